This is an optimization exercise on Yosys and OpenROAD, whose aim is small area, a short achievable clock period and few clock cycles per item, not a production implementation.
In this exercise RTL edits were held to simulation tests only and were not proved equivalent to the original.
Order is by start time. A run may have started before the one above it ended, and the first run may already hold edits.
Some runs may be left out. An edit can pass the tests and still lose a function that they never use.
No activity file was given, so power comes from the tool's default toggle rates.

[flow/config.mk]
export PLATFORM = sky130hd
export DESIGN_NAME = buddy_block_allocate_core
export DESIGN_NICKNAME = buddy_block_allocate_core
export VERILOG_FILES = /design/flow/design.v
export SDC_FILE = /design/flow/constraint.sdc
export NUM_CORES = 4
export LEC_CHECK = 0
export CAP_MARGIN = 20
export CORE_MARGIN = 2
export CORE_UTILIZATION = 40
export SLEW_MARGIN = 20
[flow/constraint.sdc]
create_clock -name core_clock -period 10.0 [get_ports {clk}]
set_input_delay 2.0000 -clock core_clock [delete_from_list [all_inputs] [get_ports {clk}]]
set_output_delay 2.0000 -clock core_clock [all_outputs]
set_load 0.01 [all_outputs]
[flow/design.v]
`timescale 1ns / 1ps
package bba_pkg;
	localparam int LEVELS      = 16;
	localparam int ADDR_BITS   = 32;
	localparam int STACK_DEPTH = 2;
	localparam int LVL_W  = $clog2(LEVELS);
	localparam int CNT_W  = $clog2(STACK_DEPTH + 1);
	localparam int SIDX_W = $clog2(STACK_DEPTH);
	localparam int SIZE_W     = 32;
	localparam int OFF_W      = 32;
	localparam int OUT_LVL_W  = 4;
	localparam int STATUS_W   = 2;
	localparam int MLOG2_W    = 5;
	localparam int TOP_W      = 4;
	localparam int CFG_IDX_W  = 2;
	localparam int CFG_DATA_W = 5;
	localparam int EXP_W      = 6;
	localparam logic [STATUS_W-1:0] ST_GRANT     = 2'd0;
	localparam logic [STATUS_W-1:0] ST_TOO_LARGE = 2'd1;
	localparam logic [STATUS_W-1:0] ST_NO_MEM    = 2'd2;
	localparam logic [CFG_IDX_W-1:0] REG_MIN_LOG2  = 2'd0;
	localparam logic [CFG_IDX_W-1:0] REG_TOP_LEVEL = 2'd1;
	localparam logic [MLOG2_W-1:0] MLOG2_RST = 5'd4;
	localparam logic [TOP_W-1:0]   TOP_RST   = 4'd10;
endpackage
`timescale 1ns / 1ps
import bba_pkg::*;
module bba_cell (
	input  logic                 clk,
	input  logic                 arst_n,
	input  logic [LVL_W-1:0]     lvl,
	input  logic [MLOG2_W-1:0]   min_log2,
	input  logic [SIZE_W-1:0]    size,
	input  logic                 ctrl_init,
	input  logic                 ctrl_is_top,
	input  logic                 ctrl_pop,
	input  logic                 ctrl_split_in,
	input  logic [ADDR_BITS-1:0] down_off,
	output logic [CNT_W-1:0]     count,
	output logic [ADDR_BITS-1:0] top_off,
	output logic                 fits
);
	logic [CNT_W-1:0]     cnt_q;
	logic [ADDR_BITS-1:0] ent_q [STACK_DEPTH];
	logic [EXP_W-1:0]     blk_exp;
	logic [SIZE_W-1:0]    size_m1;
	logic [ADDR_BITS-1:0] half;
	logic [CNT_W-1:0]     cnt_m1;
	logic [CNT_W-1:0]     cnt_p1;
	assign blk_exp = EXP_W'(min_log2) + EXP_W'(lvl);
	assign size_m1 = size - SIZE_W'(1);
	assign half    = ADDR_BITS'(1) << blk_exp;
	always_comb begin
		if (blk_exp >= EXP_W'(SIZE_W))
			fits = 1'b1;
		else
			fits = (size == '0) || ((size_m1 >> blk_exp) == '0);
	end
	assign cnt_m1  = cnt_q - CNT_W'(1);
	assign cnt_p1  = cnt_q + CNT_W'(1);
	assign count   = cnt_q;
	assign top_off = ent_q[cnt_m1[SIDX_W-1:0]];
	always_ff @(posedge clk or negedge arst_n) begin
		if (!arst_n) begin
			cnt_q <= '0;
		end else if (ctrl_init) begin
			cnt_q <= ctrl_is_top ? CNT_W'(1) : '0;
		end else if (ctrl_pop) begin
			cnt_q <= cnt_m1;
		end else if (ctrl_split_in) begin
			if (cnt_p1 < CNT_W'(STACK_DEPTH))
				cnt_q <= cnt_q + CNT_W'(2);
			else if (cnt_q < CNT_W'(STACK_DEPTH))
				cnt_q <= cnt_p1;
		end
	end
	always_ff @(posedge clk) begin
		if (ctrl_init) begin
			ent_q[0] <= '0;
		end else if (ctrl_split_in) begin
			if (cnt_q < CNT_W'(STACK_DEPTH))
				ent_q[cnt_q[SIDX_W-1:0]] <= down_off;
			if (cnt_p1 < CNT_W'(STACK_DEPTH))
				ent_q[cnt_p1[SIDX_W-1:0]] <= down_off + half;
		end
	end
endmodule
`timescale 1ns / 1ps
import bba_pkg::*;
module buddy_block_allocate_core (
	input  logic                  clk,
	input  logic                  arst_n,
	input  logic                  in_valid,
	output logic                  in_ready,
	input  logic [SIZE_W-1:0]     req_size,
	output logic                  out_valid,
	input  logic                  out_ready,
	output logic [STATUS_W-1:0]   status,
	output logic [OFF_W-1:0]      block_offset,
	output logic [OUT_LVL_W-1:0]  block_level,
	input  logic                  cfg_valid,
	output logic                  cfg_ready,
	input  logic [CFG_IDX_W-1:0]  cfg_index,
	input  logic [CFG_DATA_W-1:0] cfg_data
);
	localparam logic [2:0] S_IDLE  = 3'd0;
	localparam logic [2:0] S_FIT   = 3'd1;
	localparam logic [2:0] S_FIND  = 3'd2;
	localparam logic [2:0] S_SRC   = 3'd3;
	localparam logic [2:0] S_SPLIT = 3'd4;
	localparam logic [2:0] S_POP   = 3'd5;
	localparam logic [2:0] S_DONE  = 3'd6;
	logic [2:0]            state_q;
	logic                  init_q;
	logic [MLOG2_W-1:0]    mlog2_q;
	logic [TOP_W-1:0]      top_level_q;
	logic [LVL_W-1:0]      top_eff;
	logic [SIZE_W-1:0]     size_q;
	logic [LEVELS-1:0]     fits_q;
	logic [LEVELS-1:0]     fits_w;
	logic [CNT_W-1:0]      cnt_w     [LEVELS];
	logic [ADDR_BITS-1:0]  top_off_w [LEVELS];
	logic [LEVELS-1:0]     ctrl_init_w;
	logic [LEVELS-1:0]     ctrl_is_top_w;
	logic [LEVELS-1:0]     ctrl_pop_w;
	logic [LEVELS-1:0]     ctrl_split_w;
	logic [LVL_W-1:0]      want_q;
	logic [LVL_W-1:0]      cur_q;
	logic [LVL_W-1:0]      want_d;
	logic [LVL_W-1:0]      src_d;
	logic                  src_found;
	logic                  too_large;
	logic [STATUS_W-1:0]   res_status_q;
	logic [ADDR_BITS-1:0]  res_off_q;
	logic [LVL_W-1:0]      res_lvl_q;
	logic                  out_valid_q;
	logic [STATUS_W-1:0]   out_status_q;
	logic [OFF_W-1:0]      out_off_q;
	logic [OUT_LVL_W-1:0]  out_lvl_q;
	logic                  in_acc;
	logic                  cfg_acc;
	logic                  out_load;
	assign cfg_ready = (state_q == S_IDLE);
	assign in_ready  = (state_q == S_IDLE) && !init_q && !cfg_valid;
	assign in_acc    = in_valid && in_ready;
	assign cfg_acc   = cfg_valid && cfg_ready;
	assign out_load  = (state_q == S_DONE) && (!out_valid_q || out_ready);
	assign top_eff = (32'(top_level_q) > LEVELS - 1) ? LVL_W'(LEVELS - 1)
	                                                 : LVL_W'(top_level_q);
	always_ff @(posedge clk or negedge arst_n) begin
		if (!arst_n) begin
			mlog2_q     <= MLOG2_RST;
			top_level_q <= TOP_RST;
			init_q      <= 1'b1;
		end else begin
			init_q <= 1'b0;
			if (cfg_acc) begin
				unique case (cfg_index)
					REG_MIN_LOG2: begin
						mlog2_q <= cfg_data;
						init_q  <= 1'b1;
					end
					REG_TOP_LEVEL: begin
						top_level_q <= cfg_data[TOP_W-1:0];
						init_q      <= 1'b1;
					end
					default: ;
				endcase
			end
		end
	end
	for (genvar k = 0; k < LEVELS; k++) begin : g_cell
		logic [ADDR_BITS-1:0] down_w;
		logic                 split_w;
		if (k < LEVELS - 1) begin : g_mid
			assign down_w  = top_off_w[k+1];
			assign split_w = (state_q == S_SPLIT) && (cur_q == LVL_W'(k + 1));
		end else begin : g_end
			assign down_w  = '0;
			assign split_w = 1'b0;
		end
		assign ctrl_init_w[k]    = init_q;
		assign ctrl_is_top_w[k]  = (top_eff == LVL_W'(k));
		assign ctrl_pop_w[k]     = ((state_q == S_SPLIT) && (cur_q == LVL_W'(k))) ||
		                            ((state_q == S_POP) && (want_q == LVL_W'(k)) &&
		                             (cnt_w[k] != '0));
		assign ctrl_split_w[k] = split_w;
		bba_cell u_cell (
			.clk      (clk),
			.arst_n   (arst_n),
			.lvl      (LVL_W'(k)),
			.min_log2 (mlog2_q),
			.size     (size_q),
			.ctrl_init     (ctrl_init_w[k]),
			.ctrl_is_top   (ctrl_is_top_w[k]),
			.ctrl_pop      (ctrl_pop_w[k]),
			.ctrl_split_in (ctrl_split_w[k]),
			.down_off (down_w),
			.count    (cnt_w[k]),
			.top_off  (top_off_w[k]),
			.fits     (fits_w[k])
		);
	end
	always_comb begin
		want_d    = top_eff;
		too_large = !fits_q[top_eff];
		for (int k = LEVELS - 1; k >= 0; k--) begin
			if (fits_q[k] && (LVL_W'(k) <= top_eff))
				want_d = LVL_W'(k);
		end
	end
	always_comb begin
		src_d     = want_q;
		src_found = 1'b0;
		for (int k = LEVELS - 1; k >= 0; k--) begin
			if ((LVL_W'(k) >= want_q) && (LVL_W'(k) <= top_eff) && (cnt_w[k] != '0)) begin
				src_d     = LVL_W'(k);
				src_found = 1'b1;
			end
		end
	end
	always_ff @(posedge clk or negedge arst_n) begin
		if (!arst_n) begin
			state_q <= S_IDLE;
		end else begin
			unique case (state_q)
				S_IDLE:  if (in_acc) state_q <= S_FIT;
				S_FIT:   state_q <= S_FIND;
				S_FIND:  state_q <= too_large ? S_DONE : S_SRC;
				S_SRC: begin
					if (!src_found)
						state_q <= S_DONE;
					else if (src_d == want_q)
						state_q <= S_POP;
					else
						state_q <= S_SPLIT;
				end
				S_SPLIT: if ((cur_q - LVL_W'(1)) == want_q) state_q <= S_POP;
				S_POP:   state_q <= S_DONE;
				S_DONE:  if (out_load) state_q <= S_IDLE;
				default: state_q <= S_IDLE;
			endcase
		end
	end
	always_ff @(posedge clk) begin
		if (in_acc)
			size_q <= req_size;
		if (state_q == S_FIT)
			fits_q <= fits_w;
		if (state_q == S_FIND) begin
			want_q       <= want_d;
			res_status_q <= too_large ? ST_TOO_LARGE : ST_GRANT;
			res_off_q    <= '0;
			res_lvl_q    <= '0;
		end
		if (state_q == S_SRC) begin
			cur_q <= src_d;
			if (!src_found)
				res_status_q <= ST_NO_MEM;
		end
		if (state_q == S_SPLIT)
			cur_q <= cur_q - LVL_W'(1);
		if (state_q == S_POP) begin
			if (cnt_w[want_q] == '0) begin
				res_status_q <= ST_NO_MEM;
			end else begin
				res_status_q <= ST_GRANT;
				res_off_q    <= top_off_w[want_q];
				res_lvl_q    <= want_q;
			end
		end
	end
	always_ff @(posedge clk or negedge arst_n) begin
		if (!arst_n)
			out_valid_q <= 1'b0;
		else if (out_load)
			out_valid_q <= 1'b1;
		else if (out_ready)
			out_valid_q <= 1'b0;
	end
	always_ff @(posedge clk) begin
		if (out_load) begin
			out_status_q <= res_status_q;
			out_off_q    <= OFF_W'(res_off_q);
			out_lvl_q    <= OUT_LVL_W'(res_lvl_q);
		end
	end
	assign out_valid    = out_valid_q;
	assign status       = out_status_q;
	assign block_offset = out_off_q;
	assign block_level  = out_lvl_q;
endmodule
[flow/run.sh]
#!/bin/bash
# synth_recipe.tcl (not shown) runs the flow's synth.tcl, then flattens the netlist and writes it again
# the make line also repeats each setting of config.mk as NAME=value (left out here)
make -C /OpenROAD-flow-scripts/flow DESIGN_CONFIG=/design/flow/config.mk WORK_HOME=/design/flow/orfs CLKGATE_MAP_FILE= SYNTH_SCRIPT=/design/flow/synth_recipe.tcl finish
==> flow_summary.ini, run 1 <==
[status]
status = timing/DRC/antenna clean

[placed_design]
portBuffers = 84
place.gp.congestion = 1.07
hpwl_mm = 309
placed_cells = 12200
dpl_worst_slack_ns = 3.27

[sta]
tightestPinTransition_ns = 1.28
rsz0062_at_grt = no
slew_headroom_pct = 12.2
fin_crit_sh_pct = 71.4
finalWorstSetupSlack_ns = 2.86
tns_ns = 0
max_freq_mhz = 140
skew_ns = 0.0402
period_minus_slack_ns = 7.14
setup_viol = 0
hold_violations = 0
drv_slew = 0

[cells_and_area]
stdcell_count = 12400
drive_above_1_share_pct = 12.1
nets = 10000
syn2layout_area_growth_pct = 11.1

[synthesis]
ys_ff_latch = 1138
ys_warn_count = 4
synthSimpleGateAreaFrac_pct = 17.6
synth-edff-count = 1054
synth_mux_area_share_pct = 9.61
synth_fa_ha_area_share_pct = 7.68
ys.flop_type = edfxtp_1
synth_xor_area_share_pct = 4.50
ys_async_sr_fraction_pct = 4.04
ys_seq_area_share_pct = 39.2
synth.avg_cell_area_um2 = 8.97
synth_area_um2 = 85500
synth-compound-area-share_pct = 17.7
synth.distinct_cells = 99
syn_inst = 9538
syn_nets = 10100
synth_comb_area_leader = compound AO/OA/AOI/OAI gates

[routing]
vias = 78500
drt-pass1-iter-count = 6
routed_wl_mm = 402
post_drt_wl_per_cell_um = 32.3
drc_errors = 0
drt-initial-drc-count = 9933
vias_per_cell = 6.30
antenna_left = 0

[grt]
grt_overflow = 0
grt_pass1_wl_mm = 552
track_usage_pct = 35.8
antenna_found_initial = 43
grt_max_degree = 74
grt_pass1_vias = 72200

[clocking]
post_cts_resize_count = 0
cts_max_path_buffers = 3
cts_setup_buffers = 0
cts_tree = done
root_buffer = clkbuf_16
htree_levels = 4
numCtsBuffers = 140
hold_buffers = 0
clk_pin_slew_ns = 0.06
cts.sinks = 1138
clk_latency_ns = 0.86

[worst_setup_path]
worstSetupPathType = reg -> reg
startpoint_type = flop
worstSetupEndpointType = flop
arrival_ns = 7.69
required_ns = 10.55
cp_max_fo = 60

[pwr]
power_leakage_nw = 37.1
p_per_area_nw_per_um2 = 242
p_total_mw = 23.0
ir_drop_mv = 0.263

[hold_path]
hp-class = reg -> reg

[floorplan]
dieHeight_um = 466
core_um2 = 212000
num_rows = 169
die_w_um = 466
dieArea_um2 = 218000
start_util_pct = 40.3
io-pin-count = 85

[flow_run]
maxCapViolations = 0
## state kept, by name (all words and copies together) (netlist names), 5 cells and up
signal and flops:
g_cell.u_cell.ent_q 960, g_cell.u_cell.cnt_q 32, out_off_q 32, res_off_q 32, size_q 32, fits_q 16, mlog2_q 5
## final cells by class
class | instances | area (um^2)
Tap cell | 2821 | 3530
Sequential cell | 1138 | 33600
Timing Repair Buffer | 312 | 2630
Antenna cell | 21 | 52.6
Clock inverter | 84 | 941
Fill cell | 20500 | 117000
Multi-Input combinational cell | 7579 | 49400
Inverter | 317 | 1190
Clock buffer | 173 | 3710
## worst max-delay path: stages (launching register included)
cell,delay (ns)
dfrtp_2,0.51
buf_4,0.36
inv_1,0.13
buf_4,0.44
nand2_1,0.81
nor2_2,1.02
nand2_1,0.36
nor2_1,0.18
ha_1,0.30
o21a_1,0.12
o21ai_0,0.28
a21oi_1,0.13
o21a_1,0.18
a221o_1,0.37
a41o_1,0.30
o41ai_1,0.58
o221ai_1,0.21
a21oi_1,0.21
xnor2_1,0.15
o21ai_0,0.11
## cells in the final DEF, fill, tap and decap left out, types with 58 or more instances in the layout
cell type        count
xor2_1             102
nand2_1           1524
a21oi_1            473
a21o_1             205
xnor2_1            338
nor2_1             957
nor3_1             175
mux2i_1            227
nand4_1             61
nand2b_1            76
mux2_2             488
o21a_1              60
edfxtp_1          1054
ha_1               502
nand3_1            205
a211oi_1            70
a31oi_1             62
nor2b_1             64
o21bai_1            60
clkdlybuf4s50_1     83
o21ai_0            898
and2_1              58
buf_4              223
inv_1              314
or3_1               68
clkbuf_16          142
a221oi_1            68
## cell usage after synthesis (78+ instances only)
master	n	share of area (%)
edfxtp_1	1054	37
nand2_1	1525	6.7
mux2i_1	243	2.8
nor3_1	191	1.1
inv_1	314	1.4
a21oi_1	473	2.8
xnor2_1	338	3.5
nand3_1	205	1.2
a21o_1	209	1.8
ha_1	502	7.3
o21ai_0	907	5.3
nand2b_1	78	0.57
nor2_1	974	4.3
mux2_2	488	6.4
xor2_1	102	1.0
clkbuf_1	443	1.9
## cell families after synthesis
group	after synthesis
AO/OA/AOI/OAI	2423
XOR/XNOR	440
adder cells (fa/ha/maj)	517
buffers and inverters	821
flip-flops	1138
multiplexers	744
AND/OR/NAND/NOR	3455
## per-stage QoR
step / util (%) / instance area, um^2 / hold slack (ns)
6_report: 44.8 / 95100 / 0.430
5_1_grt: 44.8 / 95000 / 0.435
4_1_cts: 44.7 / 95000 / 0.428
3_5_place_dp: 42.5 / 90300 / 0.415
3_3_place_gp: 42.5 / 90200 / 0.415
2_1_floorplan: - / 85500 / 0.408
## final timing paths
path                              start  cells past startpoint  slack [ns]                              to
max                          mlog2_q[0]                     19        2.86  g_cell[13].u_cell.ent_q[1][31]
max reg2reg                  mlog2_q[0]                     19        2.86  g_cell[13].u_cell.ent_q[1][31]
min in group asynchronous        arst_n                      2        1.33                     out_valid_q
min                        res_off_q[4]                      0        0.43                    out_off_q[4]
min reg2reg                res_off_q[4]                      0        0.43                    out_off_q[4]
max in group asynchronous        arst_n                      2        7.99       g_cell[3].u_cell.cnt_q[0]
## power breakdown
group | internal (mW) | switching [mW] | total, mW
sequential | 5.87 | 0.393 | 6.26
clock | 3.07 | 2.24 | 5.31
combinational | 3.12 | 8.28 | 11.4
total | 12.1 | 10.9 | 23.0
## metal layers
| layer | global-route usage (%) | wire [um] |
|---|---|---|
| met5 | 0.110 | 126 |
| met3 | 10.3 | 43800 |
| met1 | 44.9 | 154000 |
| met4 | 25.8 | 33800 |
| met2 | 52.6 | 169000 |
Testbench counts, summed over its fixed seeds: cycles 15,015, items 2,304.
==> run 2: changes to the inputs <==
==> flow/design.v (replaced) <==
`timescale 1ns / 1ps
package bba_pkg;
	localparam int LEVELS      = 16;
	localparam int ADDR_BITS   = 32;
	localparam int STACK_DEPTH = 2;
	localparam int LVL_W  = $clog2(LEVELS);
	localparam int SIZE_W     = 32;
	localparam int OFF_W      = 32;
	localparam int OUT_LVL_W  = 4;
	localparam int STATUS_W   = 2;
	localparam int MLOG2_W    = 5;
	localparam int TOP_W      = 4;
	localparam int CFG_IDX_W  = 2;
	localparam int CFG_DATA_W = 5;
	localparam int UNIT_W = LEVELS - 1;
	localparam logic [STATUS_W-1:0] ST_GRANT     = 2'd0;
	localparam logic [STATUS_W-1:0] ST_TOO_LARGE = 2'd1;
	localparam logic [STATUS_W-1:0] ST_NO_MEM    = 2'd2;
	localparam logic [CFG_IDX_W-1:0] REG_MIN_LOG2  = 2'd0;
	localparam logic [CFG_IDX_W-1:0] REG_TOP_LEVEL = 2'd1;
	localparam logic [MLOG2_W-1:0] MLOG2_RST = 5'd4;
	localparam logic [TOP_W-1:0]   TOP_RST   = 4'd10;
endpackage
`timescale 1ns / 1ps
import bba_pkg::*;
module bba_cell (
	input  logic [SIZE_W-1:0]   size,
	input  logic [MLOG2_W-1:0]  min_log2,
	input  logic [TOP_W-1:0]    top,
	output logic [LEVELS-1:0]   ge,         
	output logic [LVL_W-1:0]    want,
	output logic                too_large
);
	logic [SIZE_W-1:0] size_m1;
	logic [5:0]        clog;       
	logic [5:0]        d;
	assign size_m1 = size - SIZE_W'(1);
	always_comb begin
		clog = '0;
		if (size != '0)
			for (int b = 0; b < SIZE_W; b++)
				if (size_m1[b])
					clog = 6'(b + 1);
	end
	assign d = clog - 6'(min_log2);
	always_comb begin
		for (int k = 0; k < LEVELS; k++)
			ge[k] = (7'(clog) <= 7'(min_log2) + 7'(k));
	end
	assign too_large = (7'(clog) > 7'(min_log2) + 7'(top));
	assign want      = (clog > 6'(min_log2)) ? d[LVL_W-1:0] : '0;
endmodule
`timescale 1ns / 1ps
import bba_pkg::*;
module buddy_block_allocate_core (
	input  logic                  clk,
	input  logic                  arst_n,
	input  logic                  in_valid,
	output logic                  in_ready,
	input  logic [SIZE_W-1:0]     req_size,
	output logic                  out_valid,
	input  logic                  out_ready,
	output logic [STATUS_W-1:0]   status,
	output logic [OFF_W-1:0]      block_offset,
	output logic [OUT_LVL_W-1:0]  block_level,
	input  logic                  cfg_valid,
	output logic                  cfg_ready,
	input  logic [CFG_IDX_W-1:0]  cfg_index,
	input  logic [CFG_DATA_W-1:0] cfg_data
);
	logic go_q;
	logic              r_req_q;
	logic              r_cfg0_q;
	logic              r_cfg1_q;
	logic [SIZE_W-1:0] r_data_q;    
	assign in_ready  = go_q;
	assign cfg_ready = go_q;
	always_ff @(posedge clk or negedge arst_n) begin
		if (!arst_n) begin
			r_req_q  <= 1'b0;
			r_cfg0_q <= 1'b0;
			r_cfg1_q <= 1'b0;
		end else if (go_q) begin
			r_req_q  <= in_valid;
			r_cfg0_q <= cfg_valid && (cfg_index == REG_MIN_LOG2);
			r_cfg1_q <= cfg_valid && (cfg_index == REG_TOP_LEVEL);
		end
	end
	always_ff @(posedge clk) begin
		if (go_q) begin
			r_data_q[SIZE_W-1:CFG_DATA_W] <= req_size[SIZE_W-1:CFG_DATA_W];
			r_data_q[CFG_DATA_W-1:0]      <= cfg_valid ? cfg_data : req_size[CFG_DATA_W-1:0];
		end
	end
	logic [MLOG2_W-1:0] mlog2_q;
	logic [TOP_W-1:0]   top_q;
	logic [LEVELS-1:0]  f_ge;
	logic [LVL_W-1:0]   f_want;
	logic               f_too_large;
	bba_cell u_fit (
		.size      (r_data_q),
		.min_log2  (mlog2_q),
		.top       (top_q),
		.ge        (f_ge),
		.want      (f_want),
		.too_large (f_too_large)
	);
	always_ff @(posedge clk or negedge arst_n) begin
		if (!arst_n) begin
			mlog2_q <= MLOG2_RST;
			top_q   <= TOP_RST;
		end else if (go_q) begin
			if (r_cfg0_q)
				mlog2_q <= r_data_q[MLOG2_W-1:0];
			if (r_cfg1_q)
				top_q <= r_data_q[TOP_W-1:0];
		end
	end
	logic              a_req_q;
	logic              a_init_q;
	logic              a_tl_q;
	logic [LEVELS-1:0] a_ge_q;      
	logic [LVL_W-1:0]  a_want_q;
	always_ff @(posedge clk or negedge arst_n) begin
		if (!arst_n) begin
			a_req_q  <= 1'b0;
			a_init_q <= 1'b0;
		end else if (go_q) begin
			a_req_q  <= r_req_q;
			a_init_q <= r_cfg0_q || r_cfg1_q;
		end
	end
	always_ff @(posedge clk) begin
		if (go_q) begin
			a_tl_q   <= f_too_large;
			a_ge_q   <= (r_req_q && !f_too_large) ? f_ge : '0;
			a_want_q <= f_want;
		end
	end
	logic [LEVELS-1:0] vld_q;
	logic [UNIT_W-1:0] off_w [LEVELS];    
	logic [LEVELS-1:0] avail;
	logic [LEVELS-1:0] pre;               
	logic [LEVELS-1:0] src;               
	logic [LEVELS-1:0] push;              
	logic              found;
	logic [UNIT_W-1:0] src_off;
	logic [UNIT_W-1:0] new_off;
	logic [UNIT_W-1:0] below_top;
	logic [LEVELS-1:0] top_hot;
	assign avail = vld_q & a_ge_q & {LEVELS{go_q}};
	always_comb begin
		pre[0] = avail[0];
		for (int k = 1; k < LEVELS; k++)
			pre[k] = pre[k-1] | avail[k];
	end
	assign found = pre[LEVELS-1];
	assign src   = avail & ~{pre[LEVELS-2:0], 1'b0};
	assign push  = a_ge_q & ~pre & {LEVELS{found}};
	always_comb begin
		for (int i = 0; i < UNIT_W; i++) begin
			src_off[i] = 1'b0;
			for (int k = 0; k < UNIT_W; k++)
				if (k < i) src_off[i] = src_off[i] | (src[k] & off_w[k][i]);
		end
	end
	assign new_off = ~pre[UNIT_W-1:0] | src_off;
	always_comb begin
		for (int k = 0; k < LEVELS; k++)
			top_hot[k] = (top_q == LVL_W'(k));
		for (int i = 0; i < UNIT_W; i++)
			below_top[i] = (LVL_W'(i) < top_q);
	end
	always_ff @(posedge clk or negedge arst_n) begin
		if (!arst_n)
			vld_q <= LEVELS'(1) << TOP_RST;
		else if (go_q && a_init_q)
			vld_q <= top_hot;
		else
			vld_q <= (vld_q & ~src) | push;
	end
	for (genvar j = 0; j < LEVELS; j++) begin : g_lvl
		if (j < UNIT_W - 1) begin : g_off
			logic [UNIT_W-1:j+1] off_q;
			always_ff @(posedge clk) begin
				if (push[j])
					off_q <= new_off[UNIT_W-1:j+1];
			end
			assign off_w[j] = {off_q, (j + 1)'(0)};
		end else begin : g_none
			assign off_w[j] = '0;
		end
	end
	logic                produce;
	logic [STATUS_W-1:0] res_st;
	logic [LVL_W-1:0]    res_lvl;
	logic [UNIT_W-1:0]   res_off;
	assign produce = go_q && a_req_q;
	assign res_st  = a_tl_q ? ST_TOO_LARGE : (found ? ST_GRANT : ST_NO_MEM);
	assign res_lvl = found ? a_want_q : '0;
	assign res_off = (src_off | push[UNIT_W-1:0]) & below_top;
	logic                o_vld_q, s_vld_q;
	logic [STATUS_W-1:0] o_st_q, s_st_q;
	logic [LVL_W-1:0]    o_lvl_q, s_lvl_q;
	logic [UNIT_W-1:0]   o_off_q, s_off_q;
	logic [MLOG2_W-1:0]  o_m_q, s_m_q;
	logic                o_free;
	logic                o_vld_d, s_vld_d;
	assign o_free  = !o_vld_q || out_ready;
	assign o_vld_d = o_free ? (s_vld_q || produce) : 1'b1;
	assign s_vld_d = o_free ? (s_vld_q && produce) : (s_vld_q || produce);
	always_ff @(posedge clk or negedge arst_n) begin
		if (!arst_n) begin
			o_vld_q <= 1'b0;
			s_vld_q <= 1'b0;
			go_q    <= 1'b1;
		end else begin
			o_vld_q <= o_vld_d;
			s_vld_q <= s_vld_d;
			go_q    <= !(o_vld_d && s_vld_d);
		end
	end
	always_ff @(posedge clk) begin
		if (produce) begin
			s_st_q  <= res_st;
			s_lvl_q <= res_lvl;
			s_off_q <= res_off;
			s_m_q   <= mlog2_q;
		end
		if (o_free) begin
			if (s_vld_q) begin
				o_st_q  <= s_st_q;
				o_lvl_q <= s_lvl_q;
				o_off_q <= s_off_q;
				o_m_q   <= s_m_q;
			end else begin
				o_st_q  <= res_st;
				o_lvl_q <= res_lvl;
				o_off_q <= res_off;
				o_m_q   <= mlog2_q;
			end
		end
	end
	assign out_valid    = o_vld_q;
	assign status       = o_st_q;
	assign block_level  = o_lvl_q;
	assign block_offset = OFF_W'(o_off_q) << o_m_q;
endmodule
==> run 2 against run 1 <==
Sequential share of layout area increased by 7.8 points. Critical path depth did not move. Core utilization up 1.9 points. Maximum frequency up 30%. Global-route usage shrank 16 points. Via count is 86% lower. First-iteration DRC count shrank 92%. Wire length down 91%. Setup slack better by 1.6 ns. Critical path type unchanged. Highest routed layer is now met4.
==> flow_summary.ini, run 2 <==
[worst_setup_path]
rr_startpoint = r_data_q[0]
startpoint = r_data_q[0]
path_cells = inv_1, ha_1, nor2b_1, nand2_1, nor2_1, a22oi_1, o21ai_0, nand3_1, o2111a_1, nor3b_1, ha_1, nor2b_1, o21a_1, o21a_1, o21a_1, o21ai_0, a32oi_1, nand2b_1, nor2_1
worstSetupEndpointType = flop
required_ns = 10.37
arrival_ns = 5.86
cpLargestDelayFamily = simple AND/OR/NAND/NOR gates
cp_common_cell = o21a_1
startpoint_type = flop
cp_max_fo = 16
slowest_delay_ns = 0.69
cp_num_buf_inv = 1
cp_slowest_cell = nor3b_1
worstSetupPathType = reg -> reg

[status]
status = timing/DRC/antenna clean

[routing]
post_drt_wl_per_cell_um = 19.8
drt-pass1-iter-count = 5
vias_per_cell = 5.74
antenna_left = 0
routed_wl_mm = 37.6
drc_errors = 0
drt-initial-drc-count = 775
vias = 10900

[synthesis]
synth.distinct_cells = 86
synth_area_um2 = 14400
synth_mux_area_share_pct = 4.10
synth_fa_ha_area_share_pct = 7.84
syn_inst = 1366
ys_warn_count = 3
synth_most_common_cell = edfxtp_1
synthTopCellsByArea = edfxtp_1, ha_1, dfrtp_1, nand2_1, a21oi_1
syn_nets = 1499
synth_top_cell_by_area = edfxtp_1
synth_comb_area_leader = compound AO/OA/AOI/OAI gates
yosysTopAreaCellShare_pct = 43.8
synthTopCellsByCount = edfxtp_1, nand2_1, nor2_1
synth-compound-area-share_pct = 17.7
ys_ff_latch = 243
ys_seq_area_share_pct = 49.6
synthSimpleGateAreaFrac_pct = 15.0
synth_xor_area_share_pct = 2.13
ys.flop_type = edfxtp_1
synth.avg_cell_area_um2 = 10.5
ys_async_sr_fraction_pct = 13.6
synth-edff-count = 210

[grt]
use_met3_pct = 2.37
grt_max_degree = 49
grt_pass1_vias = 10800
track_usage_pct = 19.6
grtUsageMet1_pct = 26.4
grt_most_used_layer = met2
grt_pass1_wl_mm = 59.8
grt_use_met2_pct = 33.1
grt_overflow = 0
antenna_found_initial = 0

[floorplan]
dieArea_um2 = 37500
dieHeight_um = 194
io-pin-count = 85
start_util_pct = 40.6
core_um2 = 35500
num_rows = 69
die_w_um = 194

[clocking]
cts_setup_buffers = 0
numCtsBuffers = 28
clk_latency_ns = 0.55
htree_levels = 1
root_buffer = clkbuf_16
clk_pin_slew_ns = 0.06
post_cts_resize_count = 0
hold_buffers = 0
cts.sinks = 243
cts_max_path_buffers = 3
cts_tree = done

[cells_and_area]
nets = 1554
layout_commonest_cell = edfxtp_1
drive_above_1_share_pct = 8.39
reg_top3 = g_lvl.g_off.off_q x104, r_data_q x32
largest-register = g_lvl.g_off.off_q
syn2layout_area_growth_pct = 15.0
largest_reg_flops = 104
antennaDiodeCount = 0
final_cell_mix = edfxtp_1, nand2_1, nor2_1

[sta]
skew_ns = 0.0177
tightestPinTransition_ns = 1.08
setup_viol = 0
hold_violations = 0
rsz0062_at_grt = no
slew_headroom_pct = 27.8
tns_ns = 0
max_freq_mhz = 182
period_minus_slack_ns = 5.49
fin_crit_sh_pct = 54.9
drv_slew = 0

[hold_path]
min-delay-start = vld_q[15]
hp-class = reg -> reg

[flow_run]
maxCapViolations = 0

[placed_design]
portBuffers = 84
place.gp.congestion = 0.895
hpwl_mm = 26.8
## run 2: cell count changes after synthesis, moves of 386 or more
cell	previous run	this run
a21oi_1	473	85
clkbuf_1	443	57
edfxtp_1	1054	210
ha_1	502	87
mux2_2	488	30
nand2_1	1525	122
nor2_1	974	109
o21ai_0	907	67
## run 2: metrics by stage
step	hold slack (ns)	worst slack, ns	area, um^2	cells	util [%]
5_1_grt	0.551	3.97	16500	1904	46.6
4_1_cts	0.517	4.41	16500	1904	46.6
3_3_place_gp	0.492	4.58	15600	1852	44.1
6_report	0.513	4.51	16500	1904	46.6
3_5_place_dp	0.502	4.43	15600	1852	44.1
2_1_floorplan	0.470	5.38	14400	1366	-
## run 2: cell families (layout without fill, tap and decap cells)
family,after synthesis,count (layout)
adders and majority gates,89,89
muxes,54,54
xor gates and xnor gates,35,35
AOI/OAI and AO/OA,377,377
DFF,243,243
and+or+nand+nor,434,434
buffers and inverters,134,211
## run 2: per-layer routing
metal,wire (um),part of all wire [%]
met5,0,0
met4,1110,2.9
met3,1770,4.7
met2,17800,47
met1,17000,45
## run 2: layout make-up
class	count	area [um^2]
fill	3322	18900
sequential	243	7140
multi-input combinational	989	6750
timing repair buffer	99	948
clock buffer	34	733
tap	461	577
inverter	60	225
clock inverter	18	178
## run 2: worst paths after layout
path / endpoint / slack, ns / cells after the start
min reg2reg: vld_q[15] / 0.51 / 2
max reg2reg: a_ge_q[2] / 4.51 / 19
max in group asynchronous: vld_q[15] / 7.82 / 1
max: a_ge_q[2] / 4.51 / 19
min in group asynchronous: vld_q[5] / 1.59 / 1
min: vld_q[15] / 0.51 / 2
## run 2: worst min-delay path, cell delays in order, from the launching register on
cell and delay [ns]:
dfrtp_1 0.33, o21ai_0 0.07, o21ai_0 0.07
Testbench counts for the RTL of run 2, summed over its fixed seeds: cycles 2,462, items 2,304.
Power of run 2 is not shown: the default activity estimate is doubtful for this run.
==> run 3: changes to the inputs <==
==> flow/design.v (replaced) <==
`timescale 1ns / 1ps
package bba_pkg;
	localparam int LEVELS      = 16;
	localparam int ADDR_BITS   = 32;
	localparam int STACK_DEPTH = 2;
	localparam int LVL_W  = $clog2(LEVELS);
	localparam int SIZE_W     = 32;
	localparam int OFF_W      = 32;
	localparam int OUT_LVL_W  = 4;
	localparam int STATUS_W   = 2;
	localparam int MLOG2_W    = 5;
	localparam int TOP_W      = 4;
	localparam int CFG_IDX_W  = 2;
	localparam int CFG_DATA_W = 5;
	localparam int UNIT_W = LEVELS - 1;
	localparam logic [STATUS_W-1:0] ST_GRANT     = 2'd0;
	localparam logic [STATUS_W-1:0] ST_TOO_LARGE = 2'd1;
	localparam logic [STATUS_W-1:0] ST_NO_MEM    = 2'd2;
	localparam logic [CFG_IDX_W-1:0] REG_MIN_LOG2  = 2'd0;
	localparam logic [CFG_IDX_W-1:0] REG_TOP_LEVEL = 2'd1;
	localparam logic [MLOG2_W-1:0] MLOG2_RST = 5'd4;
	localparam logic [TOP_W-1:0]   TOP_RST   = 4'd10;
endpackage
`timescale 1ns / 1ps
import bba_pkg::*;
module bba_cell (
	input  logic [SIZE_W-1:0] size,
	output logic [4:0]        lead,     
	output logic              lower     
);
	logic [15:0] a1, m1;
	logic [0:0]  p1 [16];
	logic [7:0]  a2, m2;
	logic [1:0]  p2 [8];
	logic [3:0]  a3, m3;
	logic [2:0]  p3 [4];
	logic [1:0]  a4, m4;
	logic [3:0]  p4 [2];
	always_comb begin
		for (int i = 0; i < 16; i++) begin
			a1[i] = size[2*i] | size[2*i+1];
			m1[i] = size[2*i] & size[2*i+1];
			p1[i] = size[2*i+1];
		end
		for (int i = 0; i < 8; i++) begin
			a2[i] = a1[2*i] | a1[2*i+1];
			m2[i] = m1[2*i] | m1[2*i+1] | (a1[2*i] & a1[2*i+1]);
			p2[i] = a1[2*i+1] ? {1'b1, p1[2*i+1]} : {1'b0, p1[2*i]};
		end
		for (int i = 0; i < 4; i++) begin
			a3[i] = a2[2*i] | a2[2*i+1];
			m3[i] = m2[2*i] | m2[2*i+1] | (a2[2*i] & a2[2*i+1]);
			p3[i] = a2[2*i+1] ? {1'b1, p2[2*i+1]} : {1'b0, p2[2*i]};
		end
		for (int i = 0; i < 2; i++) begin
			a4[i] = a3[2*i] | a3[2*i+1];
			m4[i] = m3[2*i] | m3[2*i+1] | (a3[2*i] & a3[2*i+1]);
			p4[i] = a3[2*i+1] ? {1'b1, p3[2*i+1]} : {1'b0, p3[2*i]};
		end
		lower = m4[0] | m4[1] | (a4[0] & a4[1]);
		lead  = a4[1] ? {1'b1, p4[1]} : {1'b0, p4[0]};
	end
endmodule
module bba_fit (
	input  logic [4:0]          lead,
	input  logic                lower,
	input  logic [MLOG2_W-1:0]  min_log2,
	output logic [LEVELS-1:0]   ge          
);
	logic [5:0] clog;
	logic [6:0] d;
	assign clog = 6'(lead) + 6'(lower);
	assign d    = 7'(clog) - 7'(min_log2);
	always_comb begin
		for (int k = 0; k < LEVELS; k++)
			ge[k] = d[6] || (d[5:4] == 2'b00 && d[3:0] <= 4'(k));
	end
endmodule
`timescale 1ns / 1ps
import bba_pkg::*;
module buddy_block_allocate_core (
	input  logic                  clk,
	input  logic                  arst_n,
	input  logic                  in_valid,
	output logic                  in_ready,
	input  logic [SIZE_W-1:0]     req_size,
	output logic                  out_valid,
	input  logic                  out_ready,
	output logic [STATUS_W-1:0]   status,
	output logic [OFF_W-1:0]      block_offset,
	output logic [OUT_LVL_W-1:0]  block_level,
	input  logic                  cfg_valid,
	output logic                  cfg_ready,
	input  logic [CFG_IDX_W-1:0]  cfg_index,
	input  logic [CFG_DATA_W-1:0] cfg_data
);
	logic rdy_q;       
	logic o_vld_q;
	logic o_free;      
	logic a_req_q;
	logic a_stall;     
	logic proc;        
	assign o_free  = !o_vld_q || out_ready;
	assign a_stall = a_req_q && !o_free;
	assign proc    = a_req_q && o_free;
	logic              n_req, n_cfg0, n_cfg1, n_any;
	logic [4:0]        n_data;
	logic [4:0]        in_lead;
	logic              in_lower;
	bba_cell u_lead (
		.size  (req_size),
		.lead  (in_lead),
		.lower (in_lower)
	);
	assign in_ready  = rdy_q;
	assign cfg_ready = rdy_q;
	assign n_req  = in_valid && rdy_q;
	assign n_cfg0 = cfg_valid && rdy_q && (cfg_index == REG_MIN_LOG2);
	assign n_cfg1 = cfg_valid && rdy_q && (cfg_index == REG_TOP_LEVEL);
	assign n_any  = n_req || n_cfg0 || n_cfg1;
	assign n_data = cfg_valid ? cfg_data : in_lead;
	logic              r_req_q, r_cfg0_q, r_cfg1_q;
	logic [4:0]        r_data_q;    
	logic              r_lower_q;   
	logic              k_vld_q;
	logic              k_req_q, k_cfg0_q, k_cfg1_q;
	logic [4:0]        k_data_q;
	logic              k_lower_q;
	logic              r_any;
	logic              r_load;
	logic              k_vld_d;
	assign r_any   = r_req_q || r_cfg0_q || r_cfg1_q;
	assign r_load  = !a_stall || !r_any;
	assign k_vld_d = a_stall && r_any && (k_vld_q || n_any);
	always_ff @(posedge clk or negedge arst_n) begin
		if (!arst_n) begin
			r_req_q  <= 1'b0;
			r_cfg0_q <= 1'b0;
			r_cfg1_q <= 1'b0;
			k_vld_q  <= 1'b0;
			rdy_q    <= 1'b0;
		end else begin
			if (r_load) begin
				r_req_q  <= k_vld_q ? k_req_q  : n_req;
				r_cfg0_q <= k_vld_q ? k_cfg0_q : n_cfg0;
				r_cfg1_q <= k_vld_q ? k_cfg1_q : n_cfg1;
			end
			k_vld_q <= k_vld_d;
			rdy_q   <= !k_vld_d;
		end
	end
	always_ff @(posedge clk) begin
		if (r_load) begin
			r_data_q  <= k_vld_q ? k_data_q  : n_data;
			r_lower_q <= k_vld_q ? k_lower_q : in_lower;
		end
		if (!k_vld_q) begin
			k_req_q   <= n_req;
			k_cfg0_q  <= n_cfg0;
			k_cfg1_q  <= n_cfg1;
			k_data_q  <= n_data;
			k_lower_q <= in_lower;
		end
	end
	logic [MLOG2_W-1:0] mlog2_q;
	logic [TOP_W-1:0]   top_q;
	logic [LEVELS-1:0]  f_ge;
	bba_fit u_fit (
		.lead      (r_data_q),
		.lower     (r_lower_q),
		.min_log2  (mlog2_q),
		.ge        (f_ge)
	);
	always_ff @(posedge clk or negedge arst_n) begin
		if (!arst_n) begin
			mlog2_q <= MLOG2_RST;
			top_q   <= TOP_RST;
		end else if (!a_stall) begin
			if (r_cfg0_q)
				mlog2_q <= r_data_q[MLOG2_W-1:0];
			if (r_cfg1_q)
				top_q <= r_data_q[TOP_W-1:0];
		end
	end
	logic              a_init_q;
	logic [LEVELS-1:0] a_ge_q;      
	always_ff @(posedge clk or negedge arst_n) begin
		if (!arst_n) begin
			a_req_q  <= 1'b0;
			a_init_q <= 1'b0;
		end else if (!a_stall) begin
			a_req_q  <= r_req_q;
			a_init_q <= r_cfg0_q || r_cfg1_q;
		end
	end
	always_ff @(posedge clk) begin
		if (!a_stall)
			a_ge_q <= f_ge;
	end
	logic [LEVELS-1:0] vld_q;
	logic [UNIT_W-1:0] off_w [LEVELS];    
	logic [LEVELS-1:0] avail;
	logic [LEVELS-1:0] pre;               
	logic [LEVELS-1:0] src;               
	logic [LEVELS-1:0] push;              
	logic              found;
	logic [UNIT_W-1:0] src_off;
	logic [UNIT_W-1:0] new_off;
	logic [UNIT_W-1:0] below_top;
	logic [LEVELS-1:0] top_hot;
	assign avail = vld_q & a_ge_q;
	always_comb begin
		pre[0] = avail[0];
		for (int k = 1; k < LEVELS; k++)
			pre[k] = pre[k-1] | avail[k];
	end
	assign found = pre[LEVELS-1];
	assign src   = avail & ~{pre[LEVELS-2:0], 1'b0};
	assign push  = a_ge_q & ~pre & {LEVELS{found}};
	always_comb begin
		for (int i = 0; i < UNIT_W; i++) begin
			src_off[i] = 1'b0;
			for (int k = 0; k < UNIT_W; k++)
				if (k < i) src_off[i] = src_off[i] | (src[k] & off_w[k][i]);
		end
	end
	assign new_off = ~pre[UNIT_W-1:0] | src_off;
	always_comb begin
		for (int k = 0; k < LEVELS; k++)
			top_hot[k] = (top_q == LVL_W'(k));
		for (int i = 0; i < UNIT_W; i++)
			below_top[i] = (LVL_W'(i) < top_q);
	end
	always_ff @(posedge clk or negedge arst_n) begin
		if (!arst_n)
			vld_q <= LEVELS'(1) << TOP_RST;
		else if (a_init_q)
			vld_q <= top_hot;
		else if (proc)
			vld_q <= (vld_q & ~src) | push;
	end
	for (genvar j = 0; j < LEVELS; j++) begin : g_lvl
		if (j < UNIT_W - 1) begin : g_off
			logic [UNIT_W-1:j+1] off_q;
			always_ff @(posedge clk) begin
				if (proc && push[j])
					off_q <= new_off[UNIT_W-1:j+1];
			end
			assign off_w[j] = {off_q, (j + 1)'(0)};
		end else begin : g_none
			assign off_w[j] = '0;
		end
	end
	logic [LVL_W-1:0]    want;
	logic                too_large;
	logic [STATUS_W-1:0] res_st;
	logic [LVL_W-1:0]    res_lvl;
	logic [UNIT_W-1:0]   res_off;
	always_comb begin
		want = '0;
		for (int k = LEVELS - 1; k >= 0; k--)
			if (a_ge_q[k])
				want = LVL_W'(k);
	end
	assign too_large = !a_ge_q[top_q];
	assign res_st    = too_large ? ST_TOO_LARGE : (found ? ST_GRANT : ST_NO_MEM);
	assign res_lvl   = found ? want : '0;
	assign res_off   = (src_off | push[UNIT_W-1:0]) & below_top;
	logic [STATUS_W-1:0]  o_st_q;
	logic [LVL_W-1:0]     o_lvl_q;
	logic [OFF_W-1:0]     o_off_q;
	always_ff @(posedge clk or negedge arst_n) begin
		if (!arst_n)
			o_vld_q <= 1'b0;
		else if (o_free)
			o_vld_q <= a_req_q;
	end
	always_ff @(posedge clk) begin
		if (o_free) begin
			o_st_q  <= res_st;
			o_lvl_q <= res_lvl;
			o_off_q <= OFF_W'(res_off) << mlog2_q;
		end
	end
	assign out_valid    = o_vld_q;
	assign status       = o_st_q;
	assign block_level  = o_lvl_q;
	assign block_offset = o_off_q;
endmodule
==> flow/flow/run.sh (new file) <==
#!/bin/bash
set -euo pipefail
SETUP_MARGIN=6.5
bash standard.sh SETUP_SLACK_MARGIN=$SETUP_MARGIN finish > flow.log 2>&1
test -s out/final.def
==> flow/standard.sh (new file) <==
#!/bin/bash
# synth_recipe.tcl (not shown) runs the flow's synth.tcl, then flattens the netlist and writes it again
# the make line also repeats each setting of config.mk as NAME=value (left out here)
make -C /OpenROAD-flow-scripts/flow DESIGN_CONFIG=/design/flow/config.mk WORK_HOME=/design/flow/orfs CLKGATE_MAP_FILE= SYNTH_SCRIPT=/design/flow/synth_recipe.tcl "${@:-finish}"
removed: flow/run.sh
==> run 3 against run 2 <==
Core utilization increased by 3.9 points. Worst hold slack worse by 0.047 ns. Clock skew fell by 0.0027 ns. Synthesized cell count down 26%. Largest cell class unchanged.
==> flow_summary.ini, run 3 <==
[status]
status = timing/DRC/antenna clean

[floorplan]
io-pin-count = 85
core_um2 = 26700
die_w_um = 168
dieArea_um2 = 28200
start_util_pct = 40.3
num_rows = 60
dieHeight_um = 168

[clocking]
clk_pin_slew_ns = 0.06
cts.sinks = 207
cts_tree = done
cts_max_path_buffers = 3
numCtsBuffers = 23
root_buffer = clkbuf_16
clk_latency_ns = 0.51
htree_levels = 1

[cells_and_area]
reg_top3 = g_lvl.g_off.off_q x104, o_off_q x32
antennaDiodeCount = 0
syn2layout_area_growth_pct = 25.2
drive_above_1_share_pct = 19.1
largest_reg_flops = 104
largest-register = g_lvl.g_off.off_q
stdcell_area_um2 = 13500
nets = 1170
final_cell_mix = edfxtp_1, nand2_1, clkdlybuf4s50_1
layout_commonest_cell = edfxtp_1

[placed_design]
placed_cell_area_um2 = 11900
place.gp.congestion = 0.895
dpl_worst_slack_ns = 5.03
portBuffers = 84
hpwl_mm = 22.2

[grt]
antenna_found_initial = 0
grt_overflow = 0
grt_pass1_vias = 8659
grt_max_degree = 34
grt_pass1_wl_mm = 49.8
track_usage_pct = 22.6

[hold_path]
holdPathStages = 1
whs_endpoint = k_cfg0_q
min-delay-start = k_cfg0_q
hp-class = reg -> reg

[synthesis]
yosysTopAreaCellShare_pct = 46.1
synth-edff-count = 165
ys_ff_latch = 207
synth.avg_cell_area_um2 = 10.7
syn_nets = 1061
ys_warn_count = 8
ys_seq_area_share_pct = 55.5
ys.flop_type = edfxtp_1
synth_mux_area_share_pct = 4.68
ys_async_sr_fraction_pct = 15.9
synth_comb_area_leader = compound AO/OA/AOI/OAI gates
synthSimpleGateAreaFrac_pct = 17.3
synth_xor_area_share_pct = 0.163
synth_top_cell_by_area = edfxtp_1
synthTopCellsByCount = edfxtp_1, nand2_1, nor2_1
synth_most_common_cell = edfxtp_1
synth-compound-area-share_pct = 17.4
synthTopCellsByArea = edfxtp_1, dfrtp_1, nand2_1, a21oi_1, nand3_1
synth_area_um2 = 10700
synth.distinct_cells = 76
syn_inst = 1005
synth_fa_ha_area_share_pct = 1.54

[routing]
drt-pass1-iter-count = 5
vias = 9033
vias_per_cell = 6.14
drt-initial-drc-count = 967
post_drt_wl_per_cell_um = 22.2
drc_errors = 0
routed_wl_mm = 32.7
antenna_left = 0

[flow_run]
maxCapViolations = 0

[sta]
drv_slew = 0
tns_ns = 0
skew_ns = 0.0150
timing.hold.ws_ns = 0.466
max_freq_mhz = 290
setup_viol = 0
finalWorstSetupSlack_ns = 6.55
slew_headroom_pct = 40.2
tightestPinTransition_ns = 0.897
period_minus_slack_ns = 3.45
hold_violations = 0
rsz0062_at_grt = yes
fin_crit_sh_pct = 34.5

[worst_setup_path]
worstSetupPathType = reg -> reg
worstReg2RegEnd = o_off_q[16]
arrival_ns = 3.69
rr_startpoint = a_ge_q[2]
path_cells = a222oi_1, buf_4, buf_2, and2_4, a221o_1, nor4b_4, a21oi_2, mux4_2, and2_1, o31a_1, o2bb2ai_1
worstSetupEndpointType = flop
required_ns = 10.24
cp_max_fo = 6
r2r_cells = 11
startpoint_type = flop
cp_slowest_cell = edfxtp_1
ff2ff_setup_slack_ns = 6.55
slowest_delay_ns = 0.51
-- run 3: cell count changes after synthesis, sizes merged, moves of 27 or more --
| cell | previous run | this run |
|---|---|---|
| a21o | 33 | 6 |
| edfxtp | 210 | 165 |
| ha | 87 | 10 |
| inv | 59 | 31 |
| nor2 | 110 | 75 |
| xnor2 | 30 | 1 |
-- run 3: what timing repair did --
item / CTS / global route
setup buffers: 20 / 29
gates resized for setup: 55 / 58
hold buffers: 0 / 0
endpoints found under the setup margin: 228 / 41
pin swaps: 19 / 19
cloned: 3 / 1
-- run 3: metrics by stage --
step                      std cells  utilization [%]
after global placement         1377             44.8
after CTS                      1441             48.8
after floorplan                1005                -
after global routing           1471             50.5
after detailed placement       1377             44.8
final                          1471             50.5
-- run 3: final cells by class --
type                    count  area [um^2]
clock buffers              30          612
well taps                 341          427
clock inverters            11         68.8
multi-input cells         708         4930
flip-flops and latches    207         5980
fillers                  2390        13200
inverters                  31          124
repair buffers            143         1320
-- run 3: metal layers --
layer  global-route usage, %  routed length [um]
met1                    31.0               14100
met2                    37.4               15600
met3                    3.69                2410
met5                       0                   0
met4                    6.16                 637
-- run 3: kinds of logic after synthesis --
kind of cell,count (synthesis)
muxes,38
AOI/OAI and AO/OA,279
DFF,207
buffers and inverters,93
xor gates and xnor gates,2
adders and majority gates,12
and+or+nand+nor,374
-- run 3: worst max-delay path: cells and delay by family, from the launching register on --
kind	cells	cell delay, ns
AO/OA/AOI/OAI	5	1.10
buffers and inverters	2	0.34
flip-flops	1	0.51
multiplexers	1	0.50
AND/OR/NAND/NOR	3	0.72
-- run 3: worst max path at each step --
stage | from | to | slack (ns) | cells past startpoint
after floorplan | out_ready | g_lvl[1].g_off.off_q[10] | 6.22 | 6
after global placement | out_ready | g_lvl[7].g_off.off_q[13] | 5.09 | 6
after detailed placement | out_ready | g_lvl[7].g_off.off_q[8] | 5.03 | 6
after CTS | o_vld_q | out_valid | 6.37 | 1
after global routing | a_ge_q[3] | o_off_q[16] | 6.43 | 10
final | a_ge_q[2] | o_off_q[16] | 6.55 | 11
Testbench counts for the RTL of run 3, summed over its fixed seeds: cycles 2,462, items 2,304.
Power of run 3 is not shown: the default activity estimate is doubtful for this run.
==> run 4: changes to the inputs <==
==> flow/flow/run.sh (replaced) <==
#!/bin/bash
set -euo pipefail
SETUP_MARGIN=6.5
bash standard.sh SETUP_SLACK_MARGIN=$SETUP_MARGIN \
	"BUFFER_PORTS_ARGS=-buffer_cell sky130_fd_sc_hd__buf_1" finish > flow.log 2>&1
test -s out/final.def
--- a/flow/config.mk
+++ b/flow/config.mk
@@ -7,5 +7,5 @@
 export LEC_CHECK = 0
 export CAP_MARGIN = 20
 export CORE_MARGIN = 2
-export CORE_UTILIZATION = 40
+export CORE_UTILIZATION = 60
 export SLEW_MARGIN = 20
==> run 4 against run 3 <==
Register-to-register slack worse by 0.05 ns. Synthesized area unchanged. Wire length down 5.8%. Highest routed layer unchanged. Cell count down 7.7%. First-iteration DRC count up 20%. Clock skew up 0.012 ns. Die area down 33%. Via count up 1.8%. Critical endpoint is now o_off_q[14]. Global-route usage up 9.2 points.
==> flow_summary.ini, run 4 <==
[cells_and_area]
layout_commonest_cell = edfxtp_1
reg_top3 = g_lvl.g_off.off_q x104, o_off_q x32
nets = 1173
post-route-util_pct = 73.4
antennaDiodeCount = 0
largest-register = g_lvl.g_off.off_q
largest_reg_flops = 104
final_cell_mix = edfxtp_1, nand2_1, buf_1
syn2layout_area_growth_pct = 18.9
drive_above_1_share_pct = 17.7
stdcell_area_um2 = 12800

[clocking]
clk_latency_ns = 0.52
root_buffer = clkbuf_16
cts_max_path_buffers = 3
cts_tree = done
clk_pin_slew_ns = 0.06
numCtsBuffers = 22
cts.sinks = 207
htree_levels = 1

[routing]
drt-pass1-iter-count = 7
drt-initial-drc-count = 1157
antenna_left = 0
vias_per_cell = 6.77
drc_errors = 0
post_drt_wl_per_cell_um = 22.7
vias = 9192
routed_wl_mm = 30.8

[sta]
period_minus_slack_ns = 3.50
tns_ns = 0
tightestPinTransition_ns = 1.10
skew_ns = 0.0272
setup_viol = 0
max_freq_mhz = 286
fin_crit_sh_pct = 35.0
hold_violations = 0
drv_slew = 0
rsz0062_at_grt = no
slew_headroom_pct = 26.5
finalWorstSetupSlack_ns = 6.50

[synthesis]
synth.distinct_cells = 76
synth_top_cell_by_area = edfxtp_1
ys.flop_type = edfxtp_1
syn_inst = 1005
synthTopCellsByArea = edfxtp_1, dfrtp_1, nand2_1, a21oi_1, nand3_1
synth_most_common_cell = edfxtp_1
ys_async_sr_fraction_pct = 15.9
yosysTopAreaCellShare_pct = 46.1
synth-edff-count = 165
synth_area_um2 = 10700
syn_nets = 1061
ys_ff_latch = 207
synthTopCellsByCount = edfxtp_1, nand2_1, nor2_1
synth.avg_cell_area_um2 = 10.7
ys_seq_area_share_pct = 55.5
ys_warn_count = 8

[placed_design]
place.gp.congestion = 0.916
placed_cell_area_um2 = 11300
hpwl_mm = 20.5
dpl_worst_slack_ns = 5.48
portBuffers = 84

[grt]
grt_overflow = 0
grt_pass1_wl_mm = 45.7
grtUsageMet1_pct = 47.9
antenna_found_initial = 0
grt_max_degree = 41
grt_pass1_vias = 8112
use_met3_pct = 7.73
track_usage_pct = 31.8
grt_most_used_layer = met1
grt_use_met2_pct = 46.3

[floorplan]
start_util_pct = 61.7
die_w_um = 138
core_um2 = 17400
num_rows = 48
dieHeight_um = 138
dieArea_um2 = 19000
io-pin-count = 85

[worst_setup_path]
slowest_delay_ns = 0.60
worstSetupEndpointType = flop
path_cells = buf_4, nand2_1, nor2_2, a222oi_1, nor4b_4, buf_4, a21oi_1, mux4_2, mux2i_1, mux2i_1, and2_1
worstSetupPathType = reg -> reg
cp_max_fo = 7
r2r_cells = 11
required_ns = 10.25
crit_cells = 11
cp_num_buf_inv = 2
cp_slowest_cell = a222oi_1
arrival_ns = 3.75
startpoint = a_ge_q[1]
cpLargestDelayFamily = multiplexers
rr_startpoint = a_ge_q[1]
startpoint_type = flop

[hold_path]
min-delay-start = k_data_q[3]
holdPathStages = 2
hp-class = reg -> reg

[status]
status = timing/DRC/antenna clean

[flow_run]
maxCapViolations = 0
## run 4: routing by layer
metal,share of wire (%),wire length [um]
met1,42,12900
met2,45,13800
met3,11,3430
met5,0,0
met4,2.0,610
## run 4: worst paths after layout
path	endpoint	slack (ns)
hold reg to reg	k_data_q[3]	0.47
setup / recovery	o_off_q[14]	6.50
min in group asynchronous	vld_q[0]	1.64
max in group asynchronous	mlog2_q[1]	7.61
setup reg to reg	o_off_q[14]	6.50
hold / removal	k_data_q[3]	0.47
## run 4: area by class of cell
cell class | count | area (um^2)
inverter | 31 | 124
multi-input combinational | 707 | 4840
tap | 225 | 282
clock buffer | 31 | 614
clock inverter | 9 | 85.1
fill | 1259 | 4640
timing repair buffer | 148 | 852
sequential | 207 | 5980
## run 4: worst reg2reg max path: cells and delay by family, from the launching register on
family          cells  cell delay (ns)
buf+inv             2             0.40
flops               1             0.49
mux                 3             0.90
simple gates        4             0.76
compound gates      2             0.72
## run 4: stage by stage
step,instances,hold WS (ns)
after floorplan,1005,0.423
after global placement,1258,0.445
after detailed placement,1258,0.455
after CTS,1320,0.471
after global routing,1358,0.493
final,1358,0.468
## run 4: logic make-up after synthesis
kind of cell    Yosys count  share of synthesized area [%]
simple gates            374                           17.3
compound gates          279                           17.4
flops                   207                           55.5
buf+inv                  93                           3.36
mux                      38                           4.68
fa+ha+maj                12                           1.54
xor+xnor                  2                          0.163
## run 4: timing repair
item	in CTS	in global routing
gates cloned	0	3
resized for setup	31	43
hold buffers	0	0
pin swaps	8	16
endpoints found under the setup margin	184	95
setup buffers	22	34
Power of run 4 is not shown: the default activity estimate is doubtful for this run.
==> run 5: changes to the inputs <==
--- a/flow/config.mk
+++ b/flow/config.mk
@@ -8,4 +8,5 @@
 export CAP_MARGIN = 20
 export CORE_MARGIN = 2
 export CORE_UTILIZATION = 60
+export CTS_BUF_LIST = sky130_fd_sc_hd__clkbuf_8
 export SLEW_MARGIN = 20
==> run 5 against run 4 <==
Via count is 1.1% lower. Synthesized cell count stayed put. Non-clock buffer count shrank 17. Final area is 1.6% lower. Synthesized area is the same. Die area is the same. Highest routed layer unchanged. Still clean. Setup slack better by 0.015 ns. Cell count grew 0.44%. Critical path depth did not move. Sequential share of layout area increased by 0.77 points. Global-route usage is 0.51 points higher. Sequential cell count stayed put.
==> flow_summary.ini, run 5 <==
[grt]
grt_max_degree = 34
grt_overflow = 0
track_usage_pct = 32.3
antenna_found_initial = 0
grt_pass1_wl_mm = 46.0
grt_pass1_vias = 8166

[routing]
vias_per_cell = 6.67
vias = 9095
routed_wl_mm = 30.5
drt-initial-drc-count = 1208
drc_errors = 0
post_drt_wl_per_cell_um = 22.3
drt-pass1-iter-count = 5
antenna_left = 0

[floorplan]
dieHeight_um = 138
num_rows = 48
core_um2 = 17400
dieArea_um2 = 19000
die_w_um = 138
start_util_pct = 61.7
io-pin-count = 85

[hold_path]
hp-class = reg -> reg

[synthesis]
synth_top_cell_by_area = edfxtp_1
synthTopCellsByCount = edfxtp_1, nand2_1, nor2_1
synth_area_um2 = 10700
ys.flop_type = edfxtp_1
synth.avg_cell_area_um2 = 10.7
yosysTopAreaCellShare_pct = 46.1
ys_warn_count = 8
ys_ff_latch = 207
ys_seq_area_share_pct = 55.5
synth_most_common_cell = edfxtp_1
synth-edff-count = 165
synth.distinct_cells = 76
syn_nets = 1061
synthTopCellsByArea = edfxtp_1, dfrtp_1, nand2_1, a21oi_1, nand3_1
syn_inst = 1005
ys_async_sr_fraction_pct = 15.9

[sta]
period_minus_slack_ns = 3.48
rsz0062_at_grt = yes
drv_slew = 0
fin_crit_sh_pct = 34.8
tightestPinTransition_ns = 1.12
skew_ns = 0.0222
tns_ns = 0
max_freq_mhz = 287
slew_headroom_pct = 25.2
hold_violations = 0
setup_viol = 0

[worst_setup_path]
worstSetupEndpointType = flop
startpoint_type = flop
cp_max_fo = 8
required_ns = 10.26
worstSetupPathType = reg -> reg
arrival_ns = 3.74

[placed_design]
portBuffers = 84
placed_cell_area_um2 = 11300
place.gp.congestion = 0.916
hpwl_mm = 20.5
placed_cells = 1258

[clocking]
clk_latency_ns = 0.53
cts_tree = done
htree_levels = 2
cts_max_path_buffers = 3
numCtsBuffers = 35
cts.sinks = 207
root_buffer = clkbuf_8
hold_buffers = 0
clk_pin_slew_ns = 0.06

[cells_and_area]
largest-register = g_lvl.g_off.off_q
final_cell_mix = edfxtp_1, nand2_1, buf_1
layout_commonest_cell = edfxtp_1
reg_top3 = g_lvl.g_off.off_q x104, o_off_q x32
post-route-util_pct = 72.2
largest_reg_flops = 104
nets = 1169
drive_above_1_share_pct = 16.4
stdcell_area_um2 = 12600
stdcell_count = 1364
antennaDiodeCount = 0
syn2layout_area_growth_pct = 16.9

[status]
status = timing/DRC/antenna clean

[flow_run]
maxCapViolations = 0
## run 5: cell counts after synthesis
Identical to the previous run, type by type.
## run 5: cell families after synthesis
logic type | after synthesis | share of synthesized area [%]
AO/OA/AOI/OAI | 279 | 17.4
flip-flops | 207 | 55.5
adder cells (fa/ha/maj) | 12 | 1.54
buffers and inverters | 93 | 3.36
XOR/XNOR | 2 | 0.163
AND/OR/NAND/NOR | 374 | 17.3
multiplexers | 38 | 4.68
## run 5: repair_timing
item / CTS / global route
pin swaps: 5 / 10
setup buffers: 12 / 28
cloned: 1 / 1
endpoints found under the setup margin: 184 / 88
gates resized for setup: 32 / 24
## run 5: path summary, 6_finish.rpt
path	from	to	slack, ns	depth (start not counted)
min in group asynchronous	arst_n	mlog2_q[3]	1.64	1
hold / removal	k_data_q[2]	k_data_q[2]	0.47	2
hold reg to reg	k_data_q[2]	k_data_q[2]	0.47	2
setup reg to reg	a_ge_q[0]	o_off_q[14]	6.52	11
setup / recovery	a_ge_q[0]	o_off_q[14]	6.52	11
max in group asynchronous	arst_n	mlog2_q[1]	7.63	1
## run 5: final cells by class
cell class | count | area [um^2]
tap | 225 | 282
timing repair buffer | 131 | 714
sequential | 207 | 5980
inverter | 31 | 124
clock buffer | 41 | 564
fill | 1295 | 4850
multi-input combinational | 707 | 4760
clock inverter | 22 | 149
## run 5: routing by layer
metal,share of wire (%),global-route usage (%),wire length [um],vias to the layer above
met5,0,0,0,-
met4,2.5,9.35,756,0
met3,12,9.57,3570,79
met2,44,46.1,13300,592
met1,42,47.9,12800,4298
li1,-,-,-,4126
## run 5: worst max-delay path, stage by stage (launching register included)
cell	delay (ns)
edfxtp_1	0.52
buf_6	0.15
a22oi_1	0.13
and3_4	0.23
a222oi_1	0.50
nor4b_2	0.30
buf_4	0.18
a21oi_1	0.11
mux4_2	0.54
mux2i_1	0.22
mux2i_1	0.14
and2_1	0.19
## run 5: through the flow
step	worst slack, ns	hold WS [ns]
final	6.52	0.467
after global routing	6.43	0.491
after CTS	6.47	0.470
after detailed placement	5.48	0.455
after global placement	5.55	0.445
after floorplan	6.22	0.423
Power of run 5 is not shown: the default activity estimate is doubtful for this run.
==> run 6: changes to the inputs <==
--- a/flow/config.mk
+++ b/flow/config.mk
@@ -5,6 +5,7 @@
 export SDC_FILE = /design/flow/constraint.sdc
 export NUM_CORES = 4
 export LEC_CHECK = 0
+export ABC_AREA = 1
 export CAP_MARGIN = 20
 export CORE_MARGIN = 2
 export CORE_UTILIZATION = 60
==> run 6 against run 5 <==
Highest routed layer unchanged. Sequential share of layout area up 2.1 points. Cell count up 11%. Core utilization down 2.9 points. Sequential cell count unchanged. Final area down 4.3%. Still clean. Wire length down 13%.
==> flow_summary.ini, run 6 <==
[worst_setup_path]
cp_max_fo = 16
startpoint_type = primary input
arrival_ns = 3.53
cpLargestDelayFamily = simple AND/OR/NAND/NOR gates
cp_slowest_cell = nor3_2
worstSetupEndpointType = flop
cp_num_buf_inv = 3
path_cells = buf_1, nor2_4, nor2_1, inv_1, nor3_2, buf_4
worstSetupPathType = in -> reg
slowest_delay_ns = 0.62
required_ns = 10.23

[grt]
grt_overflow = 0
grt_max_degree = 34
grt_pass1_vias = 8161
track_usage_pct = 28.8
grt_pass1_wl_mm = 41.6
antenna_found_initial = 0

[synthesis]
ys.flop_type = edfxtp_1
yosysTopAreaCellShare_pct = 46.2
ys_warn_count = 8
syn_nets = 1216
synth.distinct_cells = 48
synth-edff-count = 165
synth_top_cell_by_area = edfxtp_1
synth.avg_cell_area_um2 = 9.24
synthTopCellsByArea = edfxtp_1, nand2_1, dfrtp_1, nand3_1, nor2_1
ys_seq_area_share_pct = 55.7
ys_async_sr_fraction_pct = 15.9
synth_area_um2 = 10700
syn_inst = 1160
ys_ff_latch = 207
synthTopCellsByCount = nand2_1, edfxtp_1, nor2_1
synth_most_common_cell = nand2_1

[clocking]
cts.sinks = 207
clk_pin_slew_ns = 0.06
clk_latency_ns = 0.54
cts_max_path_buffers = 3
root_buffer = clkbuf_8
htree_levels = 2
hold_buffers = 0
numCtsBuffers = 35
cts_tree = done

[cells_and_area]
largest_reg_flops = 104
syn2layout_area_growth_pct = 12.3
drive_above_1_share_pct = 12.0
antennaDiodeCount = 0
layout_commonest_cell = nand2_1
largest-register = g_lvl.g_off.off_q
nets = 1324
final_cell_mix = nand2_1, edfxtp_1, nor2_1
reg_top3 = g_lvl.g_off.off_q x104, o_off_q x32

[sta]
hold_violations = 0
max_freq_mhz = 303
slew_headroom_pct = 38.9
rsz0062_at_grt = no
skew_ns = 0.0167
fin_crit_sh_pct = 33.0
setup_viol = 0
tightestPinTransition_ns = 0.917
drv_slew = 0
tns_ns = 0
period_minus_slack_ns = 3.30

[placed_design]
place.gp.congestion = 0.942
hpwl_mm = 19.2
portBuffers = 84

[floorplan]
dieHeight_um = 138
io-pin-count = 85
core_um2 = 17400
die_w_um = 138
num_rows = 48
start_util_pct = 61.7
dieArea_um2 = 18900

[routing]
vias = 8764
antenna_left = 0
routed_wl_mm = 26.4
drt-pass1-iter-count = 7
drc_errors = 0
vias_per_cell = 5.78
post_drt_wl_per_cell_um = 17.4
drt-initial-drc-count = 778

[flow_run]
maxCapViolations = 0

[status]
status = timing/DRC/antenna clean

[hold_path]
hp-class = reg -> reg
run 6: cell types whose count changed after synthesis, moves of 13 or more:
cell      change
a22oi_1      -13
nor3_1       -13
mux2_2       -18
and3_1       -17
inv_1        +89
nand3_1      +61
clkbuf_1     -30
and2_1       -22
nand3_2      +31
nor2_1       +64
nand2_1     +160
run 6: cell type report:
class,count,area [um^2]
flip-flops and latches,207,5970
fillers,1469,5330
multi-input cells,800,4200
clock buffers,37,509
inverters,122,478
repair buffers,99,429
well taps,225,282
clock inverters,24,146
repair inverters,3,17.5
run 6: cell families (layout without fill, tap and decap cells):
kind of cell / after synthesis / in the layout / share of synthesized area (%)
AOI/OAI and AO/OA: 174 / 174 / 9.65
xor gates and xnor gates: 3 / 3 / 0.245
adders and majority gates: 12 / 12 / 1.54
buffers and inverters: 153 / 285 / 5.65
DFF: 207 / 207 / 55.7
and+or+nand+nor: 611 / 611 / 27.2
run 6: metrics by stage:
stage	hold slack [ns]	util, %	cell area [um^2]	cells	setup slack, ns
6_report	0.462	69.3	12000	1517	6.70
3_5_place_dp	0.443	64.6	11200	1439	5.92
3_3_place_gp	0.443	64.6	11200	1439	6.00
2_1_floorplan	0.421	-	10800	1160	6.52
4_1_cts	0.467	68.6	11900	1504	6.58
5_1_grt	0.494	69.3	12000	1517	6.50
run 6: repair_timing:
item | in CTS | in global routing
endpoints found under the setup margin | 27 | 35
resized for setup | 4 | 7
setup buffers | 1 | 12
cloned | 3 | 0
run 6: per-layer routing:
layer	track usage [%]	up-vias	wire length (um)
met5	0	-	0
met4	9.85	0	721
met3	6.73	65	2230
met2	43.2	389	11800
met1	41.5	4085	11700
li1	-	4225	-
run 6: worst reg2reg max path, stage by stage, from the launching register on:
cell      delay, ns
edfxtp_1       0.51
nand2_4        0.18
nand4_4        0.16
nor2_4         0.17
nand4_4        0.14
nor2_4         0.16
nand4_4        0.12
nor2_4         0.16
nand4_4        0.27
nand2_1        0.23
nand2_1        0.13
nand3_1        0.14
nand3_1        0.13
nand2_1        0.08
nand2_1        0.06
nand2_1        0.10
nand2_1        0.06
nand2_1        0.12
nor2_1         0.06
run 6: worst paths after layout:
check | start | endpoint | slack, ns | cells after the start
max in group asynchronous | arst_n | mlog2_q[0] | 7.77 | 1
setup / recovery | out_ready | g_lvl[0].g_off.off_q[10] | 6.70 | 6
min in group asynchronous | arst_n | r_cfg1_q | 1.60 | 1
setup reg to reg | a_ge_q[0] | o_off_q[14] | 6.78 | 18
hold / removal | k_lower_q | k_lower_q | 0.46 | 2
hold reg to reg | k_lower_q | k_lower_q | 0.46 | 2
Power of run 6 is not shown: the default activity estimate is doubtful for this run.
==> run 7: changes to the inputs <==
--- a/flow/config.mk
+++ b/flow/config.mk
@@ -10,4 +10,6 @@
 export CORE_MARGIN = 2
 export CORE_UTILIZATION = 60
 export CTS_BUF_LIST = sky130_fd_sc_hd__clkbuf_8
+export CTS_CLUSTER_DIAMETER = 60
+export CTS_CLUSTER_SIZE = 14
 export SLEW_MARGIN = 20
==> run 7 against run 6 <==
Largest cell class unchanged. Non-clock buffer count shrank 4. Clock-buffer cell count shrank 16. Still clean. Clock skew grew 0.0059 ns. Synthesized cell count is the same. Setup slack lost 0.025 ns. Global-route usage shrank 0.44 points. Sequential share of layout area grew 1.3 points. Synthesized area is the same. Core utilization shrank 1.7 points. First-iteration DRC count shrank 8.1%.
==> flow_summary.ini, run 7 <==
[status]
status = timing/DRC/antenna clean

[clocking]
clk_latency_ns = 0.53
cts.sinks = 207
htree_levels = 1
cts_max_path_buffers = 3
root_buffer = clkbuf_8
hold_buffers = 0
clk_pin_slew_ns = 0.09
numCtsBuffers = 19
cts_tree = done

[hold_path]
hp-class = reg -> reg

[synthesis]
synth.avg_cell_area_um2 = 9.24
synth_area_um2 = 10700
syn_nets = 1216
yosysTopAreaCellShare_pct = 46.2
synthTopCellsByArea = edfxtp_1, nand2_1, dfrtp_1, nand3_1, nor2_1
synth-edff-count = 165
synthTopCellsByCount = nand2_1, edfxtp_1, nor2_1
synth_most_common_cell = nand2_1
ys_async_sr_fraction_pct = 15.9
ys_seq_area_share_pct = 55.7
ys.flop_type = edfxtp_1
ys_ff_latch = 207
synth_top_cell_by_area = edfxtp_1
synth.distinct_cells = 48
ys_warn_count = 8
syn_inst = 1160

[grt]
grtUsageMet1_pct = 41.5
grt_pass1_wl_mm = 41.4
grt_use_met2_pct = 43.4
antenna_found_initial = 0
grt_pass1_vias = 8014
grt_most_used_layer = met2
grt_max_degree = 34
use_met3_pct = 6.25
track_usage_pct = 28.4
grt_overflow = 0

[worst_setup_path]
cp_slowest_cell = clkinvlp_4
cp_common_cell = nor2_4
worstSetupEndpointType = flop
path_cells = buf_1, nor2_4, clkinvlp_4, nor2_4, clkinv_4, nand2_2, nand2_1, o21ai_0
required_ns = 10.44
cpLargestDelayFamily = buffers and inverters
worstSetupPathType = in -> reg
cp_num_buf_inv = 3
cp_max_fo = 22
startpoint_type = primary input
slowest_delay_ns = 0.54
arrival_ns = 3.77

[cells_and_area]
largest-register = g_lvl.g_off.off_q
largest_reg_flops = 104
final_cell_mix = nand2_1, edfxtp_1, nor2_1
syn2layout_area_growth_pct = 9.46
antennaDiodeCount = 0
drive_above_1_share_pct = 10.2
reg_top3 = g_lvl.g_off.off_q x104, o_off_q x32
nets = 1304
layout_commonest_cell = nand2_1

[floorplan]
num_rows = 48
die_w_um = 138
io-pin-count = 85
core_um2 = 17400
dieArea_um2 = 18900
dieHeight_um = 138
start_util_pct = 61.7

[sta]
slew_headroom_pct = 38.3
setup_viol = 0
tns_ns = 0
skew_ns = 0.0226
max_freq_mhz = 301
period_minus_slack_ns = 3.32
rsz0062_at_grt = no
hold_violations = 0
fin_crit_sh_pct = 33.2
drv_slew = 0
tightestPinTransition_ns = 0.926

[routing]
routed_wl_mm = 26.3
post_drt_wl_per_cell_um = 17.7
vias = 8656
drc_errors = 0
antenna_left = 0
drt-initial-drc-count = 715
drt-pass1-iter-count = 5
vias_per_cell = 5.83

[placed_design]
place.gp.congestion = 0.942
portBuffers = 84
hpwl_mm = 19.2

[flow_run]
maxCapViolations = 0
run 7: changes by cell type in the layout (fill, tap and decap cells not counted), sizes merged:
cell      change
clkbuf       -16
clkinv        -8
buf           -4
clkinvlp      -2
inv           -2
run 7: final timing paths:
| path | from | to | slack (ns) | cells past startpoint |
|---|---|---|---|---|
| setup / recovery | out_ready | top_q[1] | 6.68 | 8 |
| hold / removal | k_data_q[3] | k_data_q[3] | 0.47 | 2 |
| setup reg to reg | mlog2_q[1] | a_ge_q[1] | 6.76 | 16 |
| hold reg to reg | k_data_q[3] | k_data_q[3] | 0.47 | 2 |
| max in group asynchronous | arst_n | mlog2_q[1] | 7.73 | 1 |
| min in group asynchronous | arst_n | mlog2_q[3] | 1.60 | 1 |
run 7: final cells by class:
class / count / area (um^2)
Clock buffer: 21 / 289
Clock inverter: 12 / 78.8
Fill cell: 1486 / 5630
Inverter: 122 / 478
Multi-Input combinational cell: 800 / 4200
Sequential cell: 207 / 5970
Tap cell: 225 / 282
Timing Repair Buffer: 95 / 412
Timing Repair inverter: 3 / 17.5
run 7: logic make-up (layout without fill, tap and decap cells):
kind of cell | after synthesis | in the layout | share of synthesized area [%]
compound gates | 174 | 174 | 9.65
xor+xnor | 3 | 3 | 0.245
fa+ha+maj | 12 | 12 | 1.54
buf+inv | 153 | 253 | 5.65
flops | 207 | 207 | 55.7
simple gates | 611 | 611 | 27.2
run 7: routing by layer:
layer	wire [um]	share of wire, %
met1	11500	44
met2	11800	45
met3	2310	8.8
met4	639	2.4
met5	0	0
run 7: per-stage QoR:
stage | hold WS, ns | cells | instance area [um^2] | util, % | worst slack (ns)
finish | 0.470 | 1485 | 11700 | 67.6 | 6.68
global route | 0.503 | 1485 | 11700 | 67.6 | 6.50
CTS | 0.473 | 1476 | 11600 | 66.9 | 6.59
detailed placement | 0.443 | 1439 | 11200 | 64.6 | 5.92
global placement | 0.443 | 1439 | 11200 | 64.6 | 6.00
floorplan | 0.421 | 1160 | 10800 | - | 6.52
run 7: repair_timing:
item	CTS	global route
gates cloned	3	0
setup buffers	1	8
endpoints found under the setup margin	27	39
resized for setup	4	9
run 7: worst register-to-register path, cell delays in order, from the launching register on:
cell and delay (ns):
dfrtp_4 0.58, clkinvlp_4 0.31, ha_1 0.27, ha_1 0.34, a21oi_1 0.08, inv_1 0.05
a31oi_1 0.04, or2_2 0.29, a21oi_1 0.13, nor2_1 0.06, xnor2_1 0.12, nand2_1 0.13
nand2_1 0.10, inv_1 0.18, nor2_1 0.07, inv_1 0.16, a21oi_1 0.06
Power of run 7 is not shown: the default activity estimate is doubtful for this run.
==> run 8: changes to the inputs <==
--- a/flow/design.v
+++ b/flow/design.v
@@ -187,7 +187,7 @@
 	always_ff @(posedge clk or negedge arst_n) begin
 		if (!arst_n) begin
 			a_req_q  <= 1'b0;
-			a_init_q <= 1'b0;
+			a_init_q <= 1'b1;
 		end else if (!a_stall) begin
 			a_req_q  <= r_req_q;
 			a_init_q <= r_cfg0_q || r_cfg1_q;
@@ -231,10 +231,8 @@
 		for (int i = 0; i < UNIT_W; i++)
 			below_top[i] = (LVL_W'(i) < top_q);
 	end
-	always_ff @(posedge clk or negedge arst_n) begin
-		if (!arst_n)
-			vld_q <= LEVELS'(1) << TOP_RST;
-		else if (a_init_q)
+	always_ff @(posedge clk) begin
+		if (a_init_q)
 			vld_q <= top_hot;
 		else if (proc)
 			vld_q <= (vld_q & ~src) | push;
==> run 8 against run 7 <==
Still clean on timing, DRC and antenna. Wire length rose by 1.3%. Final area is 0.40% lower. Clock skew increased by 0.027 ns. Synthesized cell count shrank 1.6%. Clock-buffer cell count fell by 2. Sequential share of layout area up 0.89 points. Sequential cell count did not move. Core utilization about the same. Synthesized area fell by 0.79%. Critical path depth shrank 3. Largest cell class unchanged.
==> flow_summary.ini, run 8 <==
[status]
status = timing/DRC/antenna clean

[synthesis]
synth_area_um2 = 10600
synthTopCellsByCount = nand2_1, edfxtp_1, nor2_1
synth_comb_area_leader = simple AND/OR/NAND/NOR gates
synthTopCellsByArea = edfxtp_1, nand2_1, nand3_1, nor2_1, inv_1
ys_seq_area_share_pct = 56.9
synth-edff-count = 181
syn_nets = 1197
ys.flop_type = edfxtp_1
synth_top_cell_by_area = edfxtp_1
synth_xor_area_share_pct = 0.247
synth.avg_cell_area_um2 = 9.32
synth.distinct_cells = 51
ys_warn_count = 8
syn_inst = 1141
ys_ff_latch = 207
synth_fa_ha_area_share_pct = 1.55
synth_most_common_cell = nand2_1
ys_async_sr_fraction_pct = 8.21
synthSimpleGateAreaFrac_pct = 26.5
synth_mux_area_share_pct = 0
synth-compound-area-share_pct = 9.12
yosysTopAreaCellShare_pct = 51.1

[placed_design]
placed_cells = 1420
hpwl_mm = 19.5
place.gp.congestion = 1.01
placed_cell_area_um2 = 11200
portBuffers = 84

[worst_setup_path]
worstSetupEndpointType = flop
worstSetupPathType = in -> reg
arrival_ns = 3.46
required_ns = 10.15
cp_max_fo = 21
startpoint_type = primary input

[routing]
wl_met3_mm = 2.14
drt-pass1-iter-count = 5
dr_wl_met2_mm = 11.9
post_drt_wl_per_cell_um = 18.1
vias = 8490
drc_errors = 0
routed_wl_mm = 26.6
met1Wirelength_mm = 11.8
highest_layer = met4
vias_per_cell = 5.77
drt-initial-drc-count = 919
antenna_left = 0

[cells_and_area]
nFillCells = 1423
post-route-util_pct = 67.5
reg_top3 = g_lvl.g_off.off_q x104, o_off_q x32
syn2layout_area_growth_pct = 9.89
largest-register = g_lvl.g_off.off_q
antennaDiodeCount = 0
stdcell_count = 1471
stdcell_area_um2 = 11700
layout_commonest_cell = nand2_1
largest_reg_flops = 104
final_cell_mix = nand2_1, edfxtp_1, inv_1
nets = 1290
drive_above_1_share_pct = 10.8

[sta]
drv_slew = 0
tns_ns = 0
slew_headroom_pct = 35.6
period_minus_slack_ns = 3.31
hold_violations = 0
setup_viol = 0
tightestPinTransition_ns = 0.961
skew_ns = 0.0493
max_freq_mhz = 302
fin_crit_sh_pct = 33.1
rsz0062_at_grt = yes

[flow_run]
maxCapViolations = 0

[clocking]
cts.sinks = 207
cts_tree = done
htree_levels = 1
clk_pin_slew_ns = 0.09
hold_buffers = 0
cts_max_path_buffers = 3
root_buffer = clkbuf_8
clk_latency_ns = 0.53
numCtsBuffers = 19

[grt]
grt_max_degree = 27
grt_pass1_vias = 7856
antenna_found_initial = 0
track_usage_pct = 28.9
grt_overflow = 0
grt_pass1_wl_mm = 41.5

[floorplan]
num_rows = 48
die_w_um = 137
dieArea_um2 = 18800
start_util_pct = 61.5
core_um2 = 17300
io-pin-count = 85
dieHeight_um = 137

[hold_path]
hp-class = reg -> reg
run 8: changes by cell type in the layout (fill, tap and decap cells not counted), sizes merged, moves of 4 or more:
cell / previous run / this run
a21oi: 64 / 55
a31o: 0 / 4
buf: 94 / 98
dfrtp: 29 / 13
edfxtp: 165 / 181
inv: 128 / 133
nand2: 274 / 280
nand3: 151 / 139
nor3: 14 / 7
o211ai: 10 / 5
run 8: through the flow:
| stage | setup slack [ns] | hold WS [ns] |
|---|---|---|
| finish | 6.69 | 0.472 |
| floorplan | 6.47 | 0.423 |
| CTS | 6.51 | 0.477 |
| global route | 6.50 | 0.504 |
| global placement | 5.90 | 0.442 |
| detailed placement | 5.81 | 0.450 |
run 8: timing repair:
item | CTS | global route
resized for setup | 4 | 7
endpoints found under the setup margin | 132 | 47
gates cloned | 3 | 0
pin swaps | 0 | 0
setup buffers | 1 | 14
run 8: metal layers:
metal | vias to the layer above | global-route usage, %
met2 | 358 | 43.8
met5 | - | 0
met3 | 55 | 4.96
li1 | 4120 | -
met4 | 0 | 8.19
met1 | 3957 | 43.1
run 8: path summary, 6_finish.rpt:
kind / from / to / slack (ns) / depth (start not counted)
max in group asynchronous: arst_n / mlog2_q[1] / 7.75 / 1
setup / recovery: out_ready / g_lvl[4].g_off.off_q[11] / 6.69 / 5
hold / removal: k_data_q[3] / k_data_q[3] / 0.47 / 2
hold reg to reg: k_data_q[3] / k_data_q[3] / 0.47 / 2
setup reg to reg: a_ge_q[0] / g_lvl[9].g_off.off_q[14] / 6.75 / 13
min in group asynchronous: arst_n / o_vld_q / 1.58 / 1
run 8: worst max-delay path, cell delays in order:
cell and delay, ns:
buf_1 0.12, nor2_4 0.06, clkinvlp_4 0.38, nand2_4 0.37
nor2_2 0.52
run 8: kinds of logic after synthesis:
family | after synthesis
AO/OA/AOI/OAI | 162
XOR/XNOR | 3
adder cells (fa/ha/maj) | 12
buffers and inverters | 155
flip-flops | 207
AND/OR/NAND/NOR | 602
run 8: layout make-up:
| cell class | instances | area [um^2] | share of cell area (%) |
|---|---|---|---|
| inverter | 125 | 487 | 4.17 |
| timing repair inverter | 3 | 15.0 | 0.129 |
| clock inverter | 14 | 63.8 | 0.546 |
| sequential | 207 | 6050 | 51.8 |
| clock buffer | 19 | 262 | 2.24 |
| timing repair buffer | 99 | 434 | 3.72 |
| tap | 225 | 282 | 2.41 |
| multi-input combinational | 779 | 4080 | 35.0 |
Testbench counts for the RTL of run 8, summed over its fixed seeds: cycles 2,462, items 2,304.
Power of run 8 is not shown: the default activity estimate is doubtful for this run.

==> afterwards: timing with drivers on the ports <==
How much do the figures lean on ideal ports? The routed layouts below were timed once more, with nothing changed but the port constraints. Step 1 assumes that a clkbuf_16 drives the clock port and a buf_2 every other input. Step 2 moves the port delays by t, midway between the first and last clock arrival at a register: inputs arrive t later, outputs are due t later. That takes back most of the time a late clock gives input paths. Slacks: no drivers / after step 1 / after step 2; pairs: no drivers / after step 1.
run	shift t [ns]	setup WS [ns]	cell pins on the clock port's net
run 1	0.918	2.862 / 2.862 / 2.862	1
run 2	0.586	4.512 / 4.512 / 4.512	1
run 3	0.548	6.552 / 6.519 / 6.054	1
run 4	0.553	6.502 / 6.502 / 6.067	1
run 5	0.555	6.517 / 6.517 / 6.028	1
run 6	0.567	6.701 / 6.719 / 6.152	1
run 7	0.550	6.676 / 6.690 / 6.141	1
run 8	0.550	6.689 / 6.708 / 6.158	1
After both steps every run listed still meets setup and hold. The setup slack of run 6, which loses most, moves by +0.018 ns with the drivers and by -0.549 ns with both steps.
